Source: an optimization exercise on an open RTL-to-GDS flow (aim: small area). Production flows keep margins and buffers that such runs may drop. In this exercise RTL edits were held to simulation tests only and were not proved equivalent to the original. The runs stand in the order in which they began. Some may have run side by side, so a run need not build on the results above it, and the first need not be the original design. Some runs may be left out. An edit can pass the tests and still lose a function that they never use.

**run.sh**
```bash
#!/bin/bash
# synth_recipe.tcl (not shown) runs the flow's synth.tcl, then flattens the netlist and writes it again
# the make line also repeats each setting of config.mk as NAME=value (left out here)
make -C /OpenROAD-flow-scripts/flow DESIGN_CONFIG=/design/flow/config.mk WORK_HOME=/design/flow/orfs CLKGATE_MAP_FILE= SYNTH_SCRIPT=/design/flow/synth_recipe.tcl finish
```
**config.mk**
```make
export PLATFORM = sky130hd
export DESIGN_NAME = midi_note_slot_allocator
export DESIGN_NICKNAME = midi_note_slot_allocator
export VERILOG_FILES = /design/flow/design.v
export SDC_FILE = /design/flow/constraint.sdc
export NUM_CORES = 4
export LEC_CHECK = 0
export CAP_MARGIN = 20
export CORE_MARGIN = 2
export CORE_UTILIZATION = 40
export SLEW_MARGIN = 20
```
**constraint.sdc**
```tcl
create_clock -name core_clock -period 10.0 [get_ports {clk}]
set_input_delay 2.0000 -clock core_clock [delete_from_list [all_inputs] [get_ports {clk}]]
set_output_delay 2.0000 -clock core_clock [all_outputs]
set_load 0.01 [all_outputs]
```
**design.v**
```verilog
package nsa_pkg;
    localparam int NUM_SLOTS_DEF = 64;
    localparam int NUM_PORTS     = 2;
    localparam int PORTS_W = 2;
    localparam int CHAN_W  = 4;
    localparam int DATA_W  = 7;
    localparam int SLOT_W  = 6;
    localparam int TIME_W  = 32;
    localparam int INFO_W  = 1 + CHAN_W + DATA_W + 1;
    localparam logic [3:0] CMD_NOTE_ON  = 4'h9;
    localparam logic [3:0] CMD_NOTE_OFF = 4'h8;
    localparam logic [3:0] CMD_CTRL     = 4'hB;
    typedef enum logic [1:0] {
        REQ_PLAY = 2'd0,
        REQ_STOP = 2'd1,
        REQ_CC   = 2'd2,
        REQ_ALL  = 2'd3
    } req_kind_t;
    typedef enum logic [1:0] {
        OC_SENT       = 2'd0,
        OC_PORT_OFF   = 2'd1,
        OC_FULL       = 2'd2,
        OC_NOT_ACTIVE = 2'd3
    } outcome_t;
    typedef enum logic [2:0] {
        ST_INIT,
        ST_IDLE,
        ST_DECIDE,
        ST_REL_A,
        ST_REL_B,
        ST_REL_C
    } state_t;
    typedef struct packed {
        req_kind_t           req_type;
        logic                port;
        logic [CHAN_W-1:0]   channel;
        logic [DATA_W-1:0]   key;
        logic [DATA_W-1:0]   controller;
        logic [DATA_W-1:0]   value;
        logic [SLOT_W-1:0]   slot;
        logic [TIME_W-1:0]   time_stamp;
    } req_t;
    typedef struct packed {
        logic                send_valid;
        logic [7:0]          status_byte;
        logic [DATA_W-1:0]   data_one;
        logic [DATA_W-1:0]   data_two;
        logic                out_port;
        logic [TIME_W-1:0]   out_time;
        logic [SLOT_W-1:0]   handle;
        outcome_t            outcome;
        logic                last;
    } result_t;
    typedef struct packed {
        logic                active;
        logic [CHAN_W-1:0]   channel;
        logic [DATA_W-1:0]   key;
        logic                port;
    } slot_info_t;
endpackage
module nsa_ram #(
    parameter int WIDTH = 8,
    parameter int DEPTH = 64,
    parameter int AW    = 6
) (
    input  logic             clk,
    input  logic             rd_en,
    input  logic [AW-1:0]    rd_addr,
    output logic [WIDTH-1:0] rd_data,
    input  logic             wr_en,
    input  logic [AW-1:0]    wr_addr,
    input  logic [WIDTH-1:0] wr_data
);
    logic [WIDTH-1:0] mem [DEPTH];
    always_ff @(posedge clk)
    begin
        if (rd_en)
        begin
            rd_data <= mem[rd_addr];
        end
    end
    always_ff @(posedge clk)
    begin
        if (wr_en)
        begin
            mem[wr_addr] <= wr_data;
        end
    end
endmodule
module nsa_ctrl #(
    parameter int NUM_SLOTS = nsa_pkg::NUM_SLOTS_DEF
) (
    input  logic                         clk,
    input  logic                         rst_n,
    input  logic                         in_valid,
    output logic                         in_ready,
    input  nsa_pkg::req_t                in_req,
    input  logic [nsa_pkg::PORTS_W-1:0]  port_enabled,
    input  logic                         out_free,
    output logic                         emit,
    output nsa_pkg::result_t             res
);
    localparam int IDX_W = (NUM_SLOTS > 1) ? $clog2(NUM_SLOTS) : 1;
    localparam int CNT_W = $clog2(NUM_SLOTS + 1);
    localparam int CMP_W = ((IDX_W > nsa_pkg::SLOT_W) ? IDX_W : nsa_pkg::SLOT_W) + 1;
    localparam logic [IDX_W-1:0] LAST_IDX = IDX_W'(NUM_SLOTS - 1);
    nsa_pkg::state_t      state_reg, state_next;
    logic [IDX_W-1:0]     front_reg, front_next;
    logic [IDX_W-1:0]     back_reg, back_next;
    logic [IDX_W-1:0]     oldest_reg, oldest_next;
    logic [CNT_W-1:0]     count_reg, count_next;
    logic [IDX_W-1:0]     init_reg, init_next;
    logic [IDX_W-1:0]     cur_reg, cur_next;
    nsa_pkg::req_t        req_reg, req_next;
    logic                 range_reg, range_next;
    logic                 rd_en;
    logic [IDX_W-1:0]     rd_addr;
    nsa_pkg::slot_info_t  info_rd;
    logic [IDX_W-1:0]     link_n, link_p;
    logic                 info_we;
    logic [IDX_W-1:0]     info_waddr;
    nsa_pkg::slot_info_t  info_wdata;
    logic                 nx_we, pv_we;
    logic [IDX_W-1:0]     nx_waddr, nx_wdata, pv_waddr, pv_wdata;
    logic [CMP_W-1:0]     in_slot_wide;
    logic                 in_range;
    logic [CMP_W-1:0]     cur_wide;
    logic                 port_ok;
    logic                 rel_done;
    logic                 play_ok;
    nsa_ram #(.WIDTH(nsa_pkg::INFO_W), .DEPTH(NUM_SLOTS), .AW(IDX_W)) u_info (
        .clk     (clk),
        .rd_en   (rd_en),
        .rd_addr (rd_addr),
        .rd_data (info_rd),
        .wr_en   (info_we),
        .wr_addr (info_waddr),
        .wr_data (info_wdata)
    );
    nsa_ram #(.WIDTH(IDX_W), .DEPTH(NUM_SLOTS), .AW(IDX_W)) u_next (
        .clk     (clk),
        .rd_en   (rd_en),
        .rd_addr (rd_addr),
        .rd_data (link_n),
        .wr_en   (nx_we),
        .wr_addr (nx_waddr),
        .wr_data (nx_wdata)
    );
    nsa_ram #(.WIDTH(IDX_W), .DEPTH(NUM_SLOTS), .AW(IDX_W)) u_prev (
        .clk     (clk),
        .rd_en   (rd_en),
        .rd_addr (rd_addr),
        .rd_data (link_p),
        .wr_en   (pv_we),
        .wr_addr (pv_waddr),
        .wr_data (pv_wdata)
    );
    assign in_slot_wide = CMP_W'(in_req.slot);
    assign in_range     = in_slot_wide < CMP_W'(NUM_SLOTS);
    assign cur_wide     = CMP_W'(cur_reg);
    assign port_ok      = (32'(req_reg.port) < nsa_pkg::NUM_PORTS)
                          && port_enabled[req_reg.port];
    always_ff @(posedge clk or negedge rst_n)
    begin
        if (!rst_n)
        begin
            state_reg  <= nsa_pkg::ST_INIT;
            front_reg  <= '0;
            back_reg   <= LAST_IDX;
            oldest_reg <= '0;
            count_reg  <= '0;
            init_reg   <= '0;
        end
        else
        begin
            state_reg  <= state_next;
            front_reg  <= front_next;
            back_reg   <= back_next;
            oldest_reg <= oldest_next;
            count_reg  <= count_next;
            init_reg   <= init_next;
        end
    end
    always_ff @(posedge clk)
    begin
        cur_reg   <= cur_next;
        req_reg   <= req_next;
        range_reg <= range_next;
    end
    always_comb
    begin
        state_next  = state_reg;
        front_next  = front_reg;
        back_next   = back_reg;
        oldest_next = oldest_reg;
        count_next  = count_reg;
        init_next   = init_reg;
        cur_next    = cur_reg;
        req_next    = req_reg;
        range_next  = range_reg;
        in_ready   = 1'b0;
        emit       = 1'b0;
        res        = '0;
        res.out_time = req_reg.time_stamp;
        res.last   = 1'b1;
        rd_en      = 1'b0;
        rd_addr    = cur_reg;
        info_we    = 1'b0;
        info_waddr = cur_reg;
        info_wdata = '0;
        nx_we      = 1'b0;
        nx_waddr   = cur_reg;
        nx_wdata   = cur_reg;
        pv_we      = 1'b0;
        pv_waddr   = cur_reg;
        pv_wdata   = cur_reg;
        rel_done   = 1'b0;
        play_ok    = 1'b0;
        case (state_reg)
            nsa_pkg::ST_INIT:
            begin
                info_we    = 1'b1;
                info_waddr = init_reg;
                nx_we      = 1'b1;
                nx_waddr   = init_reg;
                nx_wdata   = (init_reg == LAST_IDX) ? '0 : init_reg + 1'b1;
                pv_we      = 1'b1;
                pv_waddr   = init_reg;
                pv_wdata   = (init_reg == '0) ? LAST_IDX : init_reg - 1'b1;
                init_next  = init_reg + 1'b1;
                if (init_reg == LAST_IDX)
                begin
                    state_next = nsa_pkg::ST_IDLE;
                end
            end
            nsa_pkg::ST_IDLE:
            begin
                in_ready = 1'b1;
                if (in_valid)
                begin
                    req_next   = in_req;
                    range_next = in_range;
                    rd_en      = 1'b1;
                    case (in_req.req_type)
                        nsa_pkg::REQ_STOP: rd_addr = in_slot_wide[IDX_W-1:0];
                        nsa_pkg::REQ_ALL:  rd_addr = oldest_reg;
                        default:           rd_addr = front_reg;
                    endcase
                    cur_next   = rd_addr;
                    state_next = nsa_pkg::ST_DECIDE;
                end
            end
            nsa_pkg::ST_DECIDE:
            begin
                case (req_reg.req_type)
                    nsa_pkg::REQ_PLAY:
                    begin
                        if (out_free)
                        begin
                            emit       = 1'b1;
                            state_next = nsa_pkg::ST_IDLE;
                            if (!port_ok)
                            begin
                                res.outcome = nsa_pkg::OC_PORT_OFF;
                            end
                            else if (info_rd.active)
                            begin
                                res.outcome = nsa_pkg::OC_FULL;
                            end
                            else
                            begin
                                play_ok         = 1'b1;
                                res.send_valid  = 1'b1;
                                res.status_byte = {nsa_pkg::CMD_NOTE_ON, req_reg.channel};
                                res.data_one    = req_reg.key;
                                res.data_two    = req_reg.value;
                                res.out_port    = req_reg.port;
                                res.handle      = cur_wide[nsa_pkg::SLOT_W-1:0];
                                res.outcome     = nsa_pkg::OC_SENT;
                                info_we         = 1'b1;
                                info_wdata      = {1'b1, req_reg.channel, req_reg.key, req_reg.port};
                                front_next      = link_n;
                                back_next       = cur_reg;
                                count_next      = count_reg + 1'b1;
                                if (count_reg == '0)
                                begin
                                    oldest_next = cur_reg;
                                end
                            end
                        end
                    end
                    nsa_pkg::REQ_CC:
                    begin
                        if (out_free)
                        begin
                            emit       = 1'b1;
                            state_next = nsa_pkg::ST_IDLE;
                            if (port_ok)
                            begin
                                res.send_valid  = 1'b1;
                                res.status_byte = {nsa_pkg::CMD_CTRL, req_reg.channel};
                                res.data_one    = req_reg.controller;
                                res.data_two    = req_reg.value;
                                res.out_port    = req_reg.port;
                                res.outcome     = nsa_pkg::OC_SENT;
                            end
                            else
                            begin
                                res.outcome = nsa_pkg::OC_PORT_OFF;
                            end
                        end
                    end
                    nsa_pkg::REQ_STOP:
                    begin
                        if (range_reg && info_rd.active)
                        begin
                            state_next = nsa_pkg::ST_REL_A;
                        end
                        else if (out_free)
                        begin
                            emit        = 1'b1;
                            res.handle  = req_reg.slot;
                            res.outcome = nsa_pkg::OC_NOT_ACTIVE;
                            state_next  = nsa_pkg::ST_IDLE;
                        end
                    end
                    default:
                    begin
                        if (count_reg != '0)
                        begin
                            state_next = nsa_pkg::ST_REL_A;
                        end
                        else if (out_free)
                        begin
                            emit        = 1'b1;
                            res.outcome = nsa_pkg::OC_SENT;
                            state_next  = nsa_pkg::ST_IDLE;
                        end
                    end
                endcase
            end
            nsa_pkg::ST_REL_A:
            begin
                if (out_free)
                begin
                    emit            = 1'b1;
                    res.send_valid  = 1'b1;
                    res.status_byte = {nsa_pkg::CMD_NOTE_OFF, info_rd.channel};
                    res.data_one    = info_rd.key;
                    res.data_two    = '0;
                    res.out_port    = info_rd.port;
                    res.handle      = cur_wide[nsa_pkg::SLOT_W-1:0];
                    res.outcome     = nsa_pkg::OC_SENT;
                    res.last        = (req_reg.req_type == nsa_pkg::REQ_STOP)
                                      || (count_reg == CNT_W'(1));
                    info_we         = 1'b1;
                    if ((cur_reg != front_reg) && (cur_reg != back_reg))
                    begin
                        nx_we      = 1'b1;
                        nx_waddr   = link_p;
                        nx_wdata   = link_n;
                        pv_we      = 1'b1;
                        pv_waddr   = link_n;
                        pv_wdata   = link_p;
                        state_next = nsa_pkg::ST_REL_B;
                    end
                    else
                    begin
                        if (cur_reg != front_reg)
                        begin
                            front_next = cur_reg;
                            back_next  = link_p;
                        end
                        rel_done = 1'b1;
                    end
                end
            end
            nsa_pkg::ST_REL_B:
            begin
                nx_we      = 1'b1;
                nx_waddr   = back_reg;
                nx_wdata   = cur_reg;
                pv_we      = 1'b1;
                pv_waddr   = cur_reg;
                pv_wdata   = back_reg;
                state_next = nsa_pkg::ST_REL_C;
            end
            nsa_pkg::ST_REL_C:
            begin
                nx_we      = 1'b1;
                nx_waddr   = cur_reg;
                nx_wdata   = front_reg;
                pv_we      = 1'b1;
                pv_waddr   = front_reg;
                pv_wdata   = cur_reg;
                front_next = cur_reg;
                rel_done   = 1'b1;
            end
            default:
            begin
                state_next = nsa_pkg::ST_IDLE;
            end
        endcase
        if (rel_done)
        begin
            count_next = count_reg - 1'b1;
            if (cur_reg == oldest_reg)
            begin
                oldest_next = link_n;
            end
            if ((req_reg.req_type == nsa_pkg::REQ_ALL) && (count_reg > CNT_W'(1)))
            begin
                rd_en      = 1'b1;
                rd_addr    = link_n;
                cur_next   = link_n;
                state_next = nsa_pkg::ST_REL_A;
            end
            else
            begin
                state_next = nsa_pkg::ST_IDLE;
            end
        end
    end
endmodule
module midi_note_slot_allocator #(
    parameter int NUM_SLOTS = nsa_pkg::NUM_SLOTS_DEF
) (
    input  logic        clk,
    input  logic        rst_n,
    input  logic        s_tvalid,
    output logic        s_tready,
    input  logic [63:0] s_tdata,
    input  logic [1:0]  s_tuser,
    output logic        m_tvalid,
    input  logic        m_tready,
    output logic [63:0] m_tdata,
    output logic [0:0]  m_tuser,
    output logic        m_tlast,
    input  logic        cfg_we,
    input  logic [1:0]  cfg_wdata
);
    logic [nsa_pkg::PORTS_W-1:0] port_en_reg;
    logic                        out_valid_reg;
    nsa_pkg::result_t            out_reg;
    nsa_pkg::req_t               in_req;
    nsa_pkg::result_t            res;
    logic                        emit;
    logic                        out_free;
    assign in_req.req_type   = nsa_pkg::req_kind_t'(s_tuser);
    assign in_req.port       = s_tdata[0];
    assign in_req.channel    = s_tdata[4:1];
    assign in_req.key        = s_tdata[11:5];
    assign in_req.controller = s_tdata[18:12];
    assign in_req.value      = s_tdata[25:19];
    assign in_req.slot       = s_tdata[31:26];
    assign in_req.time_stamp = s_tdata[63:32];
    assign out_free = !out_valid_reg || m_tready;
    nsa_ctrl #(.NUM_SLOTS(NUM_SLOTS)) u_ctrl (
        .clk          (clk),
        .rst_n        (rst_n),
        .in_valid     (s_tvalid),
        .in_ready     (s_tready),
        .in_req       (in_req),
        .port_enabled (port_en_reg),
        .out_free     (out_free),
        .emit         (emit),
        .res          (res)
    );
    always_ff @(posedge clk or negedge rst_n)
    begin
        if (!rst_n)
        begin
            port_en_reg   <= '0;
            out_valid_reg <= 1'b0;
        end
        else
        begin
            if (cfg_we)
            begin
                port_en_reg <= cfg_wdata;
            end
            if (emit)
            begin
                out_valid_reg <= 1'b1;
            end
            else if (m_tready)
            begin
                out_valid_reg <= 1'b0;
            end
        end
    end
    always_ff @(posedge clk)
    begin
        if (emit)
        begin
            out_reg <= res;
        end
    end
    assign m_tvalid = out_valid_reg;
    assign m_tdata  = {1'b0, out_reg.outcome, out_reg.handle, out_reg.out_time,
                       out_reg.out_port, out_reg.data_two, out_reg.data_one,
                       out_reg.status_byte};
    assign m_tuser  = out_reg.send_valid;
    assign m_tlast  = out_reg.last;
endmodule
```
==> results.sh, run 1 <==
export IMPL_outcome="timing/DRC/antenna clean"
export IMPL_cts_max_level=4
export IMPL_hpwlAfterDp_mm=120
export IMPL_finalHoldViolCount=0
export IMPL_grt_pass1_wl_mm=288
export IMPL_worstHoldStart="u_ctrl.req_reg[12]"
export IMPL_dr_total_vias=43757
export IMPL_gp_congestion=0.881
export IMPL_cp_end_kind="flip-flop"
export IMPL_r2r_end="u_ctrl.u_info.rd_data[2]"
export IMPL_cts_root_buffer="clkbuf_16"
export IMPL_min_path_cells=0
export IMPL_largest_register_ffs=832
export IMPL_worstHoldEndpoint="out_reg[21]"
export IMPL_drt_iter0_drc=5396
export IMPL_crit_path_max_incr_delay_ps=840
export IMPL_syn_area_mm2=0.0724
export IMPL_cts_clk_slew_worst_paths_ps=60
export IMPL_top_regs="u_ctrl.u_info.mem x832, u_ctrl.u_next.mem x384, u_ctrl.u_prev.mem x384"
export IMPL_synth_cells=5054
export IMPL_path_class="in2reg"
export IMPL_maxSlewViolCount=0
export IMPL_period_share_pct=69.1
export IMPL_grt_overflow_total=0
export IMPL_arrival_ps=7450
export IMPL_grt_use_total_pct=20.9
export IMPL_dieArea_mm2=0.184
export IMPL_min_period_ps=6910
export IMPL_cts_buffers=176
export IMPL_io_buffer_count=138
export IMPL_r2r_slack_ps=3880
export IMPL_regMostFlops="u_ctrl.u_info.mem"
export IMPL_vias_per_cell=5.67
export IMPL_cts_hold_buf=0
export IMPL_synth_flop_cell="edfxtp_1"
export IMPL_slew_headroom_pct=15.9
export IMPL_path_cells="clkdlybuf4s50_1, nand2b_1, nand2_1, nor3_2, o31a_2, o21ai_4, buf_12, buf_4, mux2i_1, mux2i_1, a32o_1, o21ai_0, o221ai_1"
export IMPL_ios=141
export IMPL_fillCellCount=15855
export IMPL_core_area_mm2=0.180
export IMPL_timing_fmax_mhz=145
export IMPL_drt_first_pass_iters=9
export IMPL_synth_area_per_cell_um2=14.3
export IMPL_post_cts_buffers=0
export IMPL_nets=5279
export IMPL_ys_types=78
export IMPL_drc=0
export IMPL_postRouteAntennaNets=0
export IMPL_worstSkewPairLatency_ps=830
export IMPL_reg2reg_from="u_ctrl.state_reg[1]"
export IMPL_die_y_um=429
export IMPL_cp_required_ps=10540
export IMPL_area_growth_pct=13.6
export IMPL_fp_dieW_um=429
export IMPL_grt_pass1_vias=41910
export IMPL_ys_ff_latch=1797
export IMPL_initial_core_util_pct=40.1
export IMPL_cpMostUsedCell="mux2i_1"
export IMPL_cp_start_kind="input port"
export IMPL_min_path_type="reg2reg"
export IMPL_rsz0062_at_grt="false"
export IMPL_grt_start_max_net_pins=164
export IMPL_ctsResizeCount=0
export IMPL_synth_edf_count=1754
export IMPL_async_reset_ff_share_pct=2.06
export IMPL_num_rows=156
export IMPL_antenna_found_initial=2
export IMPL_cts_tree="done"
export IMPL_seq_area_frac_synth_pct=74.2
export IMPL_cts_path_max_buffers=3
export IMPL_cap_violations=0
export IMPL_r2r_cells=11
export IMPL_fin_setup_tns_ps=0
export IMPL_setup_viol=0
export IMPL_tightest_slew_ps=1260
export IMPL_path_max_fanout=163
export IMPL_crit_slowest_cell="buf_4"
export IMPL_drive_gt1_share_pct=9.15
export IMPL_wire_per_inst_um=25.4
export IMPL_wirelength_mm=196
export IMPL_worst_clock_skew_ps=25.5
export IMPL_clock_sinks=1797
export IMPL_post_route_util_pct=45.6
export IMPL_ys_warn_count=4
[layer usage]
layer  part of all wire [%]  track usage (%)  up-vias  wire (µm)
met5                 0.0036                0        -          7
met4                    2.6             5.96        2       5040
met3                    8.7             4.53      297      17000
met2                     46             32.0     2009      89200
met1                     43             30.0    22062      84600
li1                       -                -    19387          -
[worst max-delay path: cells and delay by family]
kind	cells	cell delay, ps
simple gates	3	840
compound gates	5	2000
buf+inv	3	1810
mux	2	350
[Yosys cell counts (all sizes together), types with 7 or more instances]
master,number,area (µm²)
a211oi,21,158
a21oi,119,596
a221oi,10,87.6
a22o,17,149
a22oi,26,195
a31oi,40,250
a32o,22,220
a32oi,60,526
and2,16,100
and3,25,156
buf,158,898
clkbuf,137,514
dfrtp,31,776
edfxtp,1754,52700
ha,7,87.6
inv,37,139
mux2,22,248
mux2i,428,4300
nand2,973,3650
nand2b,15,93.8
nand3,426,2130
nand4,63,400
nor2,257,967
nor2b,9,56.3
nor3,13,80.1
o2111ai,15,131
o211a,14,140
o211ai,36,270
o21ai,71,374
o221ai,11,103
o22ai,52,325
o311ai,15,139
o31ai,37,278
o41a,10,113
or3,9,56.3
xnor2,23,201
xor2,13,114
[cell type report]
cell class                 count  area (µm²)  share of cell area, %
clock buffer                 218        4650                   5.65
timing repair buffer         261        2390                   2.90
antenna                        1        2.50                0.00304
sequential                  1797       53700                   65.3
inverter                      39         156                  0.190
tap                         2370        2970                   3.61
clock inverter               104         976                   1.19
multi-input combinational   2924       17400                   21.1
[layout by cell type, fill, tap and decap left out, types with 31 or more instances in the layout]
cell type	count
edfxtp_1	1754
nand2_1	972
nand3_1	426
mux2i_1	425
nor2_1	220
clkbuf_16	180
clkdlybuf4s50_1	137
a21oi_1	119
buf_4	116
o21ai_0	65
nand4_1	62
a32oi_1	60
o22ai_1	51
a31oi_1	40
clkinv_1	39
clkbuf_1	38
o31ai_1	37
o211ai_1	36
nor2_2	33
inv_1	32
clkinv_2	31
dfrtp_1	31
[worst max path at each step]
stage                   from                   endpoint  slack (ps)
CTS                 m_tready   u_ctrl.u_info.rd_data[5]        3330
finish              m_tready   u_ctrl.u_info.rd_data[4]        3090
global placement    m_tready   u_ctrl.u_info.rd_data[4]        2580
global route        m_tready  u_ctrl.u_info.rd_data[10]        2970
floorplan           m_tready                 out_reg[0]        3030
detailed placement  m_tready   u_ctrl.u_info.rd_data[5]        2460
[cells by family after synthesis]
group,Yosys count,share of synthesized area [%]
compound gates,607,5.99
xor+xnor,36,0.436
fa+ha+maj,7,0.121
buf+inv,334,2.15
flops,1797,74.2
mux,450,6.28
other cells,1,0.00518
simple gates,1822,10.8
[metrics by stage]
| stage | hold slack, ps | cell area [µm²] | cells | worst slack (ps) |
|---|---|---|---|---|
| 6_report | 419 | 82200 | 7714 | 3090 |
| 5_1_grt | 424 | 82200 | 7714 | 2970 |
| 4_1_cts | 414 | 82200 | 7713 | 3330 |
| 3_5_place_dp | 405 | 76600 | 7391 | 2460 |
| 3_3_place_gp | 400 | 76600 | 7391 | 2580 |
| 2_1_floorplan | 400 | 72400 | 5055 | 3030 |
Power of run 1 is not shown: the default activity estimate is doubtful for this run.
==> run 2: changes to the inputs <==
==> design.v (replaced) <==
package nsa_pkg;
    localparam int NUM_SLOTS = 64;
    localparam int SLOT_W    = 6;
    localparam int INFO_W    = 4 + 7 + 1;
    localparam int RING_D    = 4;
    localparam int RING_N    = NUM_SLOTS / RING_D;
    localparam logic [1:0] REQ_PLAY = 2'd0;
    localparam logic [1:0] REQ_STOP = 2'd1;
    localparam logic [1:0] REQ_CC   = 2'd2;
    localparam logic [1:0] REQ_ALL  = 2'd3;
    localparam logic [1:0] OC_SENT       = 2'd0;
    localparam logic [1:0] OC_PORT_OFF   = 2'd1;
    localparam logic [1:0] OC_FULL       = 2'd2;
    localparam logic [1:0] OC_NOT_ACTIVE = 2'd3;
endpackage
module nsa_ram (
    input  logic                       clk,
    input  logic                       rst_n,
    output logic [1:0]                 phase,
    input  logic [3:0]                 rd_ring,
    output logic [nsa_pkg::INFO_W-1:0] rd_data,
    input  logic                       wr_en,
    input  logic [3:0]                 wr_ring,
    input  logic [nsa_pkg::INFO_W-1:0] wr_data
);
    localparam int W = nsa_pkg::INFO_W;
    localparam int D = nsa_pkg::RING_D;
    localparam int N = nsa_pkg::RING_N;
    logic [W-1:0] ring [N][D];
    logic [1:0]   ph;
    always_ff @(posedge clk or negedge rst_n)
    begin
        if (!rst_n)
            ph <= '0;
        else
            ph <= ph + 1'b1;
    end
    assign phase = ph;
    for (genvar r = 0; r < N; r++)
    begin : g_ring
        always_ff @(posedge clk)
        begin
            ring[r][0] <= (wr_en && (wr_ring == 4'(r))) ? wr_data : ring[r][D-1];
            for (int k = 1; k < D; k++)
                ring[r][k] <= ring[r][k-1];
        end
    end
    assign rd_data = ring[rd_ring][D-1];
endmodule
module nsa_ctrl (
    input  logic       clk,
    input  logic [5:0] key,
    output logic [5:0] key_pos,
    output logic [5:0] front,
    input  logic [5:0] rd_pos,
    output logic [5:0] rd_slot,
    input  logic       rot,
    input  logic [5:0] rot_in,
    input  logic       rel,
    input  logic [5:0] rel_pos,
    input  logic [5:0] rel_slot
);
    logic [5:0]  q [64];
    logic [63:0] hit;
    logic [63:0] up;
    logic [7:0]  hgt, heq, lge;
    for (genvar i = 0; i < 64; i++)
    begin : g_hit
        assign hit[i] = (q[i] == key);
    end
    always_comb
    begin
        key_pos = '0;
        for (int i = 0; i < 64; i++)
            key_pos = key_pos | (hit[i] ? 6'(i) : 6'd0);
    end
    for (genvar k = 0; k < 8; k++)
    begin : g_th
        assign hgt[k] = rel_pos[5:3] > 3'(k);
        assign heq[k] = rel_pos[5:3] == 3'(k);
        assign lge[k] = rel_pos[2:0] >= 3'(k);
    end
    for (genvar i = 0; i < 64; i++)
    begin : g_up
        assign up[i] = rel && (hgt[i / 8] || (heq[i / 8] && lge[i % 8]));
    end
    always_ff @(posedge clk)
    begin
        for (int i = 0; i < 64; i++)
        begin
            if (rot)
                q[i] <= (i == 63) ? rot_in : q[(i + 1) % 64];
            else if (up[i])
                q[i] <= (i == 0) ? rel_slot : q[(i + 63) % 64];
        end
    end
    assign front   = q[0];
    assign rd_slot = q[rd_pos];
endmodule
module midi_note_slot_allocator (
    input  logic        clk,
    input  logic        rst_n,
    input  logic        s_tvalid,
    output logic        s_tready,
    input  logic [63:0] s_tdata,
    input  logic [1:0]  s_tuser,
    output logic        m_tvalid,
    input  logic        m_tready,
    output logic [63:0] m_tdata,
    output logic [0:0]  m_tuser,
    output logic        m_tlast,
    input  logic        cfg_we,
    input  logic [1:0]  cfg_wdata
);
    logic       in_port;
    logic [3:0] in_chan;
    logic [6:0] in_key, in_ctl, in_val;
    logic [5:0] in_slot;
    assign in_port = s_tdata[0];
    assign in_chan = s_tdata[4:1];
    assign in_key  = s_tdata[11:5];
    assign in_ctl  = s_tdata[18:12];
    assign in_val  = s_tdata[25:19];
    assign in_slot = s_tdata[31:26];
    logic       init_q;      
    logic [6:0] nfree;       
    logic       sa_q;        
    logic [1:0] port_en;
    logic       ov;          
    logic       o_sv, o_cc, o_on;
    logic [3:0] o_chan;
    logic [6:0] o_d1, o_d2;
    logic       o_port;
    logic [31:0] o_time;
    logic [5:0] o_handle;
    logic [1:0] o_oc;
    logic       o_last;
    logic [5:0] key_pos, front, oldest;
    logic       rot, rel;
    logic [5:0] rel_pos, rel_slot, rot_in;
    logic [1:0] phase;
    logic [3:0] rd_ring;
    logic [11:0] rd_info;
    logic       wr_en;
    logic out_free, idle, req, is_play, is_stop, is_cc, is_all;
    logic pen, full, empty, active, sa_go, tgt_now;
    logic [5:0] tgt;
    logic accept, emit;
    assign out_free = !ov || m_tready;
    assign idle     = !init_q && !sa_q;
    assign req      = idle && s_tvalid;
    assign is_play  = s_tuser == nsa_pkg::REQ_PLAY;
    assign is_stop  = s_tuser == nsa_pkg::REQ_STOP;
    assign is_cc    = s_tuser == nsa_pkg::REQ_CC;
    assign is_all   = s_tuser == nsa_pkg::REQ_ALL;
    assign pen      = port_en[in_port];
    assign full     = nfree == 7'd0;
    assign empty    = nfree[6];
    assign active   = {1'b0, key_pos} >= nfree;
    assign tgt     = (sa_q || is_all) ? oldest : (is_play ? front : in_slot);
    assign tgt_now = phase == tgt[5:4];
    assign rd_ring = tgt[3:0];
    assign sa_go = (sa_q || (req && is_all && !empty)) && tgt_now && out_free;
    always_comb
    begin
        accept = 1'b0;
        if (req && out_free)
        begin
            case (s_tuser)
                nsa_pkg::REQ_PLAY: accept = !pen || full || tgt_now;
                nsa_pkg::REQ_STOP: accept = !active || tgt_now;
                nsa_pkg::REQ_CC:   accept = 1'b1;
                default:           accept = empty || tgt_now;
            endcase
        end
    end
    assign s_tready = accept;
    assign emit     = accept || sa_go;
    assign rot      = init_q || (accept && is_play && pen && !full);
    assign rot_in   = init_q ? nfree[5:0] : front;
    assign rel      = sa_go || (accept && is_stop && active);
    assign rel_pos  = (sa_q || is_all) ? nfree[5:0] : key_pos;
    assign rel_slot = tgt;
    assign wr_en    = accept && is_play && pen && !full;
    nsa_ctrl u_ring (
        .clk      (clk),
        .key      (in_slot),
        .key_pos  (key_pos),
        .front    (front),
        .rd_pos   (nfree[5:0]),
        .rd_slot  (oldest),
        .rot      (rot),
        .rot_in   (rot_in),
        .rel      (rel),
        .rel_pos  (rel_pos),
        .rel_slot (rel_slot)
    );
    nsa_ram u_info (
        .clk     (clk),
        .rst_n   (rst_n),
        .phase   (phase),
        .rd_ring (rd_ring),
        .rd_data (rd_info),
        .wr_en   (wr_en),
        .wr_ring (tgt[3:0]),
        .wr_data ({in_chan, in_key, in_port})
    );
    always_ff @(posedge clk or negedge rst_n)
    begin
        if (!rst_n)
        begin
            init_q  <= 1'b1;
            nfree   <= '0;
            sa_q    <= 1'b0;
            port_en <= '0;
            ov      <= 1'b0;
        end
        else
        begin
            if (cfg_we)
                port_en <= cfg_wdata;
            if (init_q)
            begin
                nfree <= nfree + 1'b1;
                if (nfree == 7'd63)
                    init_q <= 1'b0;
            end
            else if (rot)
                nfree <= nfree - 1'b1;
            else if (rel)
                nfree <= nfree + 1'b1;
            if (sa_go)
                sa_q <= nfree != 7'd63;
            if (emit)
                ov <= 1'b1;
            else if (m_tready)
                ov <= 1'b0;
        end
    end
    always_ff @(posedge clk)
    begin
        if (accept)
            o_time <= s_tdata[63:32];
        if (emit)
        begin
            o_sv     <= 1'b0;
            o_cc     <= 1'b0;
            o_on     <= 1'b0;
            o_chan   <= '0;
            o_d1     <= '0;
            o_d2     <= '0;
            o_port   <= 1'b0;
            o_handle <= '0;
            o_oc     <= nsa_pkg::OC_SENT;
            o_last   <= 1'b1;
            if (rel)
            begin
                o_sv     <= 1'b1;
                o_chan   <= rd_info[11:8];
                o_d1     <= rd_info[7:1];
                o_port   <= rd_info[0];
                o_handle <= tgt;
                o_last   <= !(sa_q || is_all) || (nfree == 7'd63);
            end
            else if (is_stop)
            begin
                o_handle <= in_slot;
                o_oc     <= nsa_pkg::OC_NOT_ACTIVE;
            end
            else if (is_all)
            begin
            end
            else if (!pen)
            begin
                o_oc <= nsa_pkg::OC_PORT_OFF;
            end
            else if (is_cc)
            begin
                o_sv   <= 1'b1;
                o_cc   <= 1'b1;
                o_on   <= 1'b1;
                o_chan <= in_chan;
                o_d1   <= in_ctl;
                o_d2   <= in_val;
                o_port <= in_port;
            end
            else if (full)
            begin
                o_oc <= nsa_pkg::OC_FULL;
            end
            else
            begin
                o_sv     <= 1'b1;
                o_on     <= 1'b1;
                o_chan   <= in_chan;
                o_d1     <= in_key;
                o_d2     <= in_val;
                o_port   <= in_port;
                o_handle <= front;
            end
        end
    end
    assign m_tvalid = ov;
    assign m_tdata  = {1'b0, o_oc, o_handle, o_time, o_port, o_d2, o_d1,
                       o_sv, 1'b0, o_cc, o_on, o_chan};
    assign m_tuser  = o_sv;
    assign m_tlast  = o_last;
endmodule
==> run 2 against run 1 <==
- setup slack got worse by 2400 ps
- synthesized cell count fell by 9.1%
- maximum frequency fell by 25%
- via count fell by 11%
- still clean
- sequential share of layout area fell by 14 points
- worst hold slack got worse by 110 ps
- clock skew rose by 24 ps
- wire length rose by 27%
- global-route usage rose by 18 points
- critical path depth rose by 7
- sequential cell count fell by 568
==> results.sh, run 2 <==
export IMPL_postRouteAntennaNets=0
export IMPL_finalHoldViolCount=0
export IMPL_drc=0
export IMPL_min_period_ps=9270
export IMPL_dieArea_mm2=0.126
export IMPL_grt_util_met3_pct=11.7
export IMPL_grtUsageMet1_pct=55.3
export IMPL_synth_area_per_cell_um2=10.7
export IMPL_synth_commonest_cells="1,206 x nand2_1, 768 x dfxtp_1, 447 x edfxtp_1, 234 x xnor2_1, 232 x nand3_1"
export IMPL_period_share_pct=92.7
export IMPL_drt_first_pass_iters=7
export IMPL_syn_area_mm2=0.0491
export IMPL_cts_clk_slew_worst_paths_ps=60
export IMPL_synthAdderAreaFrac_pct=0.255
export IMPL_synth_compound_area_share_pct=6.23
export IMPL_synth_flop_cell="dfxtp_1"
export IMPL_rsz0062_at_grt="false"
export IMPL_whs_ps=306
export IMPL_yosysMostFrequentCell="nand2_1"
export IMPL_synthMuxAreaShare_pct=5.20
export IMPL_worst_clock_skew_ps=49.1
export IMPL_async_reset_ff_share_pct=1.14
export IMPL_clock_sinks=1229
export IMPL_core_area_mm2=0.122
export IMPL_cp_required_ps=8000
export IMPL_crit_path_max_incr_delay_ps=740
export IMPL_tightest_slew_ps=1280
export IMPL_post_cts_buffers=0
export IMPL_synth_xor_xnor_area_share_pct=6.90
export IMPL_ios=141
export IMPL_gp_congestion=1.09
export IMPL_wire_per_inst_um=38.3
export IMPL_setup_viol=0
export IMPL_cts_buffers=120
export IMPL_cts_max_level=3
export IMPL_outcome="timing/DRC/antenna clean"
export IMPL_drt_iter0_drc=5912
export IMPL_fin_setup_tns_ps=0
export IMPL_yosys_area_share_simple_pct=18.5
export IMPL_cp_start_kind="input port"
export IMPL_met2_usage_pct=52.6
export IMPL_initial_core_util_pct=40.3
export IMPL_cts_path_max_buffers=3
export IMPL_cts_hold_buf=0
export IMPL_area_growth_pct=16.1
export IMPL_grt_pass1_vias=36906
export IMPL_antenna_found_initial=35
export IMPL_slew_headroom_pct=14.3
export IMPL_synthDominantCellAreaShare_pct=31.3
export IMPL_synth_edf_count=447
export IMPL_top_regs="u_info.ring x768, u_ring.q x384, o_time x32"
export IMPL_wirelength_mm=248
export IMPL_synth_comb_area_leader="simple AND/OR/NAND/NOR gates"
export IMPL_grt_start_max_net_pins=136
export IMPL_drive_gt1_share_pct=14.7
export IMPL_cp_end_kind="primary output"
export IMPL_num_rows=128
export IMPL_grt_busiest_layer="met1"
export IMPL_fillCellCount=11448
export IMPL_min_path_type="reg2reg"
export IMPL_post_route_util_pct=46.8
export IMPL_grt_use_total_pct=38.8
export IMPL_io_buffer_count=138
export IMPL_ys_top_cells_by_area="dfxtp_1 31%, edfxtp_1 27%, nand2_1 9.2%, mux2_2 4.5%, xnor2_1 4.2%"
export IMPL_worstSkewPairLatency_ps=780
export IMPL_seq_area_frac_synth_pct=59.4
export IMPL_dr_total_vias=39113
export IMPL_synth_cells=4592
export IMPL_maxSlewViolCount=0
export IMPL_final_common_cell="nand2_1"
export IMPL_hpwlAfterDp_mm=184
export IMPL_ys_types=105
export IMPL_crit_slowest_cell="nor3_1"
export IMPL_path_class="in2out"
export IMPL_ctsResizeCount=0
export IMPL_ys_warn_count=5
export IMPL_fp_dieW_um=354
export IMPL_dp_slack_ps=1050
export IMPL_path_max_fanout=25
export IMPL_ys_ff_latch=1229
export IMPL_grt_pass1_wl_mm=330
export IMPL_cts_tree="done"
export IMPL_nets=4836
export IMPL_grt_overflow_total=0
export IMPL_cap_violations=0
export IMPL_yosysTopAreaCell="dfxtp_1"
export IMPL_vias_per_cell=6.03
export IMPL_mostFrequentLayoutCells="1,206 x nand2_1, 768 x dfxtp_1, 447 x edfxtp_1, 234 x xnor2_1, 232 x nand3_1"
export IMPL_largest_register_ffs=768
export IMPL_regMostFlops="u_info.ring"
export IMPL_die_y_um=354
export IMPL_arrival_ps=7270
export IMPL_layout_setup_ws_ps=733
export IMPL_cts_root_buffer="clkbuf_16"
export IMPL_timing_fmax_mhz=108
export IMPL_path_cells="buf_4, buf_4, xnor2_1, nand4_1, nor3_1, buf_4, a31oi_1, nand3_1, nor4_1, buf_4, ha_1, nand2b_1, a21o_1, a21o_1, a21o_1, a21o_1, a21oi_1, o31ai_1, a21oi_4, clkdlybuf4s50_1"
==> run 2: worst paths after layout <==
path / from / endpoint / slack (ps) / cells after the start
setup / recovery: s_tdata[28] / s_tready / 730 / 20
hold / removal: u_info.ring[38][4] / u_info.ring[39][4] / 310 / 0
setup reg to reg: nfree[5] / u_info.ring[12][7] / 2360 / 15
hold reg to reg: u_info.ring[38][4] / u_info.ring[39][4] / 310 / 0
max in group asynchronous: rst_n / init_q / 8380 / 1
min in group asynchronous: rst_n / ov / 1190 / 1
==> run 2: metrics by stage <==
| step | area, µm² | instances |
|---|---|---|
| after floorplan | 49100 | 4593 |
| after global placement | 52900 | 6256 |
| after detailed placement | 52900 | 6256 |
| after CTS | 57000 | 6477 |
| after global routing | 57000 | 6477 |
| final | 57000 | 6483 |
==> run 2: cells by family after synthesis <==
family / after synthesis
AO/OA/AOI/OAI: 423
XOR/XNOR: 387
adder cells (fa/ha/maj): 10
buffers and inverters: 342
flip-flops: 1229
multiplexers: 229
other: 1
AND/OR/NAND/NOR: 1971
==> run 2: final cells by class <==
cell class	instances	area, µm²	area share, %
flip-flops and latches	1229	29200	51.1
clock buffers	175	3700	6.50
clock inverters	46	410	0.720
inverters	29	109	0.191
diodes	6	15.0	0.0263
multi-input cells	3022	18400	32.3
repair buffers	351	3150	5.52
well taps	1625	2030	3.57
==> run 2: worst max-delay path, delay by kind of cell <==
kind	cells	cell delay (ps)
XOR/XNOR	1	160
adder cells (fa/ha/maj)	1	260
AO/OA/AOI/OAI	8	1760
AND/OR/NAND/NOR	5	1200
buffers and inverters	5	1830
==> run 2: layer usage <==
metal  wire, µm  vias to the layer above
met4      15500                       24
met5        149                        -
met1     108000                    19740
met3      27100                      624
met2      97600                     2449
li1           -                    16276
Power of run 2 is not shown: the default activity estimate is doubtful for this run.
==> run 3: changes to the inputs <==
==> design.v (replaced) <==
package nsa_pkg;
    localparam int REC_W = 19;
    localparam logic [1:0] REQ_PLAY = 2'd0;
    localparam logic [1:0] REQ_STOP = 2'd1;
    localparam logic [1:0] REQ_CC   = 2'd2;
    localparam logic [1:0] REQ_ALL  = 2'd3;
    localparam logic [1:0] OC_SENT       = 2'd0;
    localparam logic [1:0] OC_PORT_OFF   = 2'd1;
    localparam logic [1:0] OC_FULL       = 2'd2;
    localparam logic [1:0] OC_NOT_ACTIVE = 2'd3;
endpackage
module nsa_ram (
    input  logic                      clk,
    input  logic [16*nsa_pkg::REC_W-1:0] head_in,
    output logic [16*nsa_pkg::REC_W-1:0] head_out
);
    localparam int W = nsa_pkg::REC_W;
    logic [W-1:0] ring [16][4];
    for (genvar r = 0; r < 16; r++)
    begin : g_ring
        always_ff @(posedge clk)
        begin
            ring[r][0] <= head_in[r*W +: W];
            ring[r][1] <= ring[r][0];
            ring[r][2] <= ring[r][1];
            ring[r][3] <= ring[r][2];
        end
        assign head_out[r*W +: W] = ring[r][3];
    end
endmodule
module nsa_ctrl #(
    parameter int H = 0
) (
    input  logic [1:0]                 phase,
    input  logic                       init,
    input  logic [nsa_pkg::REC_W-1:0]  rec_in,
    output logic [nsa_pkg::REC_W-1:0]  rec_out,
    input  logic                       dec_on,
    input  logic [5:0]                 dec_thr,
    output logic                       oldest_hit,
    output logic                       act,
    output logic [5:0]                 num,
    output logic [11:0]                info,
    input  logic                       wr_take,
    input  logic [5:0]                 take_num,
    input  logic [11:0]                take_info,
    input  logic                       wr_free,
    input  logic [5:0]                 free_num,
    input  logic [1:0]                 init_lo,
    input  logic                       init_carry
);
    logic [5:0] num_q;
    logic       dec;
    assign num_q = rec_in[18:13];
    assign act   = rec_in[12];
    assign info  = rec_in[11:0];
    assign dec = dec_on && act && (num_q > dec_thr);
    assign num = dec ? num_q - 1'b1 : num_q;
    assign oldest_hit = act && (num == 6'd0);
    always_comb
    begin
        rec_out = {num, act, info};
        if (init)
            rec_out = {init_carry ? 4'(H + 1) : 4'(H), init_lo, 1'b0, info};
        else if (wr_take)
            rec_out = {take_num, 1'b1, take_info};
        else if (wr_free)
            rec_out = {free_num, 1'b0, info};
    end
endmodule
module midi_note_slot_allocator (
    input  logic        clk,
    input  logic        rst_n,
    input  logic        s_tvalid,
    output logic        s_tready,
    input  logic [63:0] s_tdata,
    input  logic [1:0]  s_tuser,
    output logic        m_tvalid,
    input  logic        m_tready,
    output logic [63:0] m_tdata,
    output logic [0:0]  m_tuser,
    output logic        m_tlast,
    input  logic        cfg_we,
    input  logic [1:0]  cfg_wdata
);
    localparam int W = nsa_pkg::REC_W;
    logic       in_port;
    logic [3:0] in_chan;
    logic [6:0] in_key, in_ctl, in_val;
    logic [5:0] in_slot;
    assign in_port = s_tdata[0];
    assign in_chan = s_tdata[4:1];
    assign in_key  = s_tdata[11:5];
    assign in_ctl  = s_tdata[18:12];
    assign in_val  = s_tdata[25:19];
    assign in_slot = s_tdata[31:26];
    logic       init_q;      
    logic [1:0] phase;
    logic [6:0] nfree;       
    logic [5:0] front;       
    logic [2:0] dec_cnt;     
    logic [5:0] dec_thr_q;
    logic       sa_q;        
    logic [1:0] port_en;
    logic       ov;          
    logic        o_sv, o_cc, o_on;
    logic [3:0]  o_chan;
    logic [6:0]  o_d1, o_d2;
    logic        o_port;
    logic [31:0] o_time;
    logic [5:0]  o_handle;
    logic [1:0]  o_oc;
    logic        o_last;
    logic [16*W-1:0] head_in, head_out;
    logic [15:0]     oldest_hit, h_act;
    logic [5:0]      h_num  [16];
    logic [11:0]     h_info [16];
    logic [15:0]     wr_take, wr_free;
    logic [6:0] nused;
    logic       dec_on;
    logic [5:0] dec_thr;
    logic out_free, idle, req, is_play, is_stop, is_cc, is_all;
    logic pen, full, empty;
    logic s_here, s_act;
    logic [5:0] s_num;
    logic f_here, oldest_found;
    logic [5:0] f_link;
    logic [3:0] oldest_h, rd_h;
    logic [5:0] rel_num;
    logic rel_lower, rel_ok, sa_go, take, rel;
    logic accept, emit;
    assign nused    = 7'd64 - nfree;
    assign out_free = !ov || m_tready;
    assign idle     = !init_q && !sa_q;
    assign req      = idle && s_tvalid;
    assign is_play  = s_tuser == nsa_pkg::REQ_PLAY;
    assign is_stop  = s_tuser == nsa_pkg::REQ_STOP;
    assign is_cc    = s_tuser == nsa_pkg::REQ_CC;
    assign is_all   = s_tuser == nsa_pkg::REQ_ALL;
    assign pen      = port_en[in_port];
    assign full     = nfree == 7'd0;
    assign empty    = nfree[6];
    nsa_ram u_store (
        .clk      (clk),
        .head_in  (head_in),
        .head_out (head_out)
    );
    for (genvar h = 0; h < 16; h++)
    begin : g_head
        nsa_ctrl #(.H(h)) u_head (
            .phase      (phase),
            .init       (init_q),
            .rec_in     (head_out[h*W +: W]),
            .rec_out    (head_in[h*W +: W]),
            .dec_on     (dec_on),
            .dec_thr    (dec_thr),
            .oldest_hit (oldest_hit[h]),
            .act        (h_act[h]),
            .num        (h_num[h]),
            .info       (h_info[h]),
            .wr_take    (wr_take[h]),
            .take_num   (nused[5:0]),
            .take_info  ({in_chan, in_key, in_port}),
            .wr_free    (wr_free[h]),
            .free_num   (front),
            .init_lo    (phase + 1'b1),
            .init_carry (phase == 2'd3)
        );
    end
    always_comb
    begin
        oldest_h = '0;
        for (int h = 0; h < 16; h++)
            oldest_h = oldest_h | (oldest_hit[h] ? 4'(h) : 4'd0);
    end
    assign oldest_found = |oldest_hit;
    assign s_here = phase == in_slot[1:0];
    assign s_act  = h_act[in_slot[5:2]];
    assign s_num  = h_num[in_slot[5:2]];
    assign f_here = phase == front[1:0];
    assign f_link = h_num[front[5:2]];
    assign rd_h      = (sa_q || is_all) ? oldest_h : in_slot[5:2];
    assign rel_num   = (sa_q || is_all) ? 6'd0 : s_num;
    assign rel_lower = {1'b0, rel_num} != nused - 1'b1;
    assign rel_ok    = !rel_lower || dec_cnt == 3'd0;
    assign sa_go = (sa_q || (req && is_all && !empty)) && oldest_found
                   && rel_ok && out_free;
    always_comb
    begin
        accept = 1'b0;
        if (req && out_free)
        begin
            case (s_tuser)
                nsa_pkg::REQ_PLAY: accept = !pen || full || f_here;
                nsa_pkg::REQ_STOP: accept = s_here && (!s_act || rel_ok);
                nsa_pkg::REQ_CC:   accept = 1'b1;
                default:           accept = empty || sa_go;
            endcase
        end
    end
    assign s_tready = accept;
    assign emit     = accept || sa_go;
    assign take     = accept && is_play && pen && !full;
    assign rel      = sa_go || (accept && is_stop && s_act);
    assign dec_on  = dec_cnt != 3'd0;
    assign dec_thr = dec_thr_q;
    for (genvar h = 0; h < 16; h++)
    begin : g_wr
        assign wr_take[h] = take && (front[5:2] == 4'(h));
        assign wr_free[h] = rel && (rd_h == 4'(h));
    end
    always_ff @(posedge clk or negedge rst_n)
    begin
        if (!rst_n)
        begin
            init_q  <= 1'b1;
            phase   <= '0;
            nfree   <= 7'd64;
            front   <= '0;
            dec_cnt <= '0;
            sa_q    <= 1'b0;
            port_en <= '0;
            ov      <= 1'b0;
        end
        else
        begin
            phase <= phase + 1'b1;
            if (phase == 2'd3)
                init_q <= 1'b0;
            if (cfg_we)
                port_en <= cfg_wdata;
            if (take)
            begin
                nfree <= nfree - 1'b1;
                front <= f_link;
            end
            else if (rel)
            begin
                nfree <= nfree + 1'b1;
                front <= {rd_h, phase};
            end
            if (rel && rel_lower)
                dec_cnt <= 3'd4;
            else if (dec_cnt != 3'd0)
                dec_cnt <= dec_cnt - 1'b1;
            if (sa_go)
                sa_q <= nfree != 7'd63;
            if (emit)
                ov <= 1'b1;
            else if (m_tready)
                ov <= 1'b0;
        end
    end
    always_ff @(posedge clk)
    begin
        if (rel && rel_lower)
            dec_thr_q <= rel_num;
        if (accept)
            o_time <= s_tdata[63:32];
        if (emit)
        begin
            o_sv     <= 1'b0;
            o_cc     <= 1'b0;
            o_on     <= 1'b0;
            o_chan   <= '0;
            o_d1     <= '0;
            o_d2     <= '0;
            o_port   <= 1'b0;
            o_handle <= '0;
            o_oc     <= nsa_pkg::OC_SENT;
            o_last   <= 1'b1;
            if (rel)
            begin
                o_sv     <= 1'b1;
                o_chan   <= h_info[rd_h][11:8];
                o_d1     <= h_info[rd_h][7:1];
                o_port   <= h_info[rd_h][0];
                o_handle <= {rd_h, phase};
                o_last   <= !(sa_q || is_all) || (nfree == 7'd63);
            end
            else if (is_stop)
            begin
                o_handle <= in_slot;
                o_oc     <= nsa_pkg::OC_NOT_ACTIVE;
            end
            else if (is_all)
            begin
            end
            else if (!pen)
            begin
                o_oc <= nsa_pkg::OC_PORT_OFF;
            end
            else if (is_cc)
            begin
                o_sv   <= 1'b1;
                o_cc   <= 1'b1;
                o_on   <= 1'b1;
                o_chan <= in_chan;
                o_d1   <= in_ctl;
                o_d2   <= in_val;
                o_port <= in_port;
            end
            else if (full)
            begin
                o_oc <= nsa_pkg::OC_FULL;
            end
            else
            begin
                o_sv     <= 1'b1;
                o_on     <= 1'b1;
                o_chan   <= in_chan;
                o_d1     <= in_key;
                o_d2     <= in_val;
                o_port   <= in_port;
                o_handle <= front;
            end
        end
    end
    assign m_tvalid = ov;
    assign m_tdata  = {1'b0, o_oc, o_handle, o_time, o_port, o_d2, o_d1,
                       o_sv, 1'b0, o_cc, o_on, o_chan};
    assign m_tuser  = o_sv;
    assign m_tlast  = o_last;
endmodule
==> run 3 against run 2 <==
- still clean on timing, DRC and antenna
- sequential share of layout area increased by 1.8 points
- clock-buffer cell count decreased by 5
- register-to-register slack improved by 320 ps
- worst hold slack improved by 2.4 ps
- wire length decreased by 37%
- clock skew increased by 3.6 ps
- cell count decreased by 16%
- synthesized area decreased by 12%
- setup slack improved by 510 ps
- non-clock buffer count decreased by 77
- critical path depth decreased by 4
- via count decreased by 21%
==> results.sh, run 3 <==
export IMPL_outcome="timing/DRC/antenna clean"
export IMPL_design_area_mm2=0.0510
export IMPL_slew_headroom_pct=19.9
export IMPL_rsz0062_at_grt="false"
export IMPL_final_common_cell="dfxtp_1"
export IMPL_critPathLaunch="dec_thr_q[2]"
export IMPL_gp_congestion=1.01
export IMPL_grt_pass1_vias=29477
export IMPL_wire_per_inst_um=28.7
export IMPL_initial_core_util_pct=40.3
export IMPL_synth_flop_cell="dfxtp_1"
export IMPL_worstSkewPairLatency_ps=740
export IMPL_syn_area_mm2=0.0431
export IMPL_grt_use_total_pct=27.8
export IMPL_area_growth_pct=18.3
export IMPL_ys_top_cells_by_area="dfxtp_1 56%, edfxtp_1 4.8%, nand2_1 4.4%, ha_1 3.5%, mux2_2 3.1%"
export IMPL_hpwlAfterDp_mm=112
export IMPL_dieArea_mm2=0.110
export IMPL_regMostFlops="u_store.ring"
export IMPL_drive_gt1_share_pct=13.9
export IMPL_yosysTopAreaCell="dfxtp_1"
export IMPL_crit_family="compound AO/OA/AOI/OAI gates"
export IMPL_yosysMostFrequentCell="dfxtp_1"
export IMPL_cap_violations=0
export IMPL_period_share_pct=87.6
export IMPL_timing_fmax_mhz=114
export IMPL_synth_comb_area_leader="simple AND/OR/NAND/NOR gates"
export IMPL_finalHoldViolCount=0
export IMPL_die_y_um=332
export IMPL_synth_compound_area_share_pct=11.5
export IMPL_worst_clock_skew_ps=52.7
export IMPL_crit_slowest_cell="xnor2_1"
export IMPL_setup_viol=0
export IMPL_fp_dieW_um=332
export IMPL_arrival_ps=6760
export IMPL_path_class="reg2out"
export IMPL_cts_max_level=3
export IMPL_fin_setup_tns_ps=0
export IMPL_io_buffer_count=138
export IMPL_cts_root_buffer="clkbuf_16"
export IMPL_postPlaceCellArea_mm2=0.0467
export IMPL_async_reset_ff_share_pct=1.76
export IMPL_synth_xor_xnor_area_share_pct=2.13
export IMPL_top_regs="u_store.ring x1216, o_time x32"
export IMPL_multi_input_comb_area_mm2=0.0152
export IMPL_path_depth=16
export IMPL_synthMuxAreaShare_pct=5.79
export IMPL_cp_end_kind="primary output"
export IMPL_num_rows=120
export IMPL_yosys_area_share_simple_pct=12.0
export IMPL_synth_edf_count=69
export IMPL_cts_hold_buf=0
export IMPL_synthDominantCellAreaShare_pct=56.5
export IMPL_ys_types=111
export IMPL_antenna_found_initial=4
export IMPL_ctsResizeCount=0
export IMPL_wirelength_mm=157
export IMPL_cts_tree="done"
export IMPL_grt_overflow_total=0
export IMPL_grt_start_max_net_pins=45
export IMPL_largest_register_ffs=1216
export IMPL_ios=141
export IMPL_synthAdderAreaFrac_pct=3.59
export IMPL_crit_path_max_incr_delay_ps=850
export IMPL_mostFrequentLayoutCells="1,216 x dfxtp_1, 503 x nand2_1, 162 x nor2_1, 138 x clkdlybuf4s50_1, 136 x buf_4"
export IMPL_tightest_slew_ps=1190
export IMPL_synth_area_per_cell_um2=11.5
export IMPL_min_path_type="reg2reg"
export IMPL_core_area_mm2=0.107
export IMPL_post_cts_buffers=0
export IMPL_path_max_fanout=12
export IMPL_cts_buffers=120
export IMPL_ys_ff_latch=1308
export IMPL_cts_path_max_buffers=3
export IMPL_r2r_cells=18
export IMPL_maxSlewViolCount=0
export IMPL_reg2reg_from="dec_thr_q[2]"
export IMPL_cts_clk_slew_worst_paths_ps=70
export IMPL_clock_sinks=1308
export IMPL_endpoint="s_tready"
export IMPL_r2r_slack_ps=2680
export IMPL_grt_pass1_wl_mm=221
export IMPL_synth_commonest_cells="1,216 x dfxtp_1, 504 x nand2_1, 168 x nor2_1, 122 x clkbuf_1, 122 x ha_1"
export IMPL_drt_first_pass_iters=5
export IMPL_cp_start_kind="flip-flop"
export IMPL_nets=4168
export IMPL_min_period_ps=8760
export IMPL_worst_path_buf_inv=2
export IMPL_r2r_end="u_store.ring[48][15]"
export IMPL_synth_cells=3736
export IMPL_fillCellCount=9704
export IMPL_vias_per_cell=5.61
export IMPL_dr_total_vias=30754
export IMPL_seq_area_mm2=0.0270
export IMPL_seq_area_frac_synth_pct=62.6
export IMPL_ys_warn_count=21
export IMPL_drt_iter0_drc=3255
export IMPL_postRouteAntennaNets=0
export IMPL_cp_required_ps=8000
export IMPL_path_cells="inv_1, ha_1, nand4_1, o211ai_1, a31oi_2, nand2_1, xnor2_1, o221ai_1, a2111oi_0, a221oi_1, mux2_2, o2111a_2, nor2_1, o22ai_1, and2_1, clkdlybuf4s50_1"
export IMPL_drc=0
## run 3: cell types whose count changed after synthesis, sizes merged, moves of 49 or more
cell | previous run | this run
buf | 218 | 39
nor2 | 66 | 168
nand4 | 114 | 46
ha | 10 | 122
mux2 | 208 | 120
mux2i | 21 | 103
xnor2 | 234 | 73
dfxtp | 768 | 1216
inv | 29 | 78
nand2 | 1208 | 505
edfxtp | 447 | 69
nand3 | 234 | 88
xor2 | 153 | 32
## run 3: how the worst min path moves through the flow
stage	from	endpoint	slack (ps)	cells past startpoint
6_report	u_store.ring[26][3]	u_store.ring[27][3]	310	0
3_5_place_dp	u_store.ring[10][9]	u_store.ring[11][9]	310	0
4_1_cts	u_store.ring[53][15]	u_store.ring[54][15]	310	0
5_1_grt	u_store.ring[53][15]	u_store.ring[54][15]	310	0
2_1_floorplan	u_store.ring[9][0]	u_store.ring[10][0]	310	0
3_3_place_gp	u_store.ring[21][6]	u_store.ring[22][6]	310	0
## run 3: kinds of logic (layout without fill, tap and decap cells)
family | Yosys count | in the layout
other | 1 | 4
flip-flops | 1308 | 1308
adder cells (fa/ha/maj) | 123 | 123
XOR/XNOR | 105 | 105
AND/OR/NAND/NOR | 1092 | 1092
multiplexers | 228 | 228
AO/OA/AOI/OAI | 639 | 639
buffers and inverters | 240 | 576
## run 3: area by class of cell
class	count	area share (%)
sequential	1308	53.0
multi-input combinational	2189	29.9
clock buffer	170	7.03
timing repair buffer	274	4.71
tap	1403	3.44
clock inverter	53	1.37
inverter	79	0.582
antenna	2	0.00982
## run 3: per-stage QoR
stage	worst slack (ps)	util, %	hold WS (ps)	instances
3_3_place_gp	1480	43.7	310	5253
4_1_cts	1290	47.7	307	5476
2_1_floorplan	2510	-	310	3737
5_1_grt	983	47.7	308	5476
3_5_place_dp	1450	43.7	312	5253
6_report	1240	47.7	308	5478
## run 3: metal layers
layer | part of all wire (%) | up-vias | track usage [%]
met3 | 8.5 | 371 | 5.78
met4 | 5.3 | 4 | 13.1
met2 | 44 | 1515 | 42.8
li1 | - | 13762 | -
met1 | 42 | 15102 | 37.4
met5 | 0.017 | - | 0
Power of run 3 is not shown: the default activity estimate is doubtful for this run.
==> run 4: changes to the inputs <==
--- a/config.mk
+++ b/config.mk
@@ -7,5 +7,6 @@
 export LEC_CHECK = 0
 export CAP_MARGIN = 20
 export CORE_MARGIN = 2
-export CORE_UTILIZATION = 40
+export CORE_UTILIZATION = 60
+export CTS_BUF_LIST = sky130_fd_sc_hd__clkbuf_2 sky130_fd_sc_hd__clkbuf_4
 export SLEW_MARGIN = 20
==> run 4 against run 3 <==
- still clean
- maximum frequency down 9.3%
- synthesized area stayed put
- register-to-register slack worse by 410 ps
- clock-buffer cell count increased by 302
- worst hold slack worse by 80 ps
- largest cell class unchanged
==> results.sh, run 4 <==
export IMPL_rsz0062_at_grt="false"
export IMPL_dieArea_mm2=0.0740
export IMPL_path_max_fanout=15
export IMPL_worstSkewPairLatency_ps=1220
export IMPL_cap_violations=0
export IMPL_seq_area_mm2=0.0270
export IMPL_cp_start_kind="flip-flop"
export IMPL_mostFrequentLayoutCells="1,216 x dfxtp_1, 503 x nand2_1, 472 x clkbuf_4, 163 x nor2_1, 138 x clkdlybuf4s50_1"
export IMPL_ys_types=111
export IMPL_worst_path_buf_inv=3
export IMPL_top_regs="u_store.ring x1216, o_time x32"
export IMPL_arrival_ps=7650
export IMPL_crit_slowest_cell="xor2_1"
export IMPL_area_growth_pct=15.8
export IMPL_multi_input_comb_area_mm2=0.0153
export IMPL_outcome="timing/DRC/antenna clean"
export IMPL_period_share_pct=96.5
export IMPL_setup_viol=0
export IMPL_grt_use_total_pct=48.2
export IMPL_drt_first_pass_iters=9
export IMPL_finalHoldViolCount=0
export IMPL_dr_total_vias=35885
export IMPL_yosysTopAreaCell="dfxtp_1"
export IMPL_regMostFlops="u_store.ring"
export IMPL_r2r_cells=17
export IMPL_crit_family="compound AO/OA/AOI/OAI gates"
export IMPL_async_reset_ff_share_pct=1.76
export IMPL_synth_cells=3736
export IMPL_cts_tree="done"
export IMPL_design_area_mm2=0.0499
export IMPL_seq_area_frac_synth_pct=62.6
export IMPL_synthDominantCellAreaShare_pct=56.5
export IMPL_wire_per_inst_um=34.0
export IMPL_maxSlewViolCount=0
export IMPL_fp_dieW_um=272
export IMPL_crit_path_max_incr_delay_ps=880
export IMPL_syn_area_mm2=0.0431
export IMPL_synth_area_per_cell_um2=11.5
export IMPL_drc=0
export IMPL_grt_start_max_net_pins=46
export IMPL_ctsResizeCount=0
export IMPL_synth_commonest_cells="1,216 x dfxtp_1, 504 x nand2_1, 168 x nor2_1, 122 x clkbuf_1, 122 x ha_1"
export IMPL_gp_congestion=1.05
export IMPL_layout_setup_ws_ps=347
export IMPL_worst_clock_skew_ps=180
export IMPL_cpMostUsedCell="o22ai_1"
export IMPL_cts_buffers=316
export IMPL_cts_hold_buf=0
export IMPL_cts_max_level=5
export IMPL_final_common_cell="dfxtp_1"
export IMPL_grt_overflow_total=0
export IMPL_dp_slack_ps=1230
export IMPL_cp_required_ps=8000
export IMPL_min_path_type="reg2reg"
export IMPL_yosysMostFrequentCell="dfxtp_1"
export IMPL_clock_sinks=1308
export IMPL_antenna_found_initial=19
export IMPL_ys_top_cells_by_area="dfxtp_1 56%, edfxtp_1 4.8%, nand2_1 4.4%, ha_1 3.5%, mux2_2 3.1%"
export IMPL_nets=4345
export IMPL_grt_pass1_wl_mm=255
export IMPL_tightest_slew_ps=1290
export IMPL_num_rows=98
export IMPL_initial_core_util_pct=60.5
export IMPL_hpwlAfterDp_mm=115
export IMPL_die_y_um=272
export IMPL_largest_register_ffs=1216
export IMPL_slew_headroom_pct=13.5
export IMPL_postPlaceCellArea_mm2=0.0460
export IMPL_drt_iter0_drc=5450
export IMPL_core_area_mm2=0.0712
export IMPL_post_cts_buffers=0
export IMPL_ys_ff_latch=1308
export IMPL_timing_fmax_mhz=104
export IMPL_synth_flop_cell="dfxtp_1"
export IMPL_ys_warn_count=21
export IMPL_path_depth=17
export IMPL_io_buffer_count=138
export IMPL_ios=141
export IMPL_path_cells="inv_1, ha_1, ha_2, inv_2, o211ai_1, a31oi_2, nand4b_1, xor2_1, o22ai_1, or4_1, o31ai_1, xnor2_1, o2111a_2, nor2_1, o22ai_1, and2_1, clkdlybuf4s50_1"
export IMPL_postRouteAntennaNets=0
export IMPL_cts_clk_slew_worst_paths_ps=90
export IMPL_min_period_ps=9650
export IMPL_grt_pass1_vias=36323
export IMPL_min_path_cells=0
export IMPL_fin_setup_tns_ps=0
export IMPL_cp_end_kind="primary output"
export IMPL_wirelength_mm=181
export IMPL_synth_edf_count=69
export IMPL_cts_path_max_buffers=4
export IMPL_drive_gt1_share_pct=19.2
export IMPL_fillCellCount=4478
export IMPL_r2r_slack_ps=2270
export IMPL_vias_per_cell=6.74
export IMPL_cts_root_buffer="clkbuf_4"
export IMPL_path_class="reg2out"
[run 4: through the flow]
stage | cells | utilization [%] | hold slack (ps)
after floorplan | 3737 | - | 310
after global routing | 5315 | 70.0 | 230
final | 5324 | 70.0 | 228
after CTS | 5311 | 69.9 | 210
after global placement | 4781 | 64.5 | 310
after detailed placement | 4781 | 64.5 | 312
[run 4: layout make-up]
cell class | instances | area share [%]
repair buffers | 255 | 4.53
clock buffers | 472 | 7.10
diodes | 13 | 0.0652
clock inverters | 58 | 0.644
multi-input cells | 2189 | 30.6
inverters | 79 | 0.594
flip-flops and latches | 1308 | 54.1
well taps | 950 | 2.38
[run 4: worst paths after layout]
path | from | to
worst max register to register | dec_cnt[0] | u_store.ring[48][17]
min in group asynchronous | rst_n | port_en[1]
max in group asynchronous | rst_n | front[3]
worst min register to register | u_store.ring[48][9] | u_store.ring[49][9]
worst min-delay path | u_store.ring[48][9] | u_store.ring[49][9]
worst max-delay path | dec_cnt[0] | s_tready
[run 4: metal layers]
metal	part of all wire (%)	track usage, %	up-vias
li1	-	-	14302
met1	34	54.7	16973
met2	43	71.6	3387
met3	13	18.0	1209
met4	11	42.5	14
met5	0.051	0	-
[run 4: kinds of logic after synthesis]
group / share of synthesized area, %
xor+xnor: 2.13
flops: 62.6
mux: 5.79
other cells: 0.00870
fa+ha+maj: 3.59
compound gates: 11.5
simple gates: 12.0
buf+inv: 2.29
Power of run 4 is not shown: the default activity estimate is doubtful for this run.
==> run 5: changes to the inputs <==
--- a/design.v
+++ b/design.v
@@ -28,45 +28,32 @@
         assign head_out[r*W +: W] = ring[r][3];
     end
 endmodule
-module nsa_ctrl #(
-    parameter int H = 0
-) (
-    input  logic [1:0]                 phase,
-    input  logic                       init,
+module nsa_ctrl (
     input  logic [nsa_pkg::REC_W-1:0]  rec_in,
     output logic [nsa_pkg::REC_W-1:0]  rec_out,
     input  logic                       dec_on,
     input  logic [5:0]                 dec_thr,
     output logic                       oldest_hit,
-    output logic                       act,
-    output logic [5:0]                 num,
-    output logic [11:0]                info,
-    input  logic                       wr_take,
-    input  logic [5:0]                 take_num,
-    input  logic [11:0]                take_info,
-    input  logic                       wr_free,
-    input  logic [5:0]                 free_num,
-    input  logic [1:0]                 init_lo,
-    input  logic                       init_carry
+    output logic [nsa_pkg::REC_W-1:0]  rec_rd,
+    input  logic                       wr,
+    input  logic [5:0]                 wr_num,
+    input  logic                       wr_act,
+    input  logic                       wr_info,
+    input  logic [11:0]                info_in
 );
-    logic [5:0] num_q;
-    logic       dec;
+    logic [5:0]  num_q, num;
+    logic        act;
+    logic [11:0] info;
+    logic        dec;
     assign num_q = rec_in[18:13];
     assign act   = rec_in[12];
     assign info  = rec_in[11:0];
     assign dec = dec_on && act && (num_q > dec_thr);
     assign num = dec ? num_q - 1'b1 : num_q;
     assign oldest_hit = act && (num == 6'd0);
-    always_comb
-    begin
-        rec_out = {num, act, info};
-        if (init)
-            rec_out = {init_carry ? 4'(H + 1) : 4'(H), init_lo, 1'b0, info};
-        else if (wr_take)
-            rec_out = {take_num, 1'b1, take_info};
-        else if (wr_free)
-            rec_out = {free_num, 1'b0, info};
-    end
+    assign rec_rd     = {num, act, info};
+    assign rec_out = {wr ? wr_num : num, wr ? wr_act : act,
+                      wr_info ? info_in : info};
 endmodule
 module midi_note_slot_allocator (
     input  logic        clk,
@@ -112,20 +99,19 @@
     logic [1:0]  o_oc;
     logic        o_last;
     logic [16*W-1:0] head_in, head_out;
-    logic [15:0]     oldest_hit, h_act;
-    logic [5:0]      h_num  [16];
-    logic [11:0]     h_info [16];
-    logic [15:0]     wr_take, wr_free;
+    logic [W-1:0]    h_rec [16];
+    logic [15:0]     oldest_hit;
+    logic [15:0]     h_wr, h_wr_info;
+    logic [5:0]      wr_num;
     logic [6:0] nused;
-    logic       dec_on;
-    logic [5:0] dec_thr;
-    logic out_free, idle, req, is_play, is_stop, is_cc, is_all;
+    logic out_free, idle, req, is_play, is_stop, is_cc, is_all, sa_mode;
     logic pen, full, empty;
-    logic s_here, s_act;
-    logic [5:0] s_num;
-    logic f_here, oldest_found;
-    logic [5:0] f_link;
     logic [3:0] oldest_h, rd_h;
+    logic [W-1:0] rec;
+    logic rd_here, rd_act;
+    logic [5:0] rd_num, rel_slot;
+    logic [11:0] rd_info;
+    logic oldest_found;
     logic [5:0] rel_num;
     logic rel_lower, rel_ok, sa_go, take, rel;
     logic accept, emit;
@@ -137,6 +123,7 @@
     assign is_stop  = s_tuser == nsa_pkg::REQ_STOP;
     assign is_cc    = s_tuser == nsa_pkg::REQ_CC;
     assign is_all   = s_tuser == nsa_pkg::REQ_ALL;
+    assign sa_mode  = sa_q || is_all;
     assign pen      = port_en[in_port];
     assign full     = nfree == 7'd0;
     assign empty    = nfree[6];
@@ -147,24 +134,18 @@
     );
     for (genvar h = 0; h < 16; h++)
     begin : g_head
-        nsa_ctrl #(.H(h)) u_head (
-            .phase      (phase),
-            .init       (init_q),
+        nsa_ctrl u_head (
             .rec_in     (head_out[h*W +: W]),
             .rec_out    (head_in[h*W +: W]),
-            .dec_on     (dec_on),
-            .dec_thr    (dec_thr),
+            .dec_on     (dec_cnt != 3'd0),
+            .dec_thr    (dec_thr_q),
             .oldest_hit (oldest_hit[h]),
-            .act        (h_act[h]),
-            .num        (h_num[h]),
-            .info       (h_info[h]),
-            .wr_take    (wr_take[h]),
-            .take_num   (nused[5:0]),
-            .take_info  ({in_chan, in_key, in_port}),
-            .wr_free    (wr_free[h]),
-            .free_num   (front),
-            .init_lo    (phase + 1'b1),
-            .init_carry (phase == 2'd3)
+            .rec_rd     (h_rec[h]),
+            .wr         (h_wr[h]),
+            .wr_num     (wr_num),
+            .wr_act     (take),
+            .wr_info    (h_wr_info[h]),
+            .info_in    ({in_chan, in_key, in_port})
         );
     end
     always_comb
@@ -174,13 +155,22 @@
             oldest_h = oldest_h | (oldest_hit[h] ? 4'(h) : 4'd0);
     end
     assign oldest_found = |oldest_hit;
-    assign s_here = phase == in_slot[1:0];
-    assign s_act  = h_act[in_slot[5:2]];
-    assign s_num  = h_num[in_slot[5:2]];
-    assign f_here = phase == front[1:0];
-    assign f_link = h_num[front[5:2]];
-    assign rd_h      = (sa_q || is_all) ? oldest_h : in_slot[5:2];
-    assign rel_num   = (sa_q || is_all) ? 6'd0 : s_num;
+    always_comb
+    begin
+        if (sa_mode)
+            rd_h = oldest_h;
+        else if (is_play)
+            rd_h = front[5:2];
+        else
+            rd_h = in_slot[5:2];
+    end
+    assign rec      = h_rec[rd_h];
+    assign rd_num   = rec[18:13];
+    assign rd_act   = rec[12];
+    assign rd_info  = rec[11:0];
+    assign rd_here  = phase == (is_play ? front[1:0] : in_slot[1:0]);
+    assign rel_slot = {rd_h, phase};
+    assign rel_num   = sa_mode ? 6'd0 : rd_num;
     assign rel_lower = {1'b0, rel_num} != nused - 1'b1;
     assign rel_ok    = !rel_lower || dec_cnt == 3'd0;
     assign sa_go = (sa_q || (req && is_all && !empty)) && oldest_found
@@ -191,8 +181,8 @@
         if (req && out_free)
         begin
             case (s_tuser)
-                nsa_pkg::REQ_PLAY: accept = !pen || full || f_here;
-                nsa_pkg::REQ_STOP: accept = s_here && (!s_act || rel_ok);
+                nsa_pkg::REQ_PLAY: accept = !pen || full || rd_here;
+                nsa_pkg::REQ_STOP: accept = rd_here && (!rd_act || rel_ok);
                 nsa_pkg::REQ_CC:   accept = 1'b1;
                 default:           accept = empty || sa_go;
             endcase
@@ -201,13 +191,20 @@
     assign s_tready = accept;
     assign emit     = accept || sa_go;
     assign take     = accept && is_play && pen && !full;
-    assign rel      = sa_go || (accept && is_stop && s_act);
-    assign dec_on  = dec_cnt != 3'd0;
-    assign dec_thr = dec_thr_q;
+    assign rel      = sa_go || (accept && is_stop && rd_act);
+    always_comb
+    begin
+        if (init_q)
+            wr_num = 6'd1;
+        else if (take)
+            wr_num = nused[5:0];
+        else
+            wr_num = front - rel_slot;
+    end
     for (genvar h = 0; h < 16; h++)
     begin : g_wr
-        assign wr_take[h] = take && (front[5:2] == 4'(h));
-        assign wr_free[h] = rel && (rd_h == 4'(h));
+        assign h_wr_info[h] = take && (front[5:2] == 4'(h));
+        assign h_wr[h]      = init_q || h_wr_info[h] || (rel && (rd_h == 4'(h)));
     end
     always_ff @(posedge clk or negedge rst_n)
     begin
@@ -232,12 +229,12 @@
             if (take)
             begin
                 nfree <= nfree - 1'b1;
-                front <= f_link;
+                front <= front + rd_num;
             end
             else if (rel)
             begin
                 nfree <= nfree + 1'b1;
-                front <= {rd_h, phase};
+                front <= rel_slot;
             end
             if (rel && rel_lower)
                 dec_cnt <= 3'd4;
@@ -272,11 +269,11 @@
             if (rel)
             begin
                 o_sv     <= 1'b1;
-                o_chan   <= h_info[rd_h][11:8];
-                o_d1     <= h_info[rd_h][7:1];
-                o_port   <= h_info[rd_h][0];
-                o_handle <= {rd_h, phase};
-                o_last   <= !(sa_q || is_all) || (nfree == 7'd63);
+                o_chan   <= rd_info[11:8];
+                o_d1     <= rd_info[7:1];
+                o_port   <= rd_info[0];
+                o_handle <= rel_slot;
+                o_last   <= !sa_mode || (nfree == 7'd63);
             end
             else if (is_stop)
             begin
==> run 5 against run 4 <==
- critical path type unchanged
- highest routed layer unchanged
- clock-buffer cell count decreased by 20
- sequential cell count unchanged
- first-iteration DRC count decreased by 57%
- still clean on timing, DRC and antenna
==> results.sh, run 5 <==
export IMPL_outcome="timing/DRC/antenna clean"
export IMPL_grt_pass1_vias=28716
export IMPL_min_path_type="reg2reg"
export IMPL_slew_headroom_pct=22.0
export IMPL_finalHoldViolCount=0
export IMPL_synth_xor_xnor_area_share_pct=2.46
export IMPL_gp_congestion=0.967
export IMPL_num_rows=96
export IMPL_path_depth=22
export IMPL_synth_compound_area_share_pct=8.81
export IMPL_cpMostUsedCell="o31a_1"
export IMPL_syn_area_mm2=0.0413
export IMPL_drive_gt1_share_pct=20.3
export IMPL_cts_path_max_buffers=4
export IMPL_dr_total_vias=28293
export IMPL_grt_start_max_net_pins=49
export IMPL_largest_register_ffs=1216
export IMPL_design_area_mm2=0.0480
export IMPL_fp_dieW_um=266
export IMPL_worst_path_buf_inv=5
export IMPL_r2r_end="dec_thr_q[4]"
export IMPL_async_reset_ff_share_pct=1.76
export IMPL_synthMuxAreaShare_pct=6.57
export IMPL_mostFrequentLayoutCells="1,216 x dfxtp_1, 452 x clkbuf_4, 450 x nand2_1, 172 x nor2_1, 146 x mux2_2"
export IMPL_fillCellCount=4908
export IMPL_io_buffer_count=138
export IMPL_reg2reg_from="dec_thr_q[1]"
export IMPL_cap_violations=0
export IMPL_cts_tree="done"
export IMPL_ys_top_cells_by_area="dfxtp_1 59%, edfxtp_1 5.0%, nand2_1 4.1%, ha_1 4.0%, mux2_2 4.0%"
export IMPL_area_growth_pct=16.2
export IMPL_whs_ps=205
export IMPL_synthDominantCellAreaShare_pct=59.0
export IMPL_seq_area_frac_synth_pct=65.4
export IMPL_synth_commonest_cells="1,216 x dfxtp_1, 450 x nand2_1, 184 x nor2_1, 146 x mux2_2, 132 x ha_1"
export IMPL_post_route_util_pct=70.2
export IMPL_wirelength_mm=121
export IMPL_path_max_fanout=24
export IMPL_grt_pass1_wl_mm=178
export IMPL_cp_start_kind="flip-flop"
export IMPL_maxSlewViolCount=0
export IMPL_hpwlAfterDp_mm=82.1
export IMPL_postPlaceCellArea_mm2=0.0439
export IMPL_path_class="reg2out"
export IMPL_drt_first_pass_iters=8
export IMPL_cts_clk_slew_worst_paths_ps=70
export IMPL_endpoint="s_tready"
export IMPL_worstSkewPairLatency_ps=1180
export IMPL_wire_per_inst_um=24.5
export IMPL_tightest_slew_ps=1170
export IMPL_period_share_pct=98.2
export IMPL_min_period_ps=9820
export IMPL_wl_met1_mm=49.6
export IMPL_route_met2_wl_mm=55.5
export IMPL_fin_setup_tns_ps=0
export IMPL_cp_end_kind="primary output"
export IMPL_regMostFlops="u_store.ring"
export IMPL_grt_use_total_pct=34.1
export IMPL_synth_edf_count=69
export IMPL_ys_warn_count=4
export IMPL_critPathLaunch="dec_thr_q[1]"
export IMPL_synth_cells=3424
export IMPL_synth_flop_cell="dfxtp_1"
export IMPL_crit_path_max_incr_delay_ps=620
export IMPL_worst_clock_skew_ps=148
export IMPL_cts_max_level=5
export IMPL_top_regs="u_store.ring x1216, o_time x32"
export IMPL_crit_family="simple AND/OR/NAND/NOR gates"
export IMPL_timing_fmax_mhz=102
export IMPL_arrival_ps=7820
export IMPL_initial_core_util_pct=60.4
export IMPL_postRouteAntennaNets=0
export IMPL_synth_area_per_cell_um2=12.1
export IMPL_core_area_mm2=0.0683
export IMPL_cp_required_ps=8000
export IMPL_highest_layer="met5"
export IMPL_clock_sinks=1308
export IMPL_synth_comb_area_leader="simple AND/OR/NAND/NOR gates"
export IMPL_cts_buffers=322
export IMPL_final_common_cell="dfxtp_1"
export IMPL_antenna_found_initial=9
export IMPL_path_cells="inv_1, buf_4, ha_1, nor2b_1, o21bai_1, a31oi_4, and4_1, o31a_1, or4_4, o21a_1, buf_4, clkinv_4, mux2_2, nand3_1, nand4_1, o31a_1, and4_1, or4_4, and3_1, o31a_1, o21a_1, clkdlybuf4s50_1"
export IMPL_vias_per_cell=5.73
export IMPL_crit_slowest_cell="or4_4"
export IMPL_ys_ff_latch=1308
export IMPL_yosys_area_share_simple_pct=10.2
export IMPL_ys_types=105
export IMPL_r2r_cells=22
export IMPL_drc=0
export IMPL_ios=141
export IMPL_nets=4057
export IMPL_setup_viol=0
export IMPL_drt_iter0_drc=2344
export IMPL_cts_hold_buf=0
export IMPL_wl_met3_mm=8.86
export IMPL_dieArea_mm2=0.0709
export IMPL_grt_overflow_total=0
export IMPL_yosysMostFrequentCell="dfxtp_1"
export IMPL_synthAdderAreaFrac_pct=4.15
export IMPL_cts_root_buffer="clkbuf_4"
export IMPL_yosysTopAreaCell="dfxtp_1"
export IMPL_r2r_slack_ps=2640
export IMPL_die_y_um=266
-- run 5: timing repair --
item | 4_1_cts | 5_1_grt
gates resized for setup | 7 | 7
setup endpoints to repair | 1 | 1
setup buffers | 3 | 2
-- run 5: per-stage QoR --
stage / cells / worst slack [ps]
2_1_floorplan: 3425 / 1570
3_3_place_gp: 4401 / 482
3_5_place_dp: 4401 / 436
4_1_cts: 4930 / 7.70
5_1_grt: 4938 / -14.9
6_report: 4940 / 183
-- run 5: layer usage --
metal / global-route usage [%] / up-vias
met5: 0 / -
met4: 19.6 / 12
met3: 7.38 / 355
met2: 54.0 / 1280
met1: 43.4 / 13736
li1: - / 12910
-- run 5: how the worst min path moves through the flow --
| stage | start | end | cells after the start |
|---|---|---|---|
| detailed placement | u_store.ring[9][1] | u_store.ring[10][1] | 0 |
| floorplan | u_store.ring[9][0] | u_store.ring[10][0] | 0 |
| global placement | u_store.ring[9][4] | u_store.ring[10][4] | 0 |
| global route | u_store.ring[36][12] | u_store.ring[37][12] | 0 |
| CTS | u_store.ring[36][12] | u_store.ring[37][12] | 0 |
| finish | u_store.ring[36][12] | u_store.ring[37][12] | 0 |
-- run 5: logic make-up after synthesis --
logic type | Yosys count
buffers and inverters | 227
DFF | 1308
and+or+nand+nor | 928
other | 1
xor gates and xnor gates | 116
adders and majority gates | 135
AOI/OAI and AO/OA | 463
muxes | 246
-- run 5: final cells by class --
type / count / area [µm²] / area share (%)
flip-flops and latches: 1308 / 27000 / 56.3
multi-input cells: 1890 / 13500 / 28.1
clock buffers: 452 / 3390 / 7.07
repair buffers: 235 / 2160 / 4.50
well taps: 882 / 1100 / 2.30
clock inverters: 74 / 463 / 0.965
inverters: 92 / 358 / 0.746
diodes: 7 / 17.5 / 0.0365
-- run 5: worst register-to-register path, stage by stage (launching register included) --
cell      delay (ps)
edfxtp_1         360
inv_1            480
buf_4            330
ha_1             260
nor2b_1          130
o21bai_1         200
a31oi_4          190
and4_1           230
o31a_1           390
or4_4            620
o21a_1           270
buf_4            230
clkinv_4         220
nand3_1          150
nor2_2           180
buf_4            390
a22oi_1          160
nand3_1          160
o221a_2          260
a21o_1           180
and4_2           760
buf_4            370
o21a_1           430
Power of run 5 is not shown: the default activity estimate is doubtful for this run.
==> run 6: changes to the inputs <==
--- a/config.mk
+++ b/config.mk
@@ -7,6 +7,7 @@
 export LEC_CHECK = 0
 export CAP_MARGIN = 20
 export CORE_MARGIN = 2
-export CORE_UTILIZATION = 60
-export CTS_BUF_LIST = sky130_fd_sc_hd__clkbuf_2 sky130_fd_sc_hd__clkbuf_4
+export CORE_UTILIZATION = 55
+export CTS_CLUSTER_DIAMETER = 80
+export CTS_CLUSTER_SIZE = 20
 export SLEW_MARGIN = 20
==> run 6 against run 5 <==
- still clean on timing, DRC and antenna
- worst hold slack better by 97 ps
- clock-buffer cell count fell by 356
- clock skew down 100 ps
- cell area shrank 3.3%
- via count fell by 7.0%
- cell count decreased by 6.8%
- sequential cell count unchanged
- setup slack better by 170 ps
- synthesized area did not move
- global-route usage is 3.1 points lower
- critical path depth fell by 1
- largest cell class unchanged
==> results.sh, run 6 <==
export IMPL_outcome="timing/DRC/antenna clean"
export IMPL_num_rows=100
export IMPL_ys_ff_latch=1308
export IMPL_final_common_cell="dfxtp_1"
export IMPL_crit_slowest_cell="clkdlybuf4s50_1"
export IMPL_cts_path_max_buffers=3
export IMPL_mostFrequentLayoutCells="1,216 x dfxtp_1, 450 x nand2_1, 176 x nor2_1, 146 x mux2_2, 138 x clkdlybuf4s50_1"
export IMPL_clock_sinks=1308
export IMPL_cts_max_level=3
export IMPL_worst_clock_skew_ps=44.2
export IMPL_cap_violations=0
export IMPL_core_area_mm2=0.0743
export IMPL_nets=3813
export IMPL_rsz0062_at_grt="false"
export IMPL_timing_fmax_mhz=104
export IMPL_yosysMostFrequentCell="dfxtp_1"
export IMPL_design_area_mm2=0.0464
export IMPL_drive_gt1_share_pct=11.7
export IMPL_slew_headroom_pct=23.4
export IMPL_diodes=0
export IMPL_path_class="reg2out"
export IMPL_cp_end_kind="primary output"
export IMPL_cts_root_buffer="clkbuf_16"
export IMPL_cp_required_ps=8000
export IMPL_ys_types=105
export IMPL_min_period_ps=9640
export IMPL_grt_start_max_net_pins=50
export IMPL_period_share_pct=96.4
export IMPL_post_cts_buffers=0
export IMPL_gp_congestion=0.939
export IMPL_worstHoldEndpoint="u_store.ring[29][13]"
export IMPL_dr_total_vias=26318
export IMPL_grt_pass1_vias=26189
export IMPL_top_regs="u_store.ring x1216, o_time x32"
export IMPL_die_y_um=278
export IMPL_drt_first_pass_iters=8
export IMPL_cp_start_kind="flip-flop"
export IMPL_async_reset_ff_share_pct=1.76
export IMPL_worst_path_buf_inv=4
export IMPL_setup_viol=0
export IMPL_worstHoldStart="u_store.ring[28][13]"
export IMPL_syn_area_mm2=0.0413
export IMPL_regMostFlops="u_store.ring"
export IMPL_r2r_end="nfree[4]"
export IMPL_arrival_ps=7640
export IMPL_yosysTopAreaCell="dfxtp_1"
export IMPL_largest_register_ffs=1216
export IMPL_postPlaceCellArea_mm2=0.0441
export IMPL_synth_area_per_cell_um2=12.1
export IMPL_path_max_fanout=11
export IMPL_antenna_found_initial=5
export IMPL_synth_edf_count=69
export IMPL_ios=141
export IMPL_min_path_cells=0
export IMPL_synth_commonest_cells="1,216 x dfxtp_1, 450 x nand2_1, 184 x nor2_1, 146 x mux2_2, 132 x ha_1"
export IMPL_vias_per_cell=5.72
export IMPL_min_path_type="reg2reg"
export IMPL_cts_buffers=77
export IMPL_seq_area_frac_synth_pct=65.4
export IMPL_dieArea_mm2=0.0772
export IMPL_synthDominantCellAreaShare_pct=59.0
export IMPL_reg2reg_from="dec_thr_q[4]"
export IMPL_grt_use_total_pct=31.0
export IMPL_initial_core_util_pct=55.5
export IMPL_ys_warn_count=4
export IMPL_cts_clk_slew_worst_paths_ps=80
export IMPL_hpwlAfterDp_mm=85.9
export IMPL_crit_family="compound AO/OA/AOI/OAI gates"
export IMPL_crit_path_max_incr_delay_ps=610
export IMPL_cts_hold_buf=0
export IMPL_grt_pass1_wl_mm=176
export IMPL_postRouteAntennaNets=0
export IMPL_tightest_slew_ps=1150
export IMPL_ys_top_cells_by_area="dfxtp_1 59%, edfxtp_1 5.0%, nand2_1 4.1%, ha_1 4.0%, mux2_2 4.0%"
export IMPL_wirelength_mm=121
export IMPL_synth_flop_cell="dfxtp_1"
export IMPL_finalHoldViolCount=0
export IMPL_grt_overflow_total=0
export IMPL_fp_dieW_um=278
export IMPL_fillCellCount=5792
export IMPL_synth_cells=3424
export IMPL_drc=0
export IMPL_r2r_slack_ps=2200
export IMPL_wire_per_inst_um=26.3
export IMPL_ctsResizeCount=0
export IMPL_worstSkewPairLatency_ps=660
export IMPL_path_cells="inv_1, buf_4, ha_1, and4_1, a311o_1, a31oi_2, mux2i_1, o21ai_1, or4_4, o21a_1, buf_4, nor2_1, a2bb2oi_1, o22ai_1, o211a_1, nor4b_1, or4_4, and3_1, o31a_1, o21a_1, clkdlybuf4s50_1"
export IMPL_cts_tree="done"
export IMPL_area_growth_pct=12.4
export IMPL_maxSlewViolCount=0
export IMPL_drt_iter0_drc=2159
export IMPL_io_buffer_count=138
export IMPL_r2r_cells=22
export IMPL_fin_setup_tns_ps=0
## run 6: cell type report
type	count	area (µm²)	share of cell area, %
clock buffer	96	2010	4.33
sequential	1308	27000	58.2
timing repair buffer	236	2150	4.65
clock inverter	13	249	0.537
tap	969	1210	2.61
inverter	92	350	0.755
multi-input combinational	1890	13400	28.9
## run 6: layer usage
| layer | wire, µm | vias to the layer above | GRT usage (%) |
|---|---|---|---|
| met5 | 65 | - | 0 |
| met4 | 5410 | 10 | 12.8 |
| met3 | 6680 | 232 | 4.62 |
| met2 | 57000 | 880 | 51.3 |
| met1 | 52000 | 13020 | 40.9 |
| li1 | - | 12176 | - |
## run 6: cell families after synthesis
family                   count (synthesis)  share of synthesized area [%]
AO/OA/AOI/OAI                          463                           8.81
XOR/XNOR                               116                           2.46
flip-flops                            1308                           65.4
AND/OR/NAND/NOR                        928                           10.2
other                                    1                        0.00909
buffers and inverters                  227                           2.35
adder cells (fa/ha/maj)                135                           4.15
multiplexers                           246                           6.57
## run 6: worst max-delay path by stage
| stage | depth (start not counted) | slack [ps] | endpoint | start |
|---|---|---|---|---|
| after floorplan | 20 | 1570 | s_tready | s_tuser[0] |
| after global placement | 18 | 640 | s_tready | s_tuser[1] |
| after detailed placement | 17 | 630 | s_tready | s_tuser[1] |
| after CTS | 23 | 410 | s_tready | dec_thr_q[4] |
| after global routing | 21 | 110 | s_tready | dec_thr_q[4] |
| final | 21 | 360 | s_tready | dec_thr_q[4] |
## run 6: stage by stage
step                setup slack [ps]  cells  util (%)  hold slack [ps]
finish                           356   4604      62.4              301
detailed placement               635   4495      59.4              312
floorplan                       1570   3425         -              310
global route                     111   4604      62.4              304
global placement                 644   4494      59.3              310
CTS                              412   4604      62.4              305
Power of run 6 is not shown: the default activity estimate is doubtful for this run.
==> run 7: changes to the inputs <==
==> flow/run.sh (new file) <==
#!/bin/bash
# Layout flow: the standard flow (standard.sh, all steps), except that the
# buffers put on the input and output ports are the platform's smallest
# buffer, sky130_fd_sc_hd__buf_1, instead of the one buffer_ports picks.
set -euo pipefail

cfg="${FLOW_CONFIG:-config.mk}"
echo 'export BUFFER_PORTS_ARGS = -buffer_cell sky130_fd_sc_hd__buf_1' >> "$cfg"
if [ "$cfg" != "config.mk" ] && [ -f config.mk ] && ! grep -q BUFFER_PORTS_ARGS config.mk; then
    echo 'export BUFFER_PORTS_ARGS = -buffer_cell sky130_fd_sc_hd__buf_1' >> config.mk
fi

# keep a copy of the script that runs the standard flow next to its log
cp standard.sh standard_sh_copy.log
bash standard.sh > standard.log 2>&1
==> standard.sh (new file) <==
#!/bin/bash
# synth_recipe.tcl (not shown) runs the flow's synth.tcl, then flattens the netlist and writes it again
# the make line also repeats each setting of config.mk as NAME=value (left out here)
make -C /OpenROAD-flow-scripts/flow DESIGN_CONFIG=/design/flow/config.mk WORK_HOME=/design/flow/orfs CLKGATE_MAP_FILE= SYNTH_SCRIPT=/design/flow/synth_recipe.tcl "${@:-finish}"
--- a/config.mk
+++ b/config.mk
@@ -11,3 +11,4 @@
 export CTS_CLUSTER_DIAMETER = 80
 export CTS_CLUSTER_SIZE = 20
 export SLEW_MARGIN = 20
+export BUFFER_PORTS_ARGS = -buffer_cell sky130_fd_sc_hd__buf_1
removed: run.sh
==> run 7 against run 6 <==
- die area stayed put
- synthesized cell count stayed put
- clock skew is 22 ps higher
- sequential cell count stayed put
- critical path depth is 2 lower
- clock-buffer cell count is 1 lower
- sequential share of layout area is 1.2 points higher
- first-iteration DRC count is 5.2% lower
- maximum frequency is 2.9% higher
- setup slack better by 270 ps
- synthesized area stayed put
- critical path type unchanged
- global-route usage is 0.16 points higher
==> results.sh, run 7 <==
export IMPL_grt_overflow_total=0
export IMPL_wirelength_mm=122
export IMPL_nets=3801
export IMPL_seq_area_frac_synth_pct=65.4
export IMPL_drt_iter0_drc=2046
export IMPL_dieArea_mm2=0.0772
export IMPL_cts_root_buffer="clkbuf_16"
export IMPL_rsz0062_at_grt="false"
export IMPL_cts_clk_slew_worst_paths_ps=80
export IMPL_clock_sinks=1308
export IMPL_tightest_slew_ps=1200
export IMPL_finalHoldViolCount=0
export IMPL_arrival_ps=7370
export IMPL_synth_cells=3424
export IMPL_cp_start_kind="flip-flop"
export IMPL_ios=141
export IMPL_post_cts_buffers=0
export IMPL_fillCellCount=6008
export IMPL_grt_start_max_net_pins=70
export IMPL_grt_pass1_wl_mm=177
export IMPL_mostFrequentLayoutCells="1,216 x dfxtp_1, 450 x nand2_1, 175 x nor2_1, 146 x mux2_2, 137 x buf_1"
export IMPL_area_growth_pct=10.1
export IMPL_num_rows=100
export IMPL_drc=0
export IMPL_cts_path_max_buffers=3
export IMPL_path_class="reg2out"
export IMPL_reg2reg_from="dec_thr_q[3]"
export IMPL_layout_setup_ws_ps=630
export IMPL_async_reset_ff_share_pct=1.76
export IMPL_worstSkewPairLatency_ps=680
export IMPL_cts_hold_buf=0
export IMPL_worst_path_buf_inv=2
export IMPL_cts_tree="done"
export IMPL_dr_total_vias=26362
export IMPL_path_cells="inv_1, ha_1, and4_1, a311o_1, a31o_2, a211o_1, a21oi_1, a21boi_2, a31o_2, nor2_1, a2bb2oi_1, o22ai_1, o31a_1, and4_1, or4_4, and3_1, o31a_1, o21a_1, buf_1"
export IMPL_min_path_type="reg2reg"
export IMPL_ys_top_cells_by_area="dfxtp_1 59%, edfxtp_1 5.0%, nand2_1 4.1%, ha_1 4.0%, mux2_2 4.0%"
export IMPL_drive_gt1_share_pct=11.4
export IMPL_io_buffer_count=138
export IMPL_crit_slowest_cell="a31o_2"
export IMPL_endpoint="s_tready"
export IMPL_yosysMostFrequentCell="dfxtp_1"
export IMPL_crit_family="compound AO/OA/AOI/OAI gates"
export IMPL_regMostFlops="u_store.ring"
export IMPL_slew_headroom_pct=20.2
export IMPL_crit_path_max_incr_delay_ps=730
export IMPL_post_route_util_pct=61.1
export IMPL_ys_warn_count=4
export IMPL_r2r_slack_ps=2180
export IMPL_fin_setup_tns_ps=0
export IMPL_critPathLaunch="dec_thr_q[3]"
export IMPL_top_regs="u_store.ring x1216, o_time x32"
export IMPL_hpwlAfterDp_mm=84.9
export IMPL_synth_edf_count=69
export IMPL_cp_required_ps=8000
export IMPL_ys_types=105
export IMPL_gp_congestion=0.922
export IMPL_setup_viol=0
export IMPL_cts_buffers=78
export IMPL_core_area_mm2=0.0743
export IMPL_path_max_fanout=23
export IMPL_final_common_cell="dfxtp_1"
export IMPL_worst_clock_skew_ps=65.7
export IMPL_timing_fmax_mhz=107
export IMPL_path_depth=19
export IMPL_yosysTopAreaCell="dfxtp_1"
export IMPL_largest_register_ffs=1216
export IMPL_fp_dieW_um=278
export IMPL_initial_core_util_pct=55.5
export IMPL_cp_end_kind="primary output"
export IMPL_grt_use_total_pct=31.2
export IMPL_synth_flop_cell="dfxtp_1"
export IMPL_r2r_end="o_handle[3]"
export IMPL_cts_max_level=3
export IMPL_outcome="timing/DRC/antenna clean"
export IMPL_ys_ff_latch=1308
export IMPL_wire_per_inst_um=26.5
export IMPL_synth_area_per_cell_um2=12.1
export IMPL_maxSlewViolCount=0
export IMPL_synthDominantCellAreaShare_pct=59.0
export IMPL_syn_area_mm2=0.0413
export IMPL_r2r_cells=20
export IMPL_cap_violations=0
export IMPL_grt_pass1_vias=26452
export IMPL_antenna_found_initial=6
export IMPL_vias_per_cell=5.74
export IMPL_min_period_ps=9370
export IMPL_die_y_um=278
export IMPL_dp_slack_ps=1180
export IMPL_postRouteAntennaNets=0
export IMPL_synth_commonest_cells="1,216 x dfxtp_1, 450 x nand2_1, 184 x nor2_1, 146 x mux2_2, 132 x ha_1"
export IMPL_ctsResizeCount=0
export IMPL_drt_first_pass_iters=7
export IMPL_period_share_pct=93.7
[run 7: cell counts after synthesis]
Identical to the previous run, type by type.
[run 7: worst register-to-register path: stages (launching register included)]
cell	delay, ps
edfxtp_1	380
inv_1	520
ha_1	370
and4_1	210
a311o_1	400
a31o_2	270
a211o_1	320
a21oi_1	420
a21boi_2	500
a31o_2	730
nand2_1	370
nor2_1	170
buf_4	390
a222oi_1	220
o211ai_1	130
o221a_2	270
a21o_1	160
and4_2	990
buf_4	330
nand2_1	130
o21ai_0	300
[run 7: worst min path at each step]
stage                                     from  cells after the start                    to  slack [ps]
final                       u_store.ring[0][6]                      0    u_store.ring[1][6]         310
after global routing      u_store.ring[26][16]                      0  u_store.ring[27][16]         310
after CTS                 u_store.ring[22][16]                      0  u_store.ring[23][16]         300
after detailed placement  u_store.ring[52][10]                      0  u_store.ring[53][10]         310
after global placement    u_store.ring[46][10]                      0  u_store.ring[47][10]         310
after floorplan             u_store.ring[9][0]                      0   u_store.ring[10][0]         310
[run 7: cell families (layout without fill, tap and decap cells)]
| group | count (synthesis) | after routing | synth area share, % |
|---|---|---|---|
| xor+xnor | 116 | 116 | 2.46 |
| other cells | 1 | 3 | 0.00909 |
| fa+ha+maj | 135 | 135 | 4.15 |
| mux | 246 | 246 | 6.57 |
| compound gates | 463 | 463 | 8.81 |
| simple gates | 928 | 928 | 10.2 |
| flops | 1308 | 1308 | 65.4 |
| buf+inv | 227 | 424 | 2.35 |
[run 7: area by class of cell]
type                            count  area (µm²)  area share (%)
Sequential cell                  1308       27000            59.4
Multi-Input combinational cell   1890       13400            29.5
Clock buffer                       95        2020            4.44
Tap cell                          969        1210            2.67
Timing Repair Buffer              223        1160            2.55
Inverter                           92         350           0.771
Clock inverter                     14         282           0.620
Antenna cell                        1        2.50         0.00551
[run 7: routing by layer]
layer / global-route usage, % / vias up / routed length (µm)
met5: 0 / - / 50
met1: 41.1 / 13019 / 52200
met3: 4.28 / 279 / 6630
met4: 14.4 / 8 / 5900
li1: - / 12109 / -
met2: 51.1 / 947 / 56900
[run 7: metrics by stage]
stage / area, µm² / hold WS [ps] / std cells
global placement: 43100 / 309 / 4482
finish: 45400 / 308 / 4592
global route: 45400 / 308 / 4591
floorplan: 41300 / 310 / 3425
detailed placement: 43100 / 312 / 4482
CTS: 45400 / 301 / 4591
Power of run 7 is not shown: the default activity estimate is doubtful for this run.
==> run 8: changes to the inputs <==
--- a/design.v
+++ b/design.v
@@ -172,7 +172,7 @@
     assign rel_slot = {rd_h, phase};
     assign rel_num   = sa_mode ? 6'd0 : rd_num;
     assign rel_lower = {1'b0, rel_num} != nused - 1'b1;
-    assign rel_ok    = !rel_lower || dec_cnt == 3'd0;
+    assign rel_ok    = dec_cnt == 3'd0;
     assign sa_go = (sa_q || (req && is_all && !empty)) && oldest_found
                    && rel_ok && out_free;
     always_comb
==> run 8 against run 7 <==
- clock-buffer cell count shrank 5
- core utilization shrank 0.16 points
- cell area shrank 2.1%
- via count shrank 8.5%
- maximum frequency grew 11%
- still clean on timing, DRC and antenna
- synthesized area shrank 1.6%
- first-iteration DRC count shrank 12%
- highest routed layer is now met4
- critical path depth shrank 3
==> results.sh, run 8 <==
export IMPL_outcome="timing/DRC/antenna clean"
export IMPL_hpwlAfterDp_mm=74.6
export IMPL_crit_path_max_incr_delay_ps=740
export IMPL_synth_flop_cell="dfxtp_1"
export IMPL_arrival_ps=6440
export IMPL_worstSkewPairLatency_ps=670
export IMPL_setup_viol=0
export IMPL_ys_warn_count=4
export IMPL_period_share_pct=84.4
export IMPL_timing_fmax_mhz=118
export IMPL_slew_headroom_pct=27.1
export IMPL_synth_area_per_cell_um2=13.1
export IMPL_vias_per_cell=5.71
export IMPL_fin_setup_tns_ps=0
export IMPL_grt_use_total_pct=28.8
export IMPL_nets=3448
export IMPL_top_regs="u_store.ring x1216, o_time x32"
export IMPL_worst_clock_skew_ps=35.0
export IMPL_ys_types=101
export IMPL_final_common_cell="dfxtp_1"
export IMPL_cts_root_buffer="clkbuf_16"
export IMPL_cap_violations=0
export IMPL_clock_sinks=1308
export IMPL_grt_pass1_wl_mm=161
export IMPL_yosysMostFrequentCell="dfxtp_1"
export IMPL_async_reset_ff_share_pct=1.76
export IMPL_worst_path_buf_inv=4
export IMPL_gp_congestion=0.954
export IMPL_ios=141
export IMPL_min_path_type="reg2reg"
export IMPL_die_y_um=276
export IMPL_ys_ff_latch=1308
export IMPL_drc=0
export IMPL_cts_hold_buf=0
export IMPL_grt_pass1_vias=24540
export IMPL_syn_area_mm2=0.0406
export IMPL_min_period_ps=8440
export IMPL_path_max_fanout=35
export IMPL_wirelength_mm=110
export IMPL_cp_end_kind="primary output"
export IMPL_cts_tree="done"
export IMPL_rsz0062_at_grt="false"
export IMPL_largest_register_ffs=1216
export IMPL_ctsResizeCount=0
export IMPL_grt_start_max_net_pins=53
export IMPL_io_buffer_count=138
export IMPL_synth_cells=3108
export IMPL_tightest_slew_ps=1090
export IMPL_synthDominantCellAreaShare_pct=60.0
export IMPL_finalHoldViolCount=0
export IMPL_wire_per_inst_um=26.1
export IMPL_num_rows=99
export IMPL_crit_slowest_cell="a211oi_1"
export IMPL_cts_buffers=77
export IMPL_fp_dieW_um=276
export IMPL_grt_overflow_total=0
export IMPL_core_area_mm2=0.0730
export IMPL_dr_total_vias=24120
export IMPL_antenna_found_initial=1
export IMPL_post_cts_buffers=0
export IMPL_cp_required_ps=8000
export IMPL_regMostFlops="u_store.ring"
export IMPL_seq_area_frac_synth_pct=66.5
export IMPL_synth_edf_count=69
export IMPL_cts_max_level=3
export IMPL_yosysTopAreaCell="dfxtp_1"
export IMPL_postRouteAntennaNets=0
export IMPL_path_cells="inv_1, buf_4, ha_1, and4_1, a311o_1, a31oi_4, a41oi_1, a211oi_1, a311oi_2, a21oi_4, buf_4, nand2_1, o221ai_1, a31oi_4, a21oi_4, buf_1"
export IMPL_crit_family="compound AO/OA/AOI/OAI gates"
export IMPL_cts_clk_slew_worst_paths_ps=80
export IMPL_maxSlewViolCount=0
export IMPL_synth_commonest_cells="1,216 x dfxtp_1, 212 x mux2_2, 150 x nand2_1, 132 x ha_1, 126 x mux2i_1"
export IMPL_area_growth_pct=9.59
export IMPL_mostFrequentLayoutCells="1,216 x dfxtp_1, 212 x mux2_2, 150 x nand2_1, 137 x buf_1, 132 x ha_1"
export IMPL_cp_start_kind="flip-flop"
export IMPL_drive_gt1_share_pct=13.1
export IMPL_drt_iter0_drc=1808
export IMPL_drt_first_pass_iters=6
export IMPL_cts_path_max_buffers=3
export IMPL_path_class="reg2out"
export IMPL_initial_core_util_pct=55.6
export IMPL_ys_top_cells_by_area="dfxtp_1 60%, mux2_2 5.9%, edfxtp_1 5.1%, ha_1 4.1%, mux2i_1 3.1%"
export IMPL_dieArea_mm2=0.0760
-- run 8: cell types whose count changed after synthesis, moves of 13 or more --
cell | previous run | this run
a221oi_1 | 19 | 41
a22oi_1 | 47 | 22
buf_2 | 16 | 43
mux2_1 | 18 | 1
mux2_2 | 146 | 212
mux2i_1 | 73 | 126
nand2_1 | 450 | 150
nor2_1 | 184 | 91
xor2_1 | 40 | 53
-- run 8: per-stage QoR --
step / hold WS, ps / util (%) / setup WS [ps] / instances / instance area (µm²)
after floorplan: 310 / - / 2440 / 3109 / 40600
after global placement: 309 / 57.8 / 2010 / 4119 / 42200
after detailed placement: 312 / 57.8 / 1930 / 4120 / 42200
after CTS: 303 / 61.0 / 1640 / 4221 / 44500
after global routing: 302 / 61.0 / 1380 / 4221 / 44500
final: 308 / 61.0 / 1560 / 4224 / 44500
-- run 8: kinds of logic after synthesis --
| logic type | share of synthesized area, % |
|---|---|
| compound gates | 8.21 |
| xor+xnor | 2.59 |
| flops | 66.5 |
| simple gates | 6.94 |
| buf+inv | 2.44 |
| mux | 9.09 |
| fa+ha+maj | 4.22 |
| other cells | 0.00924 |
-- run 8: final timing paths --
path	end	startpoint	cells past startpoint	slack, ps
max	s_tready	dec_thr_q[3]	16	1560
min in group asynchronous	dec_cnt[0]	rst_n	2	1310
min reg2reg	u_store.ring[1][6]	u_store.ring[0][6]	0	310
max reg2reg	front[5]	dec_thr_q[3]	24	2230
min	u_store.ring[1][6]	u_store.ring[0][6]	0	310
max in group asynchronous	init_q	rst_n	2	8380
-- run 8: layout make-up --
class | count | area (µm²)
Antenna cell | 3 | 7.51
Tap cell | 959 | 1200
Clock buffer | 90 | 2020
Multi-Input combinational cell | 1567 | 12700
Fill cell | 5782 | 28500
Clock inverter | 11 | 268
Timing Repair Buffer | 196 | 958
Inverter | 90 | 338
Sequential cell | 1308 | 27000
-- run 8: routing by layer --
layer / share of wire (%) / wire (µm) / track usage [%]
met1: 42 / 46600 / 36.3
met2: 48 / 53400 / 48.8
met3: 4.7 / 5200 / 4.61
met4: 4.7 / 5200 / 13.1
met5: 0 / 0 / 0
Power of run 8 is not shown: the default activity estimate is doubtful for this run.
==> run 9: changes to the inputs <==
--- a/config.mk
+++ b/config.mk
@@ -8,7 +8,7 @@
 export CAP_MARGIN = 20
 export CORE_MARGIN = 2
 export CORE_UTILIZATION = 55
-export CTS_CLUSTER_DIAMETER = 80
-export CTS_CLUSTER_SIZE = 20
+export CTS_CLUSTER_DIAMETER = 90
+export CTS_CLUSTER_SIZE = 24
 export SLEW_MARGIN = 20
 export BUFFER_PORTS_ARGS = -buffer_cell sky130_fd_sc_hd__buf_1
==> run 9 against run 8 <==
- cell count decreased by 0.62%
- critical path depth unchanged
- critical endpoint unchanged
- core utilization decreased by 0.82 points
- worst hold slack improved by 16 ps
- wire length decreased by 0.25%
- first-iteration DRC count increased by 11%
- register-to-register slack improved by 60 ps
- critical path type unchanged
- die area unchanged
==> results.sh, run 9 <==
export IMPL_worst_clock_skew_ps=28.3
export IMPL_maxSlewViolCount=0
export IMPL_path_cells="inv_1, buf_4, ha_1, and4_1, a311o_1, a31oi_4, a41oi_1, a211oi_1, a311oi_2, a21oi_4, buf_4, nand2_1, o221ai_1, a31oi_4, a21oi_4, buf_1"
export IMPL_period_share_pct=84.1
export IMPL_dieArea_mm2=0.0760
export IMPL_multi_input_comb_area_mm2=0.0127
export IMPL_area_growth_pct=8.11
export IMPL_drive_gt1_share_pct=12.5
export IMPL_die_y_um=276
export IMPL_cts_root_buffer="clkbuf_16"
export IMPL_postPlaceCellArea_mm2=0.0422
export IMPL_ctsResizeCount=0
export IMPL_ys_ff_latch=1308
export IMPL_wl_met3_mm=4.67
export IMPL_core_area_mm2=0.0730
export IMPL_clock_sinks=1308
export IMPL_highest_layer="met4"
export IMPL_final_common_cell="dfxtp_1"
export IMPL_cp_required_ps=8000
export IMPL_grt_start_max_net_pins=53
export IMPL_wirelength_mm=110
export IMPL_post_cts_buffers=0
export IMPL_cts_hold_buf=0
export IMPL_cts_max_level=2
export IMPL_cts_path_max_buffers=3
export IMPL_crit_slowest_cell="a211oi_1"
export IMPL_ys_top_cells_by_area="dfxtp_1 60%, mux2_2 5.9%, edfxtp_1 5.1%, ha_1 4.1%, mux2i_1 3.1%"
export IMPL_synthDominantCellAreaShare_pct=60.0
export IMPL_nets=3432
export IMPL_initial_core_util_pct=55.6
export IMPL_dr_total_vias=24056
export IMPL_fillCellCount=5834
export IMPL_yosysTopAreaCell="dfxtp_1"
export IMPL_vias_per_cell=5.73
export IMPL_syn_area_mm2=0.0406
export IMPL_min_period_ps=8410
export IMPL_grt_pass1_wl_mm=160
export IMPL_grt_overflow_total=0
export IMPL_top_regs="u_store.ring x1216, o_time x32"
export IMPL_route_met2_wl_mm=53.1
export IMPL_ios=141
export IMPL_rsz0062_at_grt="false"
export IMPL_wl_met1_mm=47.0
export IMPL_seq_area_mm2=0.0270
export IMPL_synth_cells=3108
export IMPL_worstSkewPairLatency_ps=690
export IMPL_largest_register_ffs=1216
export IMPL_tightest_slew_ps=1100
export IMPL_crit_path_max_incr_delay_ps=720
export IMPL_outcome="timing/DRC/antenna clean"
export IMPL_mostFrequentLayoutCells="1,216 x dfxtp_1, 212 x mux2_2, 150 x nand2_1, 137 x buf_1, 132 x ha_1"
export IMPL_setup_viol=0
export IMPL_cts_tree="done"
export IMPL_path_class="reg2out"
export IMPL_regMostFlops="u_store.ring"
export IMPL_design_area_mm2=0.0439
export IMPL_timing_fmax_mhz=119
export IMPL_wire_per_inst_um=26.2
export IMPL_cts_buffers=61
export IMPL_drt_first_pass_iters=5
export IMPL_synth_edf_count=69
export IMPL_ys_warn_count=4
export IMPL_hpwlAfterDp_mm=74.6
export IMPL_slew_headroom_pct=26.9
export IMPL_cp_start_kind="flip-flop"
export IMPL_min_path_type="reg2reg"
export IMPL_cts_clk_slew_worst_paths_ps=90
export IMPL_yosysMostFrequentCell="dfxtp_1"
export IMPL_drt_iter0_drc=2009
export IMPL_seq_area_frac_synth_pct=66.5
export IMPL_finalHoldViolCount=0
export IMPL_drc=0
export IMPL_synth_flop_cell="dfxtp_1"
export IMPL_postRouteAntennaNets=0
export IMPL_antenna_found_initial=0
export IMPL_synth_area_per_cell_um2=13.1
export IMPL_fp_dieW_um=276
export IMPL_cap_violations=0
export IMPL_arrival_ps=6410
export IMPL_async_reset_ff_share_pct=1.76
export IMPL_grt_use_total_pct=28.7
export IMPL_ys_types=101
export IMPL_num_rows=99
export IMPL_fin_setup_tns_ps=0
export IMPL_cp_end_kind="primary output"
export IMPL_gp_congestion=0.954
export IMPL_io_buffer_count=138
export IMPL_grt_pass1_vias=24365
export IMPL_synth_commonest_cells="1,216 x dfxtp_1, 212 x mux2_2, 150 x nand2_1, 132 x ha_1, 126 x mux2i_1"
export IMPL_path_max_fanout=35
[run 9: cell counts after synthesis]
No cell type changed its count.
[run 9: critical path, delay by kind of cell (launching register included)]
family          cells  cell delay [ps]
fa+ha+maj           1              270
flops               1              370
simple gates        2              540
buf+inv             4             1540
compound gates      9             2990
[run 9: logic make-up after synthesis]
logic type                 after synthesis  share of synthesized area (%)
DFF                                   1308                           66.5
AOI/OAI and AO/OA                      432                           8.21
other                                    1                        0.00924
muxes                                  341                           9.09
buffers and inverters                  234                           2.44
and+or+nand+nor                        538                           6.94
adders and majority gates              135                           4.22
xor gates and xnor gates               119                           2.59
[run 9: through the flow]
step	utilization (%)	hold slack, ps	setup slack (ps)	std cells
floorplan	-	310	2440	3109
global placement	57.8	309	2010	4119
detailed placement	57.8	312	1930	4120
CTS	60.1	327	1640	4197
global route	60.1	327	1380	4197
finish	60.1	324	1590	4198
[run 9: layout make-up]
type	instances	share of cell area, %
flip-flops and latches	1308	61.5
clock buffers	71	3.61
multi-input cells	1567	28.9
repair buffers	196	2.18
clock inverters	6	0.237
diodes	1	0.00570
inverters	90	0.770
well taps	959	2.73
[run 9: worst paths after layout]
| check | slack (ps) | cells after the start | from | end |
|---|---|---|---|---|
| worst max-delay path | 1590 | 16 | dec_thr_q[3] | s_tready |
| max in group asynchronous | 8380 | 2 | rst_n | init_q |
| worst max register to register | 2290 | 24 | dec_thr_q[3] | front[5] |
| min in group asynchronous | 1300 | 2 | rst_n | port_en[0] |
| worst min-delay path | 320 | 0 | u_store.ring[6][10] | u_store.ring[7][10] |
| worst min register to register | 320 | 0 | u_store.ring[6][10] | u_store.ring[7][10] |
[run 9: per-layer routing]
layer / track usage (%) / up-vias
met5: 0 / -
met4: 13.1 / 0
met3: 3.67 / 238
met2: 48.7 / 697
met1: 36.6 / 11963
li1: - / 11158
Power of run 9 is not shown: the default activity estimate is doubtful for this run.
==> run 10: changes to the inputs <==
--- a/config.mk
+++ b/config.mk
@@ -8,7 +8,7 @@
 export CAP_MARGIN = 20
 export CORE_MARGIN = 2
 export CORE_UTILIZATION = 55
-export CTS_CLUSTER_DIAMETER = 90
-export CTS_CLUSTER_SIZE = 24
+export CTS_CLUSTER_DIAMETER = 95
+export CTS_CLUSTER_SIZE = 27
 export SLEW_MARGIN = 20
 export BUFFER_PORTS_ARGS = -buffer_cell sky130_fd_sc_hd__buf_1
==> run 10 against run 9 <==
- highest routed layer is now met5
- die area is the same
- cell count is essentially flat
- sequential share of layout area is 0.22 points higher
- critical path type unchanged
- clock-buffer cell count fell by 6
- first-iteration DRC count decreased by 7.5%
- largest cell class unchanged
==> results.sh, run 10 <==
export IMPL_area_growth_pct=7.72
export IMPL_multi_input_comb_area_mm2=0.0127
export IMPL_ios=141
export IMPL_seq_area_frac_synth_pct=66.5
export IMPL_min_path_type="reg2reg"
export IMPL_cts_max_level=2
export IMPL_drive_gt1_share_pct=12.3
export IMPL_fin_setup_tns_ps=0
export IMPL_wirelength_mm=110
export IMPL_dr_total_vias=23961
export IMPL_synth_cells=3108
export IMPL_cts_tree="done"
export IMPL_drt_iter0_drc=1858
export IMPL_finalHoldViolCount=0
export IMPL_min_period_ps=8400
export IMPL_slew_headroom_pct=24.0
export IMPL_grt_pass1_vias=24295
export IMPL_period_share_pct=84.0
export IMPL_cap_violations=0
export IMPL_setup_viol=0
export IMPL_synth_comb_area_leader="multiplexers"
export IMPL_ys_ff_latch=1308
export IMPL_yosys_area_share_simple_pct=6.94
export IMPL_num_rows=99
export IMPL_worstSkewPairLatency_ps=680
export IMPL_synth_xor_xnor_area_share_pct=2.59
export IMPL_cts_root_buffer="clkbuf_16"
export IMPL_path_class="reg2out"
export IMPL_grt_pass1_wl_mm=160
export IMPL_syn_area_mm2=0.0406
export IMPL_cts_path_max_buffers=3
export IMPL_yosysTopAreaCell="dfxtp_1"
export IMPL_outcome="timing/DRC/antenna clean"
export IMPL_largest_register_ffs=1216
export IMPL_cp_start_kind="flip-flop"
export IMPL_fillCellCount=5873
export IMPL_drc=0
export IMPL_synthDominantCellAreaShare_pct=60.0
export IMPL_r2r_cells=24
export IMPL_gp_congestion=0.954
export IMPL_post_cts_buffers=0
export IMPL_worst_clock_skew_ps=34.6
export IMPL_seq_area_mm2=0.0270
export IMPL_ys_types=101
export IMPL_synthMuxAreaShare_pct=9.09
export IMPL_initial_core_util_pct=55.6
export IMPL_tightest_slew_ps=1140
export IMPL_regMostFlops="u_store.ring"
export IMPL_maxSlewViolCount=0
export IMPL_ys_top_cells_by_area="dfxtp_1 60%, mux2_2 5.9%, edfxtp_1 5.1%, ha_1 4.1%, mux2i_1 3.1%"
export IMPL_top_regs="u_store.ring x1216, o_time x32"
export IMPL_clock_sinks=1308
export IMPL_arrival_ps=6400
export IMPL_final_common_cell="dfxtp_1"
export IMPL_grt_start_max_net_pins=53
export IMPL_synth_compound_area_share_pct=8.21
export IMPL_nets=3426
export IMPL_antenna_found_initial=1
export IMPL_core_area_mm2=0.0730
export IMPL_grt_overflow_total=0
export IMPL_timing_fmax_mhz=119
export IMPL_synthAdderAreaFrac_pct=4.22
export IMPL_mostFrequentLayoutCells="1,216 x dfxtp_1, 212 x mux2_2, 150 x nand2_1, 137 x buf_1, 132 x ha_1"
export IMPL_synth_area_per_cell_um2=13.1
export IMPL_cts_buffers=55
export IMPL_synth_edf_count=69
export IMPL_cp_required_ps=8000
export IMPL_yosysMostFrequentCell="dfxtp_1"
export IMPL_cp_end_kind="primary output"
export IMPL_async_reset_ff_share_pct=1.76
export IMPL_drt_first_pass_iters=5
export IMPL_synth_flop_cell="dfxtp_1"
export IMPL_ctsResizeCount=0
export IMPL_path_max_fanout=33
export IMPL_die_y_um=276
export IMPL_synth_commonest_cells="1,216 x dfxtp_1, 212 x mux2_2, 150 x nand2_1, 132 x ha_1, 126 x mux2i_1"
export IMPL_min_path_cells=0
export IMPL_grt_use_total_pct=28.6
export IMPL_wire_per_inst_um=26.2
export IMPL_io_buffer_count=138
export IMPL_cts_hold_buf=0
export IMPL_rsz0062_at_grt="false"
export IMPL_hpwlAfterDp_mm=74.6
export IMPL_dieArea_mm2=0.0760
export IMPL_postRouteAntennaNets=0
export IMPL_cts_clk_slew_worst_paths_ps=100
export IMPL_fp_dieW_um=276
export IMPL_ys_warn_count=4
export IMPL_vias_per_cell=5.71
-- run 10: logic make-up (layout without fill, tap and decap cells) --
| logic type | count (synthesis) | after routing |
|---|---|---|
| mux | 341 | 341 |
| other cells | 1 | 3 |
| compound gates | 432 | 432 |
| simple gates | 538 | 538 |
| flops | 1308 | 1308 |
| buf+inv | 234 | 359 |
| xor+xnor | 119 | 119 |
| fa+ha+maj | 135 | 135 |
-- run 10: critical path: stages, from the launching register on --
cell,delay (ps)
edfxtp_1,370
inv_1,570
buf_4,330
ha_1,270
and4_1,220
a311o_1,390
a31oi_4,320
a41oi_1,170
a211oi_1,720
or4_4,260
o21a_4,470
inv_2,380
nand2_1,220
o221ai_1,120
o21ai_1,250
a31oi_4,210
a21oi_4,240
buf_1,180
-- run 10: final timing paths --
kind	start	to	slack, ps
setup / recovery	dec_thr_q[3]	s_tready	1600
hold / removal	u_store.ring[42][18]	u_store.ring[43][18]	310
setup reg to reg	dec_thr_q[3]	front[5]	2310
hold reg to reg	u_store.ring[42][18]	u_store.ring[43][18]	310
max in group asynchronous	rst_n	init_q	8370
min in group asynchronous	rst_n	dec_cnt[2]	1320
-- run 10: through the flow --
| stage | setup WS [ps] | utilization (%) | cells | area (µm²) | hold slack [ps] |
|---|---|---|---|---|---|
| after global routing | 1400 | 59.9 | 4193 | 43700 | 318 |
| after CTS | 1650 | 59.9 | 4193 | 43700 | 313 |
| after detailed placement | 1930 | 57.8 | 4120 | 42200 | 312 |
| after floorplan | 2440 | - | 3109 | 40600 | 310 |
| after global placement | 2010 | 57.8 | 4119 | 42200 | 309 |
| final | 1600 | 59.9 | 4194 | 43700 | 308 |
-- run 10: layout make-up --
type / count / area share (%)
flip-flops and latches: 1308 / 61.7
multi-input cells: 1567 / 29.0
clock buffers: 65 / 3.23
well taps: 959 / 2.74
repair buffers: 196 / 2.19
inverters: 90 / 0.773
clock inverters: 8 / 0.266
diodes: 1 / 0.00572
-- run 10: routing by layer --
metal / global-route usage (%) / up-vias / part of all wire, %
li1: - / 11143 / -
met1: 36.7 / 11896 / 43
met2: 48.2 / 666 / 48
met3: 3.60 / 254 / 4.2
met4: 13.4 / 2 / 5.1
met5: 0 / - / 0.012
Power of run 10 is not shown: the default activity estimate is doubtful for this run.
==> run 11: changes to the inputs <==
--- a/design.v
+++ b/design.v
@@ -1,5 +1,6 @@
 package nsa_pkg;
-    localparam int REC_W = 19;
+    localparam int REC_W = 18;
+    localparam logic [5:0] FREE_NUM = 6'd63;
     localparam logic [1:0] REQ_PLAY = 2'd0;
     localparam logic [1:0] REQ_STOP = 2'd1;
     localparam logic [1:0] REQ_CC   = 2'd2;
@@ -31,29 +32,28 @@
 module nsa_ctrl (
     input  logic [nsa_pkg::REC_W-1:0]  rec_in,
     output logic [nsa_pkg::REC_W-1:0]  rec_out,
+    input  logic                       full,
     input  logic                       dec_on,
     input  logic [5:0]                 dec_thr,
+    input  logic                       dec_full,
+    input  logic                       dec_skip,
     output logic                       oldest_hit,
     output logic [nsa_pkg::REC_W-1:0]  rec_rd,
     input  logic                       wr,
     input  logic [5:0]                 wr_num,
-    input  logic                       wr_act,
-    input  logic                       wr_info,
-    input  logic [11:0]                info_in
+    input  logic [11:0]                wr_info
 );
     logic [5:0]  num_q, num;
-    logic        act;
     logic [11:0] info;
-    logic        dec;
-    assign num_q = rec_in[18:13];
-    assign act   = rec_in[12];
+    logic        used_q, dec;
+    assign num_q = rec_in[17:12];
     assign info  = rec_in[11:0];
-    assign dec = dec_on && act && (num_q > dec_thr);
-    assign num = dec ? num_q - 1'b1 : num_q;
-    assign oldest_hit = act && (num == 6'd0);
-    assign rec_rd     = {num, act, info};
-    assign rec_out = {wr ? wr_num : num, wr ? wr_act : act,
-                      wr_info ? info_in : info};
+    assign used_q = (num_q != nsa_pkg::FREE_NUM) || full || (dec_full && !dec_skip);
+    assign dec    = dec_on && used_q && (num_q > dec_thr);
+    assign num    = dec ? num_q - 1'b1 : num_q;
+    assign oldest_hit = num == 6'd0;
+    assign rec_rd     = {num, info};
+    assign rec_out = wr ? {wr_num, wr_info} : {num, info};
 endmodule
 module midi_note_slot_allocator (
     input  logic        clk,
@@ -87,6 +87,8 @@
     logic [5:0] front;       
     logic [2:0] dec_cnt;     
     logic [5:0] dec_thr_q;
+    logic       dec_full_q;  
+    logic [3:0] dec_h_q;     
     logic       sa_q;        
     logic [1:0] port_en;
     logic       ov;          
@@ -101,8 +103,9 @@
     logic [16*W-1:0] head_in, head_out;
     logic [W-1:0]    h_rec [16];
     logic [15:0]     oldest_hit;
-    logic [15:0]     h_wr, h_wr_info;
-    logic [5:0]      wr_num;
+    logic [15:0]     h_wr;
+    logic [5:0]      wr_num, wr_link;
+    logic [11:0]     wr_info;
     logic [6:0] nused;
     logic out_free, idle, req, is_play, is_stop, is_cc, is_all, sa_mode;
     logic pen, full, empty;
@@ -137,15 +140,16 @@
         nsa_ctrl u_head (
             .rec_in     (head_out[h*W +: W]),
             .rec_out    (head_in[h*W +: W]),
+            .full       (full),
             .dec_on     (dec_cnt != 3'd0),
             .dec_thr    (dec_thr_q),
+            .dec_full   (dec_full_q),
+            .dec_skip   (dec_cnt == 3'd1 && dec_h_q == 4'(h)),
             .oldest_hit (oldest_hit[h]),
             .rec_rd     (h_rec[h]),
             .wr         (h_wr[h]),
             .wr_num     (wr_num),
-            .wr_act     (take),
-            .wr_info    (h_wr_info[h]),
-            .info_in    ({in_chan, in_key, in_port})
+            .wr_info    (wr_info)
         );
     end
     always_comb
@@ -165,8 +169,8 @@
             rd_h = in_slot[5:2];
     end
     assign rec      = h_rec[rd_h];
-    assign rd_num   = rec[18:13];
-    assign rd_act   = rec[12];
+    assign rd_num   = rec[17:12];
+    assign rd_act   = (rd_num != nsa_pkg::FREE_NUM) || full;
     assign rd_info  = rec[11:0];
     assign rd_here  = phase == (is_play ? front[1:0] : in_slot[1:0]);
     assign rel_slot = {rd_h, phase};
@@ -192,19 +196,12 @@
     assign emit     = accept || sa_go;
     assign take     = accept && is_play && pen && !full;
     assign rel      = sa_go || (accept && is_stop && rd_act);
-    always_comb
-    begin
-        if (init_q)
-            wr_num = 6'd1;
-        else if (take)
-            wr_num = nused[5:0];
-        else
-            wr_num = front - rel_slot;
-    end
+    assign wr_link = init_q ? 6'd1 : front - rel_slot;
+    assign wr_num  = take ? nused[5:0] : nsa_pkg::FREE_NUM;
+    assign wr_info = take ? {in_chan, in_key, in_port} : {6'd0, wr_link};
     for (genvar h = 0; h < 16; h++)
     begin : g_wr
-        assign h_wr_info[h] = take && (front[5:2] == 4'(h));
-        assign h_wr[h]      = init_q || h_wr_info[h] || (rel && (rd_h == 4'(h)));
+        assign h_wr[h] = init_q || ((take || rel) && (rd_h == 4'(h)));
     end
     always_ff @(posedge clk or negedge rst_n)
     begin
@@ -229,7 +226,7 @@
             if (take)
             begin
                 nfree <= nfree - 1'b1;
-                front <= front + rd_num;
+                front <= front + rd_info[5:0];
             end
             else if (rel)
             begin
@@ -251,7 +248,11 @@
     always_ff @(posedge clk)
     begin
         if (rel && rel_lower)
-            dec_thr_q <= rel_num;
+        begin
+            dec_thr_q  <= rel_num;
+            dec_full_q <= full;
+            dec_h_q    <= rd_h;
+        end
         if (accept)
             o_time <= s_tdata[63:32];
         if (emit)
==> run 11 against run 10 <==
- register-to-register slack got worse by 440 ps
- clock skew increased by 5.3 ps
- highest routed layer unchanged
- critical endpoint unchanged
- via count up 6.6%
- cell area is 1.7% lower
- largest cell class unchanged
- sequential cell count fell by 59
- still clean
- setup slack lost 1200 ps
- die area fell by 2.7%
==> results.sh, run 11 <==
export IMPL_synth_xor_xnor_area_share_pct=2.42
export IMPL_drt_first_pass_iters=7
export IMPL_r2r_slack_ps=1870
export IMPL_cpMostUsedCell="buf_4"
export IMPL_r2r_end="u_store.ring[32][17]"
export IMPL_vias_per_cell=6.00
export IMPL_wirelength_mm=118
export IMPL_async_reset_ff_share_pct=1.84
export IMPL_path_class="reg2out"
export IMPL_path_cells="inv_1, buf_4, buf_4, ha_1, nand4_1, a21oi_1, o311ai_0, xor2_1, nand4b_1, nand2_1, o41ai_4, buf_4, nand3_1, o21bai_1, o211a_1, a31o_1, or4_4, nor4_1, o21ai_0, buf_4, inv_1, buf_1"
export IMPL_min_path_cells=0
export IMPL_ctsResizeCount=0
export IMPL_cts_clk_slew_worst_paths_ps=100
export IMPL_cts_path_max_buffers=3
export IMPL_hpwlAfterDp_mm=84.1
export IMPL_ys_ff_latch=1249
export IMPL_period_share_pct=95.9
export IMPL_ios=141
export IMPL_cts_root_buffer="clkbuf_16"
export IMPL_worstHoldStart="u_store.ring[45][17]"
export IMPL_antenna_found_initial=11
export IMPL_post_route_util_pct=60.3
export IMPL_ys_types=100
export IMPL_drive_gt1_share_pct=10.5
export IMPL_drc=0
export IMPL_post_cts_buffers=0
export IMPL_arrival_ps=7590
export IMPL_top_regs="u_store.ring x1152, o_time x32"
export IMPL_wire_per_inst_um=27.6
export IMPL_nets=3507
export IMPL_tightest_slew_ps=1230
export IMPL_cp_end_kind="primary output"
export IMPL_cts_buffers=53
export IMPL_fp_dieW_um=272
export IMPL_worstSkewPairLatency_ps=690
export IMPL_synth_area_per_cell_um2=12.7
export IMPL_crit_family="buffers and inverters"
export IMPL_path_depth=22
export IMPL_core_area_mm2=0.0712
export IMPL_dr_total_vias=25549
export IMPL_cts_max_level=2
export IMPL_min_period_ps=9590
export IMPL_ys_top_cells_by_area="dfxtp_1 58%, edfxtp_1 5.6%, ha_1 4.7%, mux2_2 3.2%, o2bb2ai_1 2.2%"
export IMPL_final_common_cell="dfxtp_1"
export IMPL_fin_setup_tns_ps=0
export IMPL_initial_core_util_pct=55.4
export IMPL_yosysMostFrequentCell="dfxtp_1"
export IMPL_regMostFlops="u_store.ring"
export IMPL_cp_start_kind="flip-flop"
export IMPL_path_max_fanout=33
export IMPL_whs_ps=324
export IMPL_synth_commonest_cells="1,152 x dfxtp_1, 149 x ha_1, 146 x nand2_1, 126 x nor2_1"
export IMPL_synthAdderAreaFrac_pct=4.88
export IMPL_worst_path_buf_inv=7
export IMPL_crit_slowest_cell="or4_4"
export IMPL_cp_required_ps=8000
export IMPL_grt_pass1_vias=24972
export IMPL_gp_congestion=0.975
export IMPL_num_rows=98
export IMPL_crit_path_max_incr_delay_ps=570
export IMPL_seq_area_frac_synth_pct=65.5
export IMPL_finalHoldViolCount=0
export IMPL_slew_headroom_pct=17.3
export IMPL_outcome="timing/DRC/antenna clean"
export IMPL_worstHoldEndpoint="u_store.ring[46][17]"
export IMPL_dp_slack_ps=961
export IMPL_yosysTopAreaCell="dfxtp_1"
export IMPL_maxSlewViolCount=0
export IMPL_postRouteAntennaNets=0
export IMPL_grt_overflow_total=0
export IMPL_r2r_cells=22
export IMPL_min_path_type="reg2reg"
export IMPL_cap_violations=0
export IMPL_synth_cells=3115
export IMPL_reg2reg_from="dec_thr_q[2]"
export IMPL_synth_compound_area_share_pct=13.2
export IMPL_synth_flop_cell="dfxtp_1"
export IMPL_yosys_area_share_simple_pct=7.84
export IMPL_timing_fmax_mhz=104
export IMPL_die_y_um=272
export IMPL_synth_comb_area_leader="compound AO/OA/AOI/OAI gates"
export IMPL_grt_pass1_wl_mm=170
export IMPL_synthDominantCellAreaShare_pct=58.4
export IMPL_worst_clock_skew_ps=39.9
export IMPL_drt_iter0_drc=2557
export IMPL_cts_hold_buf=0
export IMPL_dieArea_mm2=0.0739
export IMPL_grt_use_total_pct=31.3
export IMPL_mostFrequentLayoutCells="1,152 x dfxtp_1, 149 x ha_1, 145 x nand2_1, 137 x buf_1, 126 x nor2_1"
export IMPL_syn_area_mm2=0.0395
export IMPL_area_growth_pct=8.91
export IMPL_synthMuxAreaShare_pct=3.86
export IMPL_grt_start_max_net_pins=35
export IMPL_io_buffer_count=138
export IMPL_rsz0062_at_grt="false"
export IMPL_cts_tree="done"
export IMPL_setup_viol=0
export IMPL_fillCellCount=5730
export IMPL_ys_warn_count=4
export IMPL_largest_register_ffs=1152
export IMPL_layout_setup_ws_ps=408
export IMPL_clock_sinks=1249
export IMPL_synth_edf_count=74
run 11: metal layers:
| layer | part of all wire [%] | GRT usage [%] | up-vias |
|---|---|---|---|
| li1 | - | - | 11572 |
| met1 | 45 | 44.6 | 12676 |
| met2 | 44 | 47.7 | 1044 |
| met3 | 7.6 | 5.92 | 241 |
| met4 | 4.0 | 11.2 | 16 |
| met5 | 0.090 | 0 | - |
run 11: worst max-delay path by stage:
stage	from	slack (ps)	to
floorplan	s_tuser[1]	1720	s_tready
global route	dec_thr_q[2]	140	s_tready
finish	dec_thr_q[2]	410	s_tready
global placement	s_tuser[0]	990	s_tready
CTS	nfree[0]	560	s_tready
detailed placement	s_tuser[0]	960	s_tready
run 11: worst register-to-register path: cells and delay by family (launching register included):
| family | cells | cell delay [ps] |
|---|---|---|
| AOI/OAI and AO/OA | 7 | 2550 |
| and+or+nand+nor | 7 | 2420 |
| buffers and inverters | 6 | 2050 |
| DFF | 1 | 390 |
| xor gates and xnor gates | 1 | 300 |
| adders and majority gates | 1 | 250 |
run 11: cell type report:
type / count / area, µm² / share of cell area [%]
diodes: 1 / 2.50 / 0.00582
clock buffers: 69 / 1390 / 3.23
clock inverters: 8 / 138 / 0.320
inverters: 83 / 312 / 0.725
multi-input cells: 1659 / 12800 / 29.8
flip-flops and latches: 1249 / 25900 / 60.2
well taps: 950 / 1190 / 2.77
repair buffers: 236 / 1270 / 2.96
run 11: logic make-up (layout without fill, tap and decap cells):
kind of cell / Yosys count / count (layout)
AND/OR/NAND/NOR: 598 / 598
XOR/XNOR: 109 / 109
buffers and inverters: 208 / 396
other: 1 / 3
multiplexers: 138 / 138
adder cells (fa/ha/maj): 152 / 152
AO/OA/AOI/OAI: 660 / 660
flip-flops: 1249 / 1249
run 11: metrics by stage:
| stage | std cells | area (µm²) |
|---|---|---|
| detailed placement | 4177 | 41400 |
| global route | 4254 | 43000 |
| finish | 4255 | 43000 |
| floorplan | 3116 | 39500 |
| global placement | 4173 | 41400 |
| CTS | 4254 | 43000 |
Power of run 11 is not shown: the default activity estimate is doubtful for this run.
==> run 12: changes to the inputs <==
--- a/design.v
+++ b/design.v
@@ -51,8 +51,8 @@
     assign used_q = (num_q != nsa_pkg::FREE_NUM) || full || (dec_full && !dec_skip);
     assign dec    = dec_on && used_q && (num_q > dec_thr);
     assign num    = dec ? num_q - 1'b1 : num_q;
-    assign oldest_hit = num == 6'd0;
-    assign rec_rd     = {num, info};
+    assign oldest_hit = num_q == 6'd0;
+    assign rec_rd     = rec_in;
     assign rec_out = wr ? {wr_num, wr_info} : {num, info};
 endmodule
 module midi_note_slot_allocator (
@@ -186,7 +186,7 @@
         begin
             case (s_tuser)
                 nsa_pkg::REQ_PLAY: accept = !pen || full || rd_here;
-                nsa_pkg::REQ_STOP: accept = rd_here && (!rd_act || rel_ok);
+                nsa_pkg::REQ_STOP: accept = rd_here && (rel_ok || (!rd_act && !dec_full_q));
                 nsa_pkg::REQ_CC:   accept = 1'b1;
                 default:           accept = empty || sa_go;
             endcase
==> run 12 against run 11 <==
- still clean on timing, DRC and antenna
- register-to-register slack better by 1700 ps
- via count down 9.5%
- critical path type is now in2out
- non-clock buffer count down 35
==> results.sh, run 12 <==
export IMPL_grt_use_total_pct=28.4
export IMPL_ys_types=89
export IMPL_setup_viol=0
export IMPL_worst_clock_skew_ps=36.0
export IMPL_cts_root_buffer="clkbuf_16"
export IMPL_initial_core_util_pct=55.8
export IMPL_grt_pass1_wl_mm=150
export IMPL_synthDominantCellAreaShare_pct=60.0
export IMPL_vias_per_cell=5.69
export IMPL_timing_fmax_mhz=122
export IMPL_ios=141
export IMPL_outcome="timing/DRC/antenna clean"
export IMPL_cts_clk_slew_worst_paths_ps=100
export IMPL_cp_start_kind="input port"
export IMPL_period_share_pct=82.0
export IMPL_cpMostUsedCell="buf_1"
export IMPL_ctsResizeCount=0
export IMPL_grt_pass1_vias=23003
export IMPL_clock_sinks=1249
export IMPL_area_growth_pct=8.41
export IMPL_rsz0062_at_grt="false"
export IMPL_synth_cells=2985
export IMPL_cts_path_max_buffers=3
export IMPL_antenna_found_initial=1
export IMPL_finalHoldViolCount=0
export IMPL_synth_flop_cell="dfxtp_1"
export IMPL_cts_max_level=2
export IMPL_seq_area_frac_synth_pct=67.3
export IMPL_diodes=0
export IMPL_cts_tree="done"
export IMPL_fp_dieW_um=268
export IMPL_largest_register_ffs=1152
export IMPL_drc=0
export IMPL_min_period_ps=8200
export IMPL_post_cts_buffers=0
export IMPL_cts_hold_buf=0
export IMPL_dr_total_vias=23123
export IMPL_grt_start_max_net_pins=42
export IMPL_core_area_mm2=0.0689
export IMPL_async_reset_ff_share_pct=1.84
export IMPL_drt_iter0_drc=1928
export IMPL_cap_violations=0
export IMPL_io_buffer_count=138
export IMPL_top_regs="u_store.ring x1152, o_time x32"
export IMPL_nets=3344
export IMPL_mostFrequentLayoutCells="1,152 x dfxtp_1, 167 x nor2_1, 153 x ha_1, 146 x a21oi_1, 138 x buf_1"
export IMPL_ys_warn_count=4
export IMPL_grt_overflow_total=0
export IMPL_wirelength_mm=103
export IMPL_synth_edf_count=74
export IMPL_gp_congestion=0.949
export IMPL_crit_path_max_incr_delay_ps=560
export IMPL_path_cells="buf_1, a21oi_1, a31o_2, nor2_1, a41o_1, clkinv_1, nor3_1, nand2_1, o21ai_0, nand4_1, nand3_1, nor3b_2, or2_2, buf_1"
export IMPL_postRouteAntennaNets=0
export IMPL_worst_path_buf_inv=3
export IMPL_hpwlAfterDp_mm=69.9
export IMPL_path_max_fanout=17
export IMPL_worstSkewPairLatency_ps=660
export IMPL_dieArea_mm2=0.0720
export IMPL_drive_gt1_share_pct=9.26
export IMPL_synth_commonest_cells="1,152 x dfxtp_1, 172 x nor2_1, 153 x ha_1, 146 x a21oi_1, 99 x nand2_1"
export IMPL_final_common_cell="dfxtp_1"
export IMPL_num_rows=96
export IMPL_crit_slowest_cell="clkinv_1"
export IMPL_ys_ff_latch=1249
export IMPL_min_path_type="reg2reg"
export IMPL_cp_end_kind="primary output"
export IMPL_syn_area_mm2=0.0385
export IMPL_slew_headroom_pct=22.3
export IMPL_wire_per_inst_um=25.4
export IMPL_drt_first_pass_iters=6
export IMPL_regMostFlops="u_store.ring"
export IMPL_tightest_slew_ps=1160
export IMPL_path_class="in2out"
export IMPL_yosysTopAreaCell="dfxtp_1"
export IMPL_die_y_um=268
export IMPL_crit_family="simple AND/OR/NAND/NOR gates"
export IMPL_synth_area_per_cell_um2=12.9
export IMPL_yosysMostFrequentCell="dfxtp_1"
export IMPL_cts_buffers=54
export IMPL_ys_top_cells_by_area="dfxtp_1 60%, edfxtp_1 5.8%, ha_1 5.0%, o2bb2ai_1 2.2%, mux2_2 1.9%"
export IMPL_cp_required_ps=8000
export IMPL_arrival_ps=6200
export IMPL_maxSlewViolCount=0
export IMPL_fin_setup_tns_ps=0
## run 12: area by class of cell
type                    instances  area [µm²]
inverters                      77         289
clock inverters                 7         149
fillers                      5554       27300
repair buffers                201        1010
multi-input cells            1532       11800
flip-flops and latches       1249       25900
clock buffers                  65        1420
well taps                     931        1160
## run 12: worst reg2reg max path: stages, from the launching register on
cell       delay (ps)
dfxtp_1           530
inv_1             170
ha_1              230
and3_1            280
a21oi_1           490
a41o_1            280
clkinv_1          560
nor3_1            550
nand2_1           500
o21ai_0           310
nand4_1           150
nand3_1           170
o21ai_2           130
a2bb2oi_4         900
o22ai_4           580
mux2_4            500
## run 12: layer usage
metal / track usage, % / up-vias / part of all wire, %
met5: 0 / - / 0
met4: 9.83 / 0 / 3.8
met3: 3.69 / 175 / 4.4
met2: 46.4 / 621 / 46
met1: 39.1 / 11544 / 45
li1: - / 10783 / -
## run 12: final timing paths
path                                      startpoint                  end  slack [ps]  depth (start not counted)
worst max register to register  u_store.ring[59][12]  u_store.ring[48][1]        3570                         15
min in group asynchronous                      rst_n           port_en[0]        1320                          2
worst min register to register   u_store.ring[30][8]  u_store.ring[31][8]         320                          0
worst min-delay path             u_store.ring[30][8]  u_store.ring[31][8]         320                          0
max in group asynchronous                      rst_n             nfree[6]        8390                          2
worst max-delay path                      s_tuser[0]             s_tready        1800                         14
## run 12: through the flow
step	hold WS [ps]	area (µm²)	worst slack, ps	instances	utilization [%]
final	322	41700	1800	4062	60.5
after CTS	322	41700	1790	4061	60.5
after detailed placement	312	40100	1810	3989	58.2
after global routing	327	41700	1350	4062	60.5
after global placement	310	40100	1910	3987	58.1
after floorplan	310	38500	3090	2986	-
## run 12: kinds of logic after synthesis
logic type	Yosys count	synth area share, %
AOI/OAI and AO/OA	579	11.2
xor gates and xnor gates	110	2.51
buffers and inverters	205	2.37
muxes	139	4.40
and+or+nand+nor	546	7.14
adders and majority gates	156	5.13
DFF	1249	67.3
other	1	0.00975
Power of run 12 is not shown: the default activity estimate is doubtful for this run.

==> port drivers added, routing unchanged <==
How much do the figures lean on ideal ports? The routed layouts below were timed once more, with nothing changed but the port constraints.
Step 1 sets driving cells, clkbuf_16 on the clock port and buf_2 on the other inputs (assumed; they add their load-dependent delay and slew).
Step 2 adds t to the input delays and takes it off the output delays; t is the mean of the earliest and latest rising clock arrival at the registers after step 1. Input paths then give back, and output paths get back, about the clock's delay inside the block.
a / b / c = no drivers / after step 1 / after step 2; a / b = the first two.
| run | t (ns) | setup slack, ns | latest minus earliest clock arrival (ns) | worst data-port slew with drivers (ns) | pins driven straight from the clock port |
|---|---|---|---|---|---|
| run 1 | 0.909 | 3.092 / 3.144 / 2.235 | 0.033 / 0.033 | 0.07 | 1 |
| run 2 | 0.832 | 0.733 / 0.690 / 0.690 | 0.049 / 0.049 | 0.21 | 1 |
| run 3 | 0.784 | 1.243 / 1.170 / 1.355 | 0.053 / 0.052 | 0.08 | 1 |
| run 4 | 1.204 | 0.347 / 0.273 / 1.062 | 0.183 / 0.182 | 0.07 | 1 |
| run 5 | 1.170 | 0.183 / 0.122 / 0.359 | 0.159 / 0.160 | 0.08 | 1 |
| run 6 | 0.711 | 0.356 / 0.290 / 0.502 | 0.056 / 0.056 | 0.10 | 1 |
| run 7 | 0.721 | 0.630 / 0.561 / 1.113 | 0.066 / 0.066 | 0.12 | 1 |
| run 8 | 0.722 | 1.557 / 1.489 / 1.832 | 0.036 / 0.036 | 0.07 | 1 |
| run 9 | 0.744 | 1.585 / 1.519 / 1.876 | 0.029 / 0.030 | 0.07 | 1 |
| run 10 | 0.738 | 1.602 / 1.532 / 1.809 | 0.035 / 0.035 | 0.07 | 1 |
| run 11 | 0.733 | 0.408 / 0.341 / 0.783 | 0.040 / 0.040 | 0.10 | 1 |
| run 12 | 0.712 | 1.802 / 1.762 / 1.762 | 0.037 / 0.037 | 0.07 | 1 |
After both steps every run listed still meets setup and hold. The setup slack of run 1, which loses most, moves by +0.052 ns with the drivers and by -0.857 ns with both steps.
